From an optimization exercise on the open Yosys and OpenROAD flow, aimed at small area; shortcuts taken in it are not production practice. In this exercise RTL edits were held to simulation tests only and were not proved equivalent to the original. The runs stand in the order in which they began. Some may have run side by side, so a run need not build on the results above it, and the first need not be the original design. Some runs may be left out. An edit can pass the tests and still lose a function that they never use. The clock port is modelled as an ideal driver; clocking choices that lean on that would not hold on a real chip.

[flow/constraint.sdc]
create_clock -name core_clock -period 8.0 [get_ports {clock}]
set_input_delay 1.6000 -clock core_clock [delete_from_list [all_inputs] [get_ports {clock}]]
set_output_delay 1.6000 -clock core_clock [all_outputs]
set_load 0.01 [all_outputs]
[flow/config.mk]
export PLATFORM = sky130hd
export DESIGN_NAME = mem_issue_sched
export DESIGN_NICKNAME = mem_issue_sched
export VERILOG_FILES = /design/flow/design.v
export SDC_FILE = /design/flow/constraint.sdc
export NUM_CORES = 4
export LEC_CHECK = 0
export CAP_MARGIN = 20
export CORE_MARGIN = 2
export CORE_UTILIZATION = 40
export SLEW_MARGIN = 20
[flow/design.v]
module mem_issue_sched #(
  parameter int NLD = 4,
  parameter int NST = 4
) (
  input  logic        clock,
  input  logic        resetn,
  input  logic        alloc_valid,
  input  logic        alloc_store,
  input  logic [31:0] alloc_address,
  input  logic [31:0] alloc_data,
  input  logic [4:0]  alloc_dst,
  output logic        rs_lok,
  output logic        rs_sok,
  output logic        rs_free,
  output logic        mem_req,
  output logic        mem_we,
  output logic [31:0] mem_addr,
  output logic [31:0] mem_wdata,
  input  logic        mem_ack,
  input  logic [31:0] mem_rdata,
  output logic [63:0] out_databus,
  output logic        write_databus,
  output logic [4:0]  out_dst,
  output logic [31:0] out_dst_data,
  output logic        write_dst
);
  typedef enum logic [1:0] {S_IDLE, S_REQ, S_DONE} state_t;
  state_t      state_q, state_d;
  logic [3:0]  seq_q, seq_d;
  logic [NLD-1:0] ld_busy_q, ld_busy_d;
  logic [31:0]    ld_addr_q [NLD];
  logic [31:0]    ld_addr_d [NLD];
  logic [4:0]     ld_dst_q  [NLD];
  logic [4:0]     ld_dst_d  [NLD];
  logic [3:0]     ld_seq_q  [NLD];
  logic [3:0]     ld_seq_d  [NLD];
  logic [NST-1:0] st_busy_q, st_busy_d;
  logic [31:0]    st_addr_q [NST];
  logic [31:0]    st_addr_d [NST];
  logic [31:0]    st_data_q [NST];
  logic [31:0]    st_data_d [NST];
  logic [3:0]     st_seq_q  [NST];
  logic [3:0]     st_seq_d  [NST];
  logic        cur_store_q, cur_store_d;
  logic [1:0]  cur_idx_q, cur_idx_d;
  logic        mem_req_q, mem_req_d;
  logic        mem_we_q, mem_we_d;
  logic [31:0] mem_addr_q, mem_addr_d;
  logic [31:0] mem_wdata_q, mem_wdata_d;
  logic        write_databus_q, write_databus_d;
  logic [63:0] out_databus_q, out_databus_d;
  logic        write_dst_q, write_dst_d;
  logic [4:0]  out_dst_q, out_dst_d;
  logic [31:0] out_dst_data_q, out_dst_data_d;
  logic        rs_lok_q, rs_lok_d;
  logic        rs_sok_q, rs_sok_d;
  logic        rs_free_q, rs_free_d;
  function automatic logic older(input logic [3:0] a, input logic [3:0] b);
    logic [3:0] diff;
    diff = b - a;
    older = (diff != 4'd0) && !diff[3];
  endfunction
  logic [NLD-1:0] ld_elig;
  logic           ld_ok, st_ok, ld_free_ok, st_free_ok, first, pick_store;
  logic [1:0]     ld_pick, st_pick, ld_free_idx, st_free_idx;
  always_comb begin
    st_ok   = 1'b0;
    st_pick = 2'd0;
    for (int i = 0; i < NST; i++) begin
      first = st_busy_q[i];
      for (int j = 0; j < NST; j++)
        if (j != i && st_busy_q[j] && !older(st_seq_q[i], st_seq_q[j])) first = 1'b0;
      if (first) begin
        st_ok   = 1'b1;
        st_pick = 2'(i);
      end
    end
    for (int i = 0; i < NLD; i++) begin
      ld_elig[i] = ld_busy_q[i];
      for (int j = 0; j < NST; j++)
        if (st_busy_q[j] && st_addr_q[j] == ld_addr_q[i] && older(st_seq_q[j], ld_seq_q[i]))
          ld_elig[i] = 1'b0;
    end
    ld_ok   = 1'b0;
    ld_pick = 2'd0;
    for (int i = 0; i < NLD; i++) begin
      first = ld_elig[i];
      for (int j = 0; j < NLD; j++)
        if (j != i && ld_elig[j] && !older(ld_seq_q[i], ld_seq_q[j])) first = 1'b0;
      if (first) begin
        ld_ok   = 1'b1;
        ld_pick = 2'(i);
      end
    end
    ld_free_ok  = 1'b0;
    ld_free_idx = 2'd0;
    for (int i = NLD - 1; i >= 0; i--)
      if (!ld_busy_q[i]) begin
        ld_free_ok  = 1'b1;
        ld_free_idx = 2'(i);
      end
    st_free_ok  = 1'b0;
    st_free_idx = 2'd0;
    for (int i = NST - 1; i >= 0; i--)
      if (!st_busy_q[i]) begin
        st_free_ok  = 1'b1;
        st_free_idx = 2'(i);
      end
    pick_store = st_ok && (!ld_ok || older(st_seq_q[st_pick], ld_seq_q[ld_pick]));
  end
  always_comb begin
    state_d         = state_q;
    seq_d           = seq_q;
    ld_busy_d       = ld_busy_q;
    for (int i = 0; i < NLD; i++) begin
      ld_addr_d[i]  = ld_addr_q[i];
      ld_dst_d[i]   = ld_dst_q[i];
      ld_seq_d[i]   = ld_seq_q[i];
    end
    st_busy_d       = st_busy_q;
    for (int i = 0; i < NST; i++) begin
      st_addr_d[i]  = st_addr_q[i];
      st_data_d[i]  = st_data_q[i];
      st_seq_d[i]   = st_seq_q[i];
    end
    cur_store_d     = cur_store_q;
    cur_idx_d       = cur_idx_q;
    mem_req_d       = mem_req_q;
    mem_we_d        = mem_we_q;
    mem_addr_d      = mem_addr_q;
    mem_wdata_d     = mem_wdata_q;
    write_databus_d = write_databus_q;
    out_databus_d   = out_databus_q;
    write_dst_d     = write_dst_q;
    out_dst_d       = out_dst_q;
    out_dst_data_d  = out_dst_data_q;
    if (alloc_valid) begin
      if (alloc_store && st_free_ok) begin
        st_busy_d[st_free_idx] = 1'b1;
        st_addr_d[st_free_idx] = alloc_address;
        st_data_d[st_free_idx] = alloc_data;
        st_seq_d[st_free_idx]  = seq_q;
        seq_d                  = seq_q + 4'd1;
      end else if (!alloc_store && ld_free_ok) begin
        ld_busy_d[ld_free_idx] = 1'b1;
        ld_addr_d[ld_free_idx] = alloc_address;
        ld_dst_d[ld_free_idx]  = alloc_dst;
        ld_seq_d[ld_free_idx]  = seq_q;
        seq_d                  = seq_q + 4'd1;
      end
    end
    case (state_q)
      S_IDLE: begin
        if (st_ok || ld_ok) begin
          cur_store_d = pick_store;
          cur_idx_d   = pick_store ? st_pick : ld_pick;
          mem_req_d   = 1'b1;
          mem_we_d    = pick_store;
          mem_addr_d  = pick_store ? st_addr_q[st_pick] : ld_addr_q[ld_pick];
          mem_wdata_d = pick_store ? st_data_q[st_pick] : 32'h0;
          state_d     = S_REQ;
        end
      end
      S_REQ: begin
        if (mem_ack) begin
          mem_req_d       = 1'b0;
          write_databus_d = 1'b1;
          out_databus_d   = {(cur_store_q ? 16'h0002 : 16'h0001), 16'h0000, mem_addr_q};
          if (!cur_store_q) begin
            write_dst_d    = 1'b1;
            out_dst_d      = ld_dst_q[cur_idx_q];
            out_dst_data_d = mem_rdata;
          end
          state_d = S_DONE;
        end
      end
      default: begin
        write_databus_d = 1'b0;
        write_dst_d     = 1'b0;
        if (cur_store_q) st_busy_d[cur_idx_q] = 1'b0;
        else             ld_busy_d[cur_idx_q] = 1'b0;
        state_d = S_IDLE;
      end
    endcase
    rs_lok_d  = ~&ld_busy_d;
    rs_sok_d  = ~&st_busy_d;
    rs_free_d = ~|ld_busy_d && ~|st_busy_d && (state_d == S_IDLE);
  end
  always_ff @(posedge clock) begin
    if (!resetn) begin
      state_q         <= S_IDLE;
      seq_q           <= 4'd0;
      ld_busy_q       <= '0;
      for (int i = 0; i < NLD; i++) begin
        ld_addr_q[i]  <= '0;
        ld_dst_q[i]   <= '0;
        ld_seq_q[i]   <= '0;
      end
      st_busy_q       <= '0;
      for (int i = 0; i < NST; i++) begin
        st_addr_q[i]  <= '0;
        st_data_q[i]  <= '0;
        st_seq_q[i]   <= '0;
      end
      cur_store_q     <= 1'b0;
      cur_idx_q       <= 2'd0;
      mem_req_q       <= 1'b0;
      mem_we_q        <= 1'b0;
      mem_addr_q      <= 32'h0;
      mem_wdata_q     <= 32'h0;
      write_databus_q <= 1'b0;
      out_databus_q   <= 64'h0;
      write_dst_q     <= 1'b0;
      out_dst_q       <= 5'd0;
      out_dst_data_q  <= 32'h0;
      rs_lok_q        <= 1'b1;
      rs_sok_q        <= 1'b1;
      rs_free_q       <= 1'b1;
    end else begin
      state_q         <= state_d;
      seq_q           <= seq_d;
      ld_busy_q       <= ld_busy_d;
      for (int i = 0; i < NLD; i++) begin
        ld_addr_q[i]  <= ld_addr_d[i];
        ld_dst_q[i]   <= ld_dst_d[i];
        ld_seq_q[i]   <= ld_seq_d[i];
      end
      st_busy_q       <= st_busy_d;
      for (int i = 0; i < NST; i++) begin
        st_addr_q[i]  <= st_addr_d[i];
        st_data_q[i]  <= st_data_d[i];
        st_seq_q[i]   <= st_seq_d[i];
      end
      cur_store_q     <= cur_store_d;
      cur_idx_q       <= cur_idx_d;
      mem_req_q       <= mem_req_d;
      mem_we_q        <= mem_we_d;
      mem_addr_q      <= mem_addr_d;
      mem_wdata_q     <= mem_wdata_d;
      write_databus_q <= write_databus_d;
      out_databus_q   <= out_databus_d;
      write_dst_q     <= write_dst_d;
      out_dst_q       <= out_dst_d;
      out_dst_data_q  <= out_dst_data_d;
      rs_lok_q        <= rs_lok_d;
      rs_sok_q        <= rs_sok_d;
      rs_free_q       <= rs_free_d;
    end
  end
  assign rs_lok        = rs_lok_q;
  assign rs_sok        = rs_sok_q;
  assign rs_free       = rs_free_q;
  assign mem_req       = mem_req_q;
  assign mem_we        = mem_we_q;
  assign mem_addr      = mem_addr_q;
  assign mem_wdata     = mem_wdata_q;
  assign write_databus = write_databus_q;
  assign out_databus   = out_databus_q;
  assign write_dst     = write_dst_q;
  assign out_dst       = out_dst_q;
  assign out_dst_data  = out_dst_data_q;
endmodule
[flow/run.sh]
#!/bin/bash
# synth_recipe.tcl (not shown) runs the flow's synth.tcl, then flattens the netlist and writes it again
# the make line also repeats each setting of config.mk as NAME=value (left out here)
make -C /OpenROAD-flow-scripts/flow DESIGN_CONFIG=/design/flow/config.mk WORK_HOME=/design/flow/orfs CLKGATE_MAP_FILE= SYNTH_SCRIPT=/design/flow/synth_recipe.tcl finish
==> results of run 1 <==
[metal layers]
metal  track usage  vias to the layer above
met1         0.489                    17000
li1              -                    15500
met2         0.570                     1756
met4         0.192                        8
met5             0                        -
met3        0.0705                      416
[worst paths after layout]
path	cells past startpoint	endpoint	slack [ns]	start
worst max-delay path	22	mem_addr_q[20]$_SDFFE_PN0P_	0.70	st_seq_q[3][2]$_SDFFE_PN0P_
worst max register to register	22	mem_addr_q[20]$_SDFFE_PN0P_	0.70	st_seq_q[3][2]$_SDFFE_PN0P_
worst min-delay path	2	st_data_q[0][3]$_SDFFE_PN0P_	0.45	st_data_q[0][3]$_SDFFE_PN0P_
worst min register to register	2	st_data_q[0][3]$_SDFFE_PN0P_	0.45	st_data_q[0][3]$_SDFFE_PN0P_
[layout by cell type (no fill, tap or decap), drive strengths merged, types with 10 or more instances in the layout]
cell / count
a21o: 29
a22o: 36
o31ai: 64
clkbuf: 104
nor3: 70
nor2b: 19
nand2b: 12
o21ai: 38
nand3b: 14
o311ai: 42
fa: 29
ha: 124
nand4: 57
nand2: 1080
conb: 30
xnor2: 206
buf: 117
mux2i: 48
a21oi: 621
xor2: 401
o22ai: 37
inv: 86
nand3: 71
nor2: 132
clkinv: 10
a211oi: 37
nor4: 88
dfxtp: 594
and3: 21
a211o: 24
and2: 18
a311oi: 32
clkdlybuf4s50: 246
[metrics by stage]
step,util,std cells,setup WS (ns)
finish,0.457,5823,0.697
global route,0.457,5822,0.249
CTS,0.457,5821,0.793
detailed placement,0.432,5697,0.856
global placement,0.432,5696,0.765
floorplan,-,4770,1.70
[cell type report]
cell class	instances	area, µm²	share of cell area
diodes	2	5.00	0.000122
clock buffers	104	2070	0.0504
inverters	80	308	0.00749
repair buffers	363	3430	0.0834
well taps	1176	1470	0.0358
multi-input cells	3484	21700	0.529
clock inverters	20	180	0.00438
flip-flops and latches	594	11900	0.289
[worst min-delay path: cells and delay by family (launching register included)]
| kind | cells | cell delay, ns |
|---|---|---|
| AOI/OAI and AO/OA | 1 | 0.05 |
| and+or+nand+nor | 1 | 0.05 |
| DFF | 1 | 0.31 |
[logic make-up after synthesis]
kind of cell | Yosys count | synth area share
AO/OA/AOI/OAI | 1022 | 0.177
XOR/XNOR | 607 | 0.147
adder cells (fa/ha/maj) | 153 | 0.0589
buffers and inverters | 692 | 0.0790
flip-flops | 594 | 0.328
multiplexers | 53 | 0.0164
other | 1 | 0.000104
AND/OR/NAND/NOR | 1619 | 0.193
[registers in the layout, summed over array words and instances (netlist names)]
signal           count
mem_req_q            1
st_data_q          128
out_databus_q       34
st_seq_q            16
cur_store_q          1
rs_free_q            1
ld_busy_q            4
out_dst_q            5
st_busy_q            4
state_q              2
st_addr_q          128
ld_dst_q            20
write_dst_q          1
mem_addr_q          32
seq_q                4
ld_addr_q          128
out_dst_data_q      32
ld_seq_q            16
rs_sok_q             1
rs_lok_q             1
cur_idx_q            2
mem_wdata_q         32
write_databus_q      1
==> metrics.md, run 1 <==
| Metric | Value |
|---|---|
| Outcome | `no timing/DRC/antenna violations` |
| Sequential share of the synthesized area | `0.328` |
| Fin crit period | `7.30 ns` |
| Placed inst area | `38800 µm²` |
| Routed len/inst | `30.4 µm` |
| Post-synth top area cell | `dfxtp_1` |
| 1st-pass router iterations | `6` |
| Crit path kind | `flop to flop` |
| Final Hold Fails | `0` |
| Finished Cell Area | `41100 µm²` |
| Top post-synthesis cells by count | `1080 x nand2_1, 621 x a21oi_1, 594 x dfxtp_1` |
| Root buf cell | `clkbuf_16` |
| Metal2 WL | `78200 µm` |
| Max-slew headroom | `0.151` |
| Number of global-route vias before repair | `31.8k` |
| Bufs and invs on worst path | `4` |
| Fin Setup TNS | `0 ns` |
| RSZ-0062 raised after global routing | `false` |
| PortBufs | `247` |
| Worst-margin pin slew | `1.26 ns` |
| Post-synthesis cell area | `36200 µm²` |
| Ys Warns | `13` |
| Unique masters post-synth | `78` |
| Endpoints failing setup | `0` |
| Cells after Synth | `4741` |
| Tot GR Track Use | `0.369` |
| Starting Density | `0.403` |
| Die X | `305 µm` |
| First-pass GRT wire length | `248000 µm` |
| Top sig layer | `met5` |
| Share of cells above drive strength 1 | `0.0633` |
| Area contributors post-synth | `dfxtp_1 33%, nand2_1 11%, xor2_1 9.7%` |
| Routed via count | `34.7k` |
| Routability Congestion | `1.14` |
| Largest net degree at the start of global routing | `172` |
| Vias per cell | `5.95` |
| H-tree depth | `3` |
| Crit end category | `flop` |
| Antenna Nets Post-Route | `0` |
| Fin crit share | `0.913` |
| Clock latency (worst-skew pair) | `0.66 ns` |
| Row cnt | `110` |
| PostCTS Resize Cnt | `0` |
| Inserted Clock Buffers | `71` |
| Die area | `92900 µm²` |
| Family with the most delay on the worst path | `compound AO/OA/AOI/OAI gates` |
| Top_reg_cell synth | `dfxtp_1` |
| # hold bufs at CTS | `0` |
| Final hold slack | `0.452 ns` |
| Critical Path AT | `7.83 ns` |
| Max Slew Vio Count | `0` |
| Most common cell in the netlist | `nand2_1` |
| Slowest-stage cell, CP | `nor4b_1` |
| CTS tree | `done` |
| # fillers | `8984` |
| Nets | `4853` |
| Post-synth top area share | `0.328` |
| CP Max Fanout | `34` |
| Synth-to-layout area growth | `13.5%` |
| Worst hold path type | `flop to flop` |
| Num Clock Sinks | `594` |
| Setup Fix Bufs, Post-CTS | `0` |
| Met1 WL | `73400 µm` |
| Initial antenna violation count | `7` |
| Wire length on met3 | `15000 µm` |
| Clock-pin slew on the worst setup and hold paths | `0.06 ns` |
| Drt total wl | `177000 µm` |
| Crit path launch type | `flop` |
| Number of enable flip-flop cells after synthesis | `0` |
| Async S/R FF share, synth | `0` |
| DP HPWL | `127000 µm` |
| Clk buf depth | `3` |
| Max stage delay on crit path | `0.74 ns` |
| Max Cap Viol | `0` |
| # IOs | `278` |
| Crit-path most repeated cell | `o21ai_0` |
| Clock skew | `0.0325 ns` |
| Chip height | `305 µm` |
| Fmax | `137 MHz` |
| Congestion Overflow GR | `0` |
| Critical path data required time | `8.52 ns` |
| Initial DRC count | `4060` |
| Critical Path, Cell by Cell | `inv_1 > ha_1 > a21oi_1 > o21ai_0 > xnor2_1 > nor4_1 > nor4b_1 > o21ai_0 > or2_2 > buf_4 > a21oi_1 > ha_1 > a21o_1 > a21o_1 > xnor2_1 > inv_1 > and3_1 > o21ai_0 > a211oi_4 > or3_2 > buf_4 > o311ai_1` |
| Residual DRC | `0` |
| Synthesized area per cell | `7.64 µm²` |
| Core Box Area | `89900 µm²` |
| Flops & latches, synth | `594` |
Power of run 1 is not shown: the default activity estimate is doubtful for this run.
==> inputs of run 2 (changes only) <==
==> flow/design.v (replaced) <==
module mem_issue_sched #(
  parameter int NLD = 4,
  parameter int NST = 4
) (
  input  logic        clock,
  input  logic        resetn,
  input  logic        alloc_valid,
  input  logic        alloc_store,
  input  logic [31:0] alloc_address,
  input  logic [31:0] alloc_data,
  input  logic [4:0]  alloc_dst,
  output logic        rs_lok,
  output logic        rs_sok,
  output logic        rs_free,
  output logic        mem_req,
  output logic        mem_we,
  output logic [31:0] mem_addr,
  output logic [31:0] mem_wdata,
  input  logic        mem_ack,
  input  logic [31:0] mem_rdata,
  output logic [63:0] out_databus,
  output logic        write_databus,
  output logic [4:0]  out_dst,
  output logic [31:0] out_dst_data,
  output logic        write_dst
);
  localparam int NAQ = NLD + NST;
  logic [NAQ-1:0] aq_v;
  logic [NAQ-1:0] aq_t;
  logic [31:0]    aq_a [NAQ];
  logic [NST-1:0] sq_v;
  logic [31:0]    sq_d [NST];
  logic [NLD-1:0] lq_v;
  logic [4:0]     lq_d [NLD];
  logic        done_q;    
  logic [31:0] rdata_q;   
  logic push_st, push_ld, push, deq, deq_st, deq_ld;
  logic [NAQ-1:0] aq_m;
  logic [NST-1:0] sq_m;
  logic [NLD-1:0] lq_m;
  assign rs_lok  = ~&lq_v;
  assign rs_sok  = ~&sq_v;
  assign rs_free = ~|lq_v && ~|sq_v;
  assign push_st = alloc_valid && alloc_store && rs_sok;
  assign push_ld = alloc_valid && !alloc_store && rs_lok;
  assign push    = push_st || push_ld;
  assign deq    = done_q;
  assign deq_st = done_q && aq_t[0];
  assign deq_ld = done_q && !aq_t[0];
  always_comb begin
    aq_m[0] = !aq_v[0] || deq;
    for (int i = 1; i < NAQ; i++) aq_m[i] = !aq_v[i] || aq_m[i-1];
    sq_m[0] = !sq_v[0] || deq_st;
    for (int i = 1; i < NST; i++) sq_m[i] = !sq_v[i] || sq_m[i-1];
    lq_m[0] = !lq_v[0] || deq_ld;
    for (int i = 1; i < NLD; i++) lq_m[i] = !lq_v[i] || lq_m[i-1];
  end
  always_ff @(posedge clock) begin
    for (int i = 0; i < NAQ - 1; i++)
      if (aq_m[i]) begin
        aq_a[i] <= aq_a[i+1];
        aq_t[i] <= aq_t[i+1];
      end
    if (aq_m[NAQ-1]) begin
      aq_a[NAQ-1] <= alloc_address;
      aq_t[NAQ-1] <= alloc_store;
    end
    for (int i = 0; i < NST - 1; i++)
      if (sq_m[i]) sq_d[i] <= sq_d[i+1];
    if (sq_m[NST-1]) sq_d[NST-1] <= alloc_data;
    for (int i = 0; i < NLD - 1; i++)
      if (lq_m[i]) lq_d[i] <= lq_d[i+1];
    if (lq_m[NLD-1]) lq_d[NLD-1] <= alloc_dst;
    rdata_q <= mem_rdata;
  end
  always_ff @(posedge clock) begin
    if (!resetn) begin
      aq_v   <= '0;
      sq_v   <= '0;
      lq_v   <= '0;
      done_q <= 1'b0;
    end else begin
      for (int i = 0; i < NAQ - 1; i++)
        if (aq_m[i]) aq_v[i] <= aq_v[i+1];
      if (aq_m[NAQ-1]) aq_v[NAQ-1] <= push;
      for (int i = 0; i < NST - 1; i++)
        if (sq_m[i]) sq_v[i] <= sq_v[i+1];
      if (sq_m[NST-1]) sq_v[NST-1] <= push_st;
      for (int i = 0; i < NLD - 1; i++)
        if (lq_m[i]) lq_v[i] <= lq_v[i+1];
      if (lq_m[NLD-1]) lq_v[NLD-1] <= push_ld;
      done_q <= mem_req && mem_ack;
    end
  end
  assign mem_req       = aq_v[0] && !done_q && (aq_t[0] ? sq_v[0] : lq_v[0]);
  assign mem_we        = aq_t[0];
  assign mem_addr      = aq_a[0];
  assign mem_wdata     = sq_d[0];
  assign write_databus = done_q;
  assign write_dst     = done_q && !aq_t[0];
  assign out_databus   = {14'b0, aq_t[0], !aq_t[0], 16'b0, aq_a[0]};
  assign out_dst       = lq_d[0];
  assign out_dst_data  = rdata_q;
endmodule
==> run 2 against run 1 <==
  * Final cell count shrank 77%
  * Count of clock-buffer cells in the layout shrank 50
  * Clock skew fell by 0.019 ns
  * Die area fell by 60%
  * Still clean on timing, DRC and antenna
  * Critical path depth fell by 19
  * Sequential cell count fell by 133
  * Critical endpoint is now mem_req
  * Worst hold slack worse by 0.041 ns
  * Utilization increased by 6.4 points
  * Cell area is 55% lower
  * Worst setup slack improved by 3.2 ns
  * Largest cell class is now flip-flops and latches
==> metrics.md, run 2 <==
| Metric | Value |
|---|---|
| Congestion Overflow GR | `0 (unchanged)` |
| Worst hold path type | `flop to flop` |
| Fin Setup TNS | `0 ns (unchanged)` |
| Chip height | `193 µm (-37%)` |
| Number of global-route vias before repair | `5423 (-83%)` |
| Crit path kind | `flop to output port` |
| Cells after Synth | `593 (-87%)` |
| DP HPWL | `13700 µm (-89%)` |
| Max-slew headroom | `0.342 (+0.191)` |
| Routed len/inst | `14.9 µm (-51%)` |
| Starting Density | `0.403 (about the same)` |
| Die area | `37100 µm² (-60%)` |
| # IOs | `278 (unchanged)` |
| H-tree depth | `2 (-1)` |
| Unique masters post-synth | `31 (-60%)` |
| Outcome | `no timing/DRC/antenna violations` |
| Family with the most delay on the worst path | `simple AND/OR/NAND/NOR gates` |
| Area contributors post-synth | `edfxtp_1 87%, dfxtp_1 6.9%, buf_4 3.3%` |
| Largest net degree at the start of global routing | `37 (-78%)` |
| Share of cells above drive strength 1 | `0.0914 (+0.0281)` |
| Residual DRC | `0 (unchanged)` |
| Drt total wl | `20300 µm (-89%)` |
| Core Box Area | `35300 µm² (-61%)` |
| Slowest-stage cell, CP | `nand2b_2` |
| Top flop regs | `aq_a x256, sq_d x128, rdata_q x32` |
| Antenna Nets Post-Route | `0 (unchanged)` |
| Fmax | `245 MHz (+79%)` |
| Fin crit share | `0.509 (-0.404)` |
| Biggest register | `aq_a` |
| Max reg flops | `256` |
| Diodes inserted | `0 (-2)` |
| Ys Warns | `4 (-9)` |
| Post-synth top area cell | `edfxtp_1` |
| Crit end category | `output port` |
| Nets | `966 (-80%)` |
| Clock latency (worst-skew pair) | `0.54 ns (-0.12 ns)` |
| Max stage delay on crit path | `0.67 ns (-0.07 ns)` |
| Number of enable flip-flop cells after synthesis | `412 (+412)` |
| Inserted Clock Buffers | `47 (-34%)` |
| Max Slew Vio Count | `0 (unchanged)` |
| Final Hold Fails | `0 (unchanged)` |
| PortBufs | `247 (unchanged)` |
| Tot GR Track Use | `0.105 (-0.264)` |
| Initial antenna violation count | `0 (-7)` |
| Clock skew | `0.0137 ns (-0.0189 ns)` |
| Crit path launch type | `flop` |
| Most common cell after layout, fill and taps aside | `edfxtp_1` |
| Die X | `193 µm (-37%)` |
| Bufs and invs on worst path | `1 (-3)` |
| First-pass GRT wire length | `29400 µm (-88%)` |
| Initial DRC count | `217 (-95%)` |
| Critical path data required time | `6.40 ns (-2.12 ns)` |
| Async S/R FF share, synth | `0 (unchanged)` |
| Worst-margin pin slew | `0.987 ns (-0.275 ns)` |
| Top post-synthesis cells by count | `412 x edfxtp_1, 63 x buf_4, 49 x dfxtp_1` |
| Most common cell in the netlist | `edfxtp_1` |
| Sequential share of the synthesized area | `0.938 (+0.610)` |
| Post-synth top area share | `0.869 (+0.541)` |
| Critical Path, Cell by Cell | `nand2b_2 > nor2_1 > clkdlybuf4s50_1` |
| Synth-to-layout area growth | `29.4%` |
| Top_reg_cell synth | `edfxtp_1` |
| RSZ-0062 raised after global routing | `false` |
| Num Clock Sinks | `461 (-22%)` |
| PostCTS Resize Cnt | `0 (unchanged)` |
| Critical Path AT | `2.47 ns (-5.36 ns)` |
| Post-synthesis cell area | `14200 µm² (-61%)` |
| Row cnt | `69 (-37%)` |
| # hold bufs at CTS | `0 (unchanged)` |
| Synthesized area per cell | `24.0 µm² (+210%)` |
| Endpoints failing setup | `0 (unchanged)` |
| CP Max Fanout | `36 (+5.9%)` |
| Routability Congestion | `0.736 (-35%)` |
| Most frequent cells in the layout | `412 x edfxtp_1, 247 x clkdlybuf4s50_1, 49 x dfxtp_1, 47 x clkbuf_16, 30 x conb_1` |
| Flops & latches, synth | `461 (-22%)` |
| Max Cap Viol | `0 (unchanged)` |
| Final hold slack | `0.411 ns (-0.0414 ns)` |
| Routed via count | `5731 (-83%)` |
| 1st-pass router iterations | `4 (-2)` |
| Clk buf depth | `3 (unchanged)` |
| Fin crit period | `4.07 ns (-3.23 ns)` |
| Setup Fix Bufs, Post-CTS | `0 (unchanged)` |
| Vias per cell | `4.22 (-29%)` |
| CTS tree | `done` |
| Clock-pin slew on the worst setup and hold paths | `0.06 ns (about the same)` |
| Root buf cell | `clkbuf_16` |
==> run 2: per-stage QoR <==
stage                util  cell area, µm²  cells  worst slack [ns]
finish              0.522           18400   1358              3.93
global route        0.522           18400   1358              3.70
CTS                 0.522           18400   1358              3.83
detailed placement  0.481           17000   1272              4.40
global placement    0.481           17000   1272              4.47
floorplan               -           14300    622              4.78
==> run 2: worst reg2reg max path, delay by kind of cell (launching register included) <==
| kind | cells | cell delay (ns) |
|---|---|---|
| flops | 1 | 0.37 |
| simple gates | 3 | 2.01 |
==> run 2: final timing paths <==
| kind | from | endpoint | slack, ns | depth (start not counted) |
|---|---|---|---|---|
| max | done_q$_SDFF_PN0_ | mem_req | 3.93 | 3 |
| min | aq_a[7][28]$_DFFE_PP_ | aq_a[6][28]$_DFFE_PP_ | 0.41 | 0 |
| max reg2reg | done_q$_SDFF_PN0_ | aq_a[7][23]$_DFFE_PP_ | 5.19 | 3 |
| min reg2reg | aq_a[7][28]$_DFFE_PP_ | aq_a[6][28]$_DFFE_PP_ | 0.41 | 0 |
==> run 2: final cells by class <==
| cell class | count | area, µm² |
|---|---|---|
| fill | 2811 | 16900 |
| clock inverter | 32 | 249 |
| sequential | 461 | 13400 |
| inverter | 14 | 52.6 |
| multi-input combinational | 83 | 469 |
| tap | 461 | 577 |
| timing repair buffer | 253 | 2520 |
| clock buffer | 54 | 1200 |
==> run 2: kinds of logic after synthesis <==
kind of cell,synth area share
AOI/OAI and AO/OA,0.00985
and+or+nand+nor,0.0138
other,0.000263
muxes,0.000703
DFF,0.938
buffers and inverters,0.0372
==> run 2: layer usage <==
layer / GRT usage / share of wire
met1: 0.134 / 0.42
met2: 0.172 / 0.50
met3: 0.0278 / 0.063
met4: 0.0405 / 0.023
met5: 0 / 0
Power of run 2 is not shown: the default activity estimate is doubtful for this run.
==> inputs of run 3 (changes only) <==
--- a/flow/config.mk
+++ b/flow/config.mk
@@ -10,2 +10,3 @@
 export CORE_UTILIZATION = 40
+export CTS_BUF_LIST = sky130_fd_sc_hd__clkbuf_4 sky130_fd_sc_hd__clkbuf_8
 export SLEW_MARGIN = 20
==> run 3 against run 2 <==
  * Still clean on timing, DRC and antenna
  * Global-route usage grew 0.52 points
  * Area after synthesis did not move
  * Die area did not move
  * Utilization shrank 0.053 points
  * First-iteration DRC count fell by 19%
  * Critical path depth unchanged
  * Worst hold slack worse by 0.011 ns
  * Wire length rose by 2.1%
  * Sequential share of layout area grew 0.074 points
  * Via count is 1.8% higher
  * Critical path type unchanged
  * Highest routed layer unchanged
==> metrics.md, run 3 <==
| Metric | Value |
|---|---|
| Root buf cell | `clkbuf_8` |
| Top flop regs | `aq_a x256, sq_d x128, rdata_q x32` |
| Synth-to-layout area growth | `29.3%` |
| Diodes inserted | `0 (unchanged)` |
| 1st-pass router iterations | `4 (unchanged)` |
| # IOs | `278 (unchanged)` |
| Unique masters post-synth | `31 (unchanged)` |
| Cells after Synth | `593 (unchanged)` |
| Async S/R FF share, synth | `0 (unchanged)` |
| Number of enable flip-flop cells after synthesis | `412 (unchanged)` |
| H-tree depth | `3 (+1)` |
| Max-slew headroom | `0.323 (-0.0193)` |
| PortBufs | `247 (unchanged)` |
| CP Max Fanout | `36 (unchanged)` |
| Routability Congestion | `0.736 (unchanged)` |
| Largest net degree at the start of global routing | `37 (unchanged)` |
| Vias per cell | `4.15 (-1.7%)` |
| Die X | `193 µm (unchanged)` |
| Wire length on met3 | `1390 µm (+9.9%)` |
| Top sig layer | `met4` |
| Ys Warns | `4 (unchanged)` |
| Crit end category | `output port` |
| Finished Cell Area | `18400 µm² (-0.10%)` |
| Routed via count | `5835 (+1.8%)` |
| Routed len/inst | `14.7 µm (-1.4%)` |
| Area contributors post-synth | `edfxtp_1 87%, dfxtp_1 6.9%, buf_4 3.3%` |
| Antenna Nets Post-Route | `0 (unchanged)` |
| Clk buf depth | `3 (unchanged)` |
| Inserted Clock Buffers | `72 (+53%)` |
| Final Hold Fails | `0 (unchanged)` |
| Post-synthesis cell area | `14200 µm² (unchanged)` |
| Core Box Area | `35300 µm² (unchanged)` |
| Most common cell after layout, fill and taps aside | `edfxtp_1` |
| Top post-synthesis cells by count | `412 x edfxtp_1, 63 x buf_4, 49 x dfxtp_1` |
| Setup Fix Bufs, Post-CTS | `0 (unchanged)` |
| Max Cap Viol | `0 (unchanged)` |
| Endpoints failing setup | `0 (unchanged)` |
| First-pass GRT wire length | `30300 µm (+3.1%)` |
| Fmax | `241 MHz (-1.7%)` |
| # fillers | `2838 (+0.96%)` |
| Final worst slack | `3.85 ns (-0.0720 ns)` |
| Starting Density | `0.403 (unchanged)` |
| DP HPWL | `13700 µm (unchanged)` |
| Clock latency (worst-skew pair) | `0.59 ns (+0.05 ns)` |
| Chip height | `193 µm (unchanged)` |
| Most frequent cells in the layout | `412 x edfxtp_1, 247 x clkdlybuf4s50_1, 75 x clkbuf_8, 49 x dfxtp_1, 30 x conb_1` |
| Post-synth top area cell | `edfxtp_1` |
| Synthesized area per cell | `24.0 µm² (unchanged)` |
| Fin crit period | `4.15 ns (+0.0720 ns)` |
| Biggest register | `aq_a` |
| Fin Setup TNS | `0 ns (unchanged)` |
| PostCTS Resize Cnt | `0 (unchanged)` |
| Max Slew Vio Count | `0 (unchanged)` |
| Num Clock Sinks | `461 (unchanged)` |
| Clock-pin slew on the worst setup and hold paths | `0.06 ns (about the same)` |
| Die area | `37100 µm² (unchanged)` |
| Crit path kind | `flop to output port` |
| CTS tree | `done` |
| Critical path data required time | `6.40 ns (about the same)` |
| Number of global-route vias before repair | `5725 (+5.6%)` |
| Nets | `991 (+2.6%)` |
| Crit path launch type | `flop` |
| Max reg flops | `256 (unchanged)` |
| Critical Path AT | `2.55 ns (+0.08 ns)` |
| Share of cells above drive strength 1 | `0.138 (+0.0462)` |
| Congestion Overflow GR | `0 (unchanged)` |
| Most common cell in the netlist | `edfxtp_1` |
| Met1 WL | `8410 µm (-0.77%)` |
| Row cnt | `69 (unchanged)` |
| Initial DRC count | `176 (-19%)` |
| Worst-margin pin slew | `1.02 ns (+0.0290 ns)` |
| Flops & latches, synth | `461 (unchanged)` |
| Drt total wl | `20700 µm (+2.1%)` |
| Pre-CTS worst setup slack | `4.40 ns (unchanged)` |
| Outcome | `no timing/DRC/antenna violations` |
| Worst hold path type | `flop to flop` |
| Metal2 WL | `10200 µm (+1.8%)` |
| Residual DRC | `0 (unchanged)` |
| Post-synth top area share | `0.869 (unchanged)` |
| Placed inst area | `17000 µm² (unchanged)` |
| Clock skew | `0.0268 ns (+0.0131 ns)` |
| Fin crit share | `0.518 (+0.00900)` |
| Initial antenna violation count | `0 (unchanged)` |
| RSZ-0062 raised after global routing | `false` |
| # hold bufs at CTS | `0 (unchanged)` |
| Top_reg_cell synth | `edfxtp_1` |
| Sequential share of the synthesized area | `0.938 (unchanged)` |
| Tot GR Track Use | `0.110 (+0.00517)` |
==> run 3: area by class of cell <==
| type | instances | area, µm² | share of cell area |
|---|---|---|---|
| sequential | 461 | 13400 | 0.726 |
| timing repair buffer | 253 | 2520 | 0.137 |
| clock buffer | 99 | 1210 | 0.0659 |
| tap | 461 | 577 | 0.0313 |
| multi-input combinational | 83 | 469 | 0.0255 |
| clock inverter | 35 | 220 | 0.0120 |
| inverter | 14 | 52.6 | 0.00286 |
==> run 3: path summary, 6_finish.rpt <==
kind | start | endpoint | slack (ns) | depth (start not counted)
setup / recovery | done_q$_SDFF_PN0_ | mem_req | 3.85 | 3
hold / removal | sq_d[2][12]$_DFFE_PP_ | sq_d[1][12]$_DFFE_PP_ | 0.40 | 0
setup reg to reg | done_q$_SDFF_PN0_ | aq_a[7][23]$_DFFE_PP_ | 5.15 | 3
hold reg to reg | sq_d[2][12]$_DFFE_PP_ | sq_d[1][12]$_DFFE_PP_ | 0.40 | 0
==> run 3: worst max-delay path, cell delays in order, from the launching register on <==
cell             delay, ns
dfxtp_1               0.37
nand2b_2              0.69
nor2_1                0.33
clkdlybuf4s50_1       0.57
==> run 3: cells by family after synthesis <==
group,synth area share
multiplexers,0.000703
AO/OA/AOI/OAI,0.00985
buffers and inverters,0.0372
flip-flops,0.938
other,0.000263
AND/OR/NAND/NOR,0.0138
==> run 3: stage by stage <==
stage	cells	utilization	hold WS (ns)
after global placement	1272	0.481	0.400
after global routing	1406	0.521	0.408
final	1406	0.521	0.400
after detailed placement	1272	0.481	0.405
after floorplan	622	-	0.400
after CTS	1406	0.521	0.397
==> run 3: per-layer routing <==
metal  vias up  global-route usage
li1       2789                   -
met1      2787               0.134
met2       201               0.175
met3        58              0.0349
met4         0              0.0628
met5         -                   0
Power of run 3 is not shown: the default activity estimate is doubtful for this run.
==> inputs of run 4 (changes only) <==
==> flow/flow/run.sh (new file) <==
#!/bin/bash
# The standard layout, with the smallest buffer on every input and output port instead of the
# one buffer_ports picks by default. Each step's full log stays under orfs/logs/; make's own
# output goes to standard_finish.log in the work folder.
set -euo pipefail
export BUFFER_PORTS_ARGS="-buffer_cell sky130_fd_sc_hd__buf_1"
bash standard.sh finish > standard_finish.log 2>&1
==> flow/standard.sh (new file) <==
#!/bin/bash
# synth_recipe.tcl (not shown) runs the flow's synth.tcl, then flattens the netlist and writes it again
# the make line also repeats each setting of config.mk as NAME=value (left out here)
make -C /OpenROAD-flow-scripts/flow DESIGN_CONFIG=/design/flow/config.mk WORK_HOME=/design/flow/orfs CLKGATE_MAP_FILE= SYNTH_SCRIPT=/design/flow/synth_recipe.tcl "${@:-finish}"
removed: flow/run.sh
==> run 4 against run 3 <==
  * Sequential cell count unchanged
  * Wire length decreased by 4.7%
  * Global-route usage decreased by 0.51 points
  * Via count decreased by 1.9%
  * Critical endpoint unchanged
  * Highest routed layer unchanged
==> metrics.md, run 4 <==
| Metric | Value |
|---|---|
| Outcome | `no timing/DRC/antenna violations` |
| Clock latency (worst-skew pair) | `0.59 ns (about the same)` |
| Worst-margin pin slew | `0.968 ns (-0.0478 ns)` |
| Critical path data required time | `6.40 ns (about the same)` |
| # hold bufs at CTS | `0 (unchanged)` |
| Most common cell in the netlist | `edfxtp_1` |
| Async S/R FF share, synth | `0 (unchanged)` |
| CP Max Fanout | `36 (unchanged)` |
| Nets | `990 (-0.10%)` |
| Inserted Clock Buffers | `73 (+1.4%)` |
| Most frequent cells in the layout | `412 x edfxtp_1, 247 x buf_1, 77 x clkbuf_8, 49 x dfxtp_1, 30 x conb_1` |
| Top flop regs | `aq_a x256, sq_d x128, rdata_q x32` |
| Final Hold Fails | `0 (unchanged)` |
| Congestion Overflow GR | `0 (unchanged)` |
| Die area | `37100 µm² (unchanged)` |
| Routability Congestion | `0.710 (-3.5%)` |
| Initial DRC count | `272 (+55%)` |
| Crit path kind | `flop to output port` |
| Cells after Synth | `593 (unchanged)` |
| Initial antenna violation count | `0 (unchanged)` |
| Area of the multi-input gates | `472 µm² (+0.53%)` |
| Die X | `193 µm (unchanged)` |
| Pre-CTS worst setup slack | `4.72 ns (+0.311 ns)` |
| Post-synthesis cell area | `14200 µm² (unchanged)` |
| First-pass GRT wire length | `29000 µm (-4.4%)` |
| Top_reg_cell synth | `edfxtp_1` |
| Crit path launch | `done_q$_SDFF_PN0_` |
| Number of cells on the worst reg-to-reg path | `4 (+1)` |
| Top post-synthesis cells by count | `412 x edfxtp_1, 63 x buf_4, 49 x dfxtp_1` |
| Endpoints failing setup | `0 (unchanged)` |
| Number of enable flip-flop cells after synthesis | `412 (unchanged)` |
| Num Clock Sinks | `461 (unchanged)` |
| Max reg flops | `256 (unchanged)` |
| Chip height | `193 µm (unchanged)` |
| Vias per cell | `4.08 (-1.8%)` |
| R2R Path End | `aq_a[6][23]$_DFFE_PP_` |
| Routed len/inst | `14.0 µm (-4.6%)` |
| Fin crit period | `3.85 ns (-0.291 ns)` |
| Residual DRC | `0 (unchanged)` |
| Max-slew headroom | `0.354 (+0.0318)` |
| Root buf cell | `clkbuf_8` |
| # IOs | `278 (unchanged)` |
| Worst reg2reg path startpoint | `done_q$_SDFF_PN0_` |
| Largest net degree at the start of global routing | `37 (unchanged)` |
| CTS tree | `done` |
| Fin Setup TNS | `0 ns (unchanged)` |
| Ys Warns | `4 (unchanged)` |
| Share of cells above drive strength 1 | `0.143 (+0.00575)` |
| Synthesized area per cell | `24.0 µm² (unchanged)` |
| Worst R2R Setup Slack | `5.02 ns (-0.13 ns)` |
| Worst hold path type | `flop to flop` |
| Clk buf depth | `3 (unchanged)` |
| Unique masters post-synth | `31 (unchanged)` |
| DP HPWL | `13000 µm (-5.0%)` |
| PostCTS Resize Cnt | `0 (unchanged)` |
| Worst setup endpoint | `mem_req` |
| Fmax | `259 MHz (+7.5%)` |
| Post-synth top area share | `0.869 (unchanged)` |
| Crit path launch type | `flop` |
| Crit end category | `output port` |
| Routed via count | `5723 (-1.9%)` |
| Synth-to-layout area growth | `18.6%` |
| # fillers | `2962 (+4.4%)` |
| Final worst slack | `4.15 ns (+0.291 ns)` |
| Drt total wl | `19700 µm (-4.7%)` |
| Tot GR Track Use | `0.105 (-0.00515)` |
| Area occupied by registers | `13400 µm² (unchanged)` |
| 1st-pass router iterations | `4 (unchanged)` |
| Flops & latches, synth | `461 (unchanged)` |
| Max Slew Vio Count | `0 (unchanged)` |
| Fin crit share | `0.482 (-0.0363)` |
| Core Box Area | `35300 µm² (unchanged)` |
| Number of global-route vias before repair | `5476 (-4.3%)` |
| Clock skew | `0.0254 ns (-0.00141 ns)` |
| Max Cap Viol | `0 (unchanged)` |
| Setup Fix Bufs, Post-CTS | `0 (unchanged)` |
| RSZ-0062 raised after global routing | `false` |
| Critical Path AT | `2.25 ns (-0.30 ns)` |
| Most common cell after layout, fill and taps aside | `edfxtp_1` |
| Area contributors post-synth | `edfxtp_1 87%, dfxtp_1 6.9%, buf_4 3.3%` |
| Antenna Nets Post-Route | `0 (unchanged)` |
| Post-synth top area cell | `edfxtp_1` |
| Row cnt | `69 (unchanged)` |
| Sequential share of the synthesized area | `0.938 (unchanged)` |
| H-tree depth | `3 (unchanged)` |
| Starting Density | `0.403 (unchanged)` |
| Biggest register | `aq_a` |
| Clock-pin slew on the worst setup and hold paths | `0.06 ns (about the same)` |
| PortBufs | `247 (unchanged)` |
[run 4: cell counts after synthesis]
No cell type changed its count.
[run 4: worst min path at each step]
stage	from	to	slack, ns	cells past startpoint
global route	aq_a[5][7]$_DFFE_PP_	aq_a[4][7]$_DFFE_PP_	0.41	0
CTS	aq_a[4][9]$_DFFE_PP_	aq_a[3][9]$_DFFE_PP_	0.40	0
floorplan	aq_a[1][0]$_DFFE_PP_	aq_a[0][0]$_DFFE_PP_	0.40	0
detailed placement	aq_a[1][28]$_DFFE_PP_	aq_a[0][28]$_DFFE_PP_	0.40	0
global placement	sq_d[3][1]$_DFFE_PP_	sq_d[2][1]$_DFFE_PP_	0.40	0
finish	aq_a[4][9]$_DFFE_PP_	aq_a[3][9]$_DFFE_PP_	0.40	0
[run 4: through the flow]
stage	area, µm²	std cells	util	hold WS [ns]
after global routing	16900	1403	0.478	0.409
after global placement	15400	1269	0.436	0.400
after detailed placement	15400	1269	0.436	0.405
after CTS	16900	1402	0.477	0.405
after floorplan	14300	622	-	0.400
final	16900	1404	0.478	0.399
[run 4: area by class of cell]
type	count	area share
flip-flops and latches	461	0.791
clock buffers	104	0.0748
repair buffers	251	0.0572
well taps	461	0.0342
multi-input cells	83	0.0280
clock inverters	29	0.0113
inverters	14	0.00311
diodes	1	0.000148
[run 4: critical path, stage by stage (launching register included)]
cell      delay [ns]
dfxtp_1         0.50
nand2b_2        0.83
nor2_1          0.16
buf_1           0.17
[run 4: metal layers]
metal	track usage	vias up	share of wire
met4	0.0555	0	0.027
met5	0	-	0
met3	0.0358	43	0.070
li1	-	2781	-
met1	0.130	2703	0.41
met2	0.164	196	0.49
[run 4: logic make-up (layout without fill, tap and decap cells)]
group | count (synthesis) | after routing | synth area share
other | 1 | 31 | 0.000263
DFF | 461 | 461 | 0.938
AOI/OAI and AO/OA | 19 | 19 | 0.00985
buffers and inverters | 78 | 398 | 0.0372
and+or+nand+nor | 33 | 33 | 0.0138
muxes | 1 | 1 | 0.000703
Power of run 4 is not shown: the default activity estimate is doubtful for this run.
==> inputs of run 5 (changes only) <==
==> flow/flow/run.sh (replaced) <==
#!/bin/bash
# The standard layout with two changes: the smallest buffer on every input and output port
# instead of the one buffer_ports picks by default, and a clock tree of a few large clusters
# without dummy loads. Each step's full log stays under orfs/logs/; make's own output goes to
# standard_finish.log in the work folder.
set -euo pipefail
export BUFFER_PORTS_ARGS="-buffer_cell sky130_fd_sc_hd__buf_1"
export CTS_ARGS="-sink_clustering_enable -repair_clock_nets -buf_list sky130_fd_sc_hd__clkbuf_16 -sink_clustering_size 35 -sink_clustering_max_diameter 100 -dont_use_dummy_load"
bash standard.sh finish > standard_finish.log 2>&1
--- a/flow/config.mk
+++ b/flow/config.mk
@@ -9,4 +9,3 @@
 export CORE_MARGIN = 2
-export CORE_UTILIZATION = 40
-export CTS_BUF_LIST = sky130_fd_sc_hd__clkbuf_4 sky130_fd_sc_hd__clkbuf_8
+export CORE_UTILIZATION = 65
 export SLEW_MARGIN = 20
==> run 5 against run 4 <==
  * Die area fell by 38%
  * Area after synthesis did not move
  * Worst hold slack got worse by 0.058 ns
  * Count of clock-buffer cells in the layout fell by 87
  * Fmax rose by 6.3%
  * Final cell count fell by 21%
==> metrics.md, run 5 <==
| Metric | Value |
|---|---|
| Core Box Area | `21700 µm² (-39%)` |
| Tot GR Track Use | `0.146 (+0.0410)` |
| Setup Fix Bufs, Post-CTS | `0 (unchanged)` |
| Endpoints failing setup | `0 (unchanged)` |
| # fillers | `1308 (-56%)` |
| First-pass GRT wire length | `27100 µm (-6.5%)` |
| Flops & latches, synth | `461 (unchanged)` |
| Worst hold path type | `flop to flop` |
| Max reg flops | `256 (unchanged)` |
| PortBufs | `247 (unchanged)` |
| Max Slew Vio Count | `0 (unchanged)` |
| Routed via count | `5441 (-4.9%)` |
| Num Clock Sinks | `461 (unchanged)` |
| Fmax | `276 MHz (+6.3%)` |
| Nets | `935 (-5.6%)` |
| Finished Core Util | `0.720 (+0.242)` |
| Clk buf depth | `3 (unchanged)` |
| Synth-to-layout area growth | `9.66%` |
| Starting Density | `0.656 (+0.253)` |
| Synthesized area per cell | `24.0 µm² (unchanged)` |
| Crit path launch type | `flop` |
| H-tree depth | `1 (-2)` |
| Number of enable flip-flop cells after synthesis | `412 (unchanged)` |
| Top post-synthesis cells by count | `412 x edfxtp_1, 63 x buf_4, 49 x dfxtp_1` |
| Critical Path AT | `2.03 ns (-0.22 ns)` |
| Ys Warns | `4 (unchanged)` |
| Non-Filler Instances | `1107 (-21%)` |
| Cells after Synth | `593 (unchanged)` |
| Final Hold Fails | `0 (unchanged)` |
| Diodes inserted | `0 (-1)` |
| Critical Path, Cell by Cell | `nand2b_2 > nor2_1 > buf_1` |
| Placed inst area | `15200 µm² (-1.4%)` |
| Max stage delay on crit path | `0.75 ns (-0.08 ns)` |
| Clock-pin slew on the worst setup and hold paths | `0.12 ns (+0.06 ns)` |
| Residual DRC | `0 (unchanged)` |
| Die X | `152 µm (-21%)` |
| Finished Cell Area | `15600 µm² (-7.5%)` |
| Sequential share of the synthesized area | `0.938 (unchanged)` |
| Antenna Nets Post-Route | `0 (unchanged)` |
| Row cnt | `54 (-22%)` |
| Bufs and invs on worst path | `1 (unchanged)` |
| Family with the most delay on the worst path | `simple AND/OR/NAND/NOR gates` |
| Most common cell in the netlist | `edfxtp_1` |
| Chip height | `152 µm (-21%)` |
| Async S/R FF share, synth | `0 (unchanged)` |
| Clock skew | `0.0657 ns (+0.0404 ns)` |
| Area contributors post-synth | `edfxtp_1 87%, dfxtp_1 6.9%, buf_4 3.3%` |
| Routability Congestion | `0.803 (+13%)` |
| Share of cells above drive strength 1 | `0.0399 (-0.103)` |
| Crit end category | `output port` |
| Initial antenna violation count | `0 (unchanged)` |
| Congestion Overflow GR | `0 (unchanged)` |
| RSZ-0062 raised after global routing | `false` |
| Outcome | `no timing/DRC/antenna violations` |
| CTS tree | `done` |
| Inserted Clock Buffers | `17 (-77%)` |
| Vias per cell | `4.92 (+21%)` |
| Post-synthesis cell area | `14200 µm² (unchanged)` |
| Max-slew headroom | `0.418 (+0.0632)` |
| Top flop regs | `aq_a x256, sq_d x128, rdata_q x32` |
| Biggest register | `aq_a` |
| Die area | `23100 µm² (-38%)` |
| Crit path kind | `flop to output port` |
| Placed cells | `1090 (-14%)` |
| # hold bufs at CTS | `0 (unchanged)` |
| DP HPWL | `11800 µm (-9.4%)` |
| # IOs | `278 (unchanged)` |
| 1st-pass router iterations | `4 (unchanged)` |
| Top_reg_cell synth | `edfxtp_1` |
| Initial DRC count | `371 (+36%)` |
| Worst-margin pin slew | `0.874 ns (-0.0948 ns)` |
| Most common cell after layout, fill and taps aside | `edfxtp_1` |
| Slowest-stage cell, CP | `nand2b_2` |
| Max Cap Viol | `0 (unchanged)` |
| Number of global-route vias before repair | `5192 (-5.2%)` |
| CP Max Fanout | `36 (unchanged)` |
| Post-synth top area share | `0.869 (unchanged)` |
| Routed len/inst | `15.5 µm (+10%)` |
| Root buf cell | `clkbuf_16` |
| Drt total wl | `17200 µm (-13%)` |
| Fin crit period | `3.63 ns (-0.227 ns)` |
| Post-synth top area cell | `edfxtp_1` |
| Largest net degree at the start of global routing | `37 (unchanged)` |
| Unique masters post-synth | `31 (unchanged)` |
| Fin Setup TNS | `0 ns (unchanged)` |
| Fin crit share | `0.453 (-0.0284)` |
| PostCTS Resize Cnt | `0 (unchanged)` |
| Clock latency (worst-skew pair) | `0.51 ns (-0.08 ns)` |
| Critical path data required time | `6.40 ns (about the same)` |
| Most frequent cells in the layout | `412 x edfxtp_1, 247 x buf_1, 49 x dfxtp_1, 30 x conb_1, 17 x clkbuf_16` |
## run 5: cell counts after synthesis
No cell type changed its count.
## run 5: area by class of cell
type	instances	area [µm²]	area share
timing repair buffer	252	965	0.0618
sequential	461	13400	0.856
tap	280	350	0.0224
inverter	14	52.6	0.00337
clock buffer	17	425	0.0273
multi-input combinational	83	462	0.0296
## run 5: per-stage QoR
stage          hold slack, ns  setup slack (ns)
2_1_floorplan           0.400              4.78
6_report                0.341              4.37
4_1_cts                 0.340              4.32
5_1_grt                 0.338              4.19
3_5_place_dp            0.405              4.92
3_3_place_gp            0.400              4.94
## run 5: logic make-up (layout without fill, tap and decap cells)
family	count (synthesis)	count (layout)	synth area share
compound gates	19	19	0.00985
buf+inv	78	283	0.0372
flops	461	461	0.938
mux	1	1	0.000703
other cells	1	30	0.000263
simple gates	33	33	0.0138
## run 5: path summary, 6_finish.rpt
kind / startpoint / to / slack, ns / depth (start not counted)
setup / recovery: done_q$_SDFF_PN0_ / mem_req / 4.37 / 3
hold / removal: aq_a[6][5]$_DFFE_PP_ / aq_a[5][5]$_DFFE_PP_ / 0.34 / 0
setup reg to reg: done_q$_SDFF_PN0_ / aq_a[6][5]$_DFFE_PP_ / 5.54 / 3
hold reg to reg: aq_a[6][5]$_DFFE_PP_ / aq_a[5][5]$_DFFE_PP_ / 0.34 / 0
## run 5: worst reg2reg max path, cell delays in order (launching register included)
cell and delay (ns):
dfxtp_1 0.39, nand2b_2 0.63, nor4_2 0.63, inv_2 0.40
## run 5: layer usage
layer  track usage  part of all wire  routed length [µm]  vias up
met3        0.0260             0.056                 954       22
li1              -                 -                   -     2613
met4        0.0405             0.020                 342        0
met5             0                 0                   0        -
met1         0.205              0.42                7170     2630
met2         0.243              0.51                8690      176
Power of run 5 is not shown: the default activity estimate is doubtful for this run.
==> inputs of run 6 (changes only) <==
--- a/flow/design.v
+++ b/flow/design.v
@@ -94,3 +94,3 @@
   end
-  assign mem_req       = aq_v[0] && !done_q && (aq_t[0] ? sq_v[0] : lq_v[0]);
+  assign mem_req       = aq_v[0] && !done_q;
   assign mem_we        = aq_t[0];
==> flow/flow/run.sh (replaced) <==
#!/bin/bash
# The standard layout with two changes: the smallest buffer on every input and output port
# instead of the one buffer_ports picks by default, and a clock tree of small clock buffers
# without dummy loads. Each step's full log stays under orfs/logs/; make's own output goes to
# standard_finish.log in the work folder.
set -euo pipefail
export BUFFER_PORTS_ARGS="-buffer_cell sky130_fd_sc_hd__buf_1"
export CTS_ARGS="-sink_clustering_enable -repair_clock_nets -buf_list sky130_fd_sc_hd__clkbuf_4 -sink_clustering_size 10 -sink_clustering_max_diameter 50 -dont_use_dummy_load"
bash standard.sh finish > standard_finish.log 2>&1
--- a/flow/config.mk
+++ b/flow/config.mk
@@ -7,2 +7,3 @@
 export LEC_CHECK = 0
+export ABC_AREA = 1
 export CAP_MARGIN = 20
==> run 6 against run 5 <==
  * Still clean
  * First-iteration DRC count down 22%
  * Global-route usage up 0.54 points
  * Non-clock buffer count down 1
  * Sequential cell count unchanged
  * Critical endpoint unchanged
  * Highest routed layer unchanged
==> metrics.md, run 6 <==
| Metric | Value |
|---|---|
| Outcome | `no timing/DRC/antenna violations` |
| Clock latency (worst-skew pair) | `0.65 ns (+0.14 ns)` |
| Die X | `152 µm (about the same)` |
| Crit path launch type | `flop` |
| Number of cells on the worst reg-to-reg path | `3 (unchanged)` |
| Most frequent cells in the layout | `412 x edfxtp_1, 247 x buf_1, 52 x clkbuf_4, 49 x dfxtp_1, 30 x conb_1` |
| Area occupied by registers | `13400 µm² (unchanged)` |
| Cells after Synth | `597 (+0.67%)` |
| Pre-CTS worst setup slack | `5.17 ns (+0.250 ns)` |
| Slowest-stage cell, CP | `dfxtp_1` |
| Worst hold path type | `flop to flop` |
| Max stage delay on crit path | `0.37 ns (-0.38 ns)` |
| Critical Path AT | `1.74 ns (-0.29 ns)` |
| Crit-path most repeated cell | `inv_2` |
| Clock skew | `0.0381 ns (-0.0276 ns)` |
| Share of cells above drive strength 1 | `0.0913 (+0.0514)` |
| Inserted Clock Buffers | `52 (+35)` |
| Nets | `973 (+4.1%)` |
| Tot GR Track Use | `0.151 (+0.00537)` |
| Final Hold Fails | `0 (unchanged)` |
| Crit end category | `output port` |
| Unique masters post-synth | `24 (-23%)` |
| Bufs and invs on worst path | `4 (+3)` |
| Async S/R FF share, synth | `0 (unchanged)` |
| CTS tree | `done` |
| Worst reg2reg path startpoint | `aq_v[1]$_SDFFE_PN0P_` |
| Endpoints failing setup | `0 (unchanged)` |
| Largest net degree at the start of global routing | `37 (unchanged)` |
| Worst hold start | `aq_a[6][15]$_DFFE_PP_` |
| Clock-pin slew on the worst setup and hold paths | `0.10 ns (-0.02 ns)` |
| Initial antenna violation count | `1 (+1)` |
| Most common cell after layout, fill and taps aside | `edfxtp_1` |
| Routability Congestion | `0.747 (-6.9%)` |
| Worst-margin pin slew | `0.905 ns (+0.0311 ns)` |
| Chip height | `152 µm (about the same)` |
| Post-synth top area cell | `edfxtp_1` |
| Post-synth top area share | `0.870 (about the same)` |
| Max reg flops | `256 (unchanged)` |
| Biggest register | `aq_a` |
| Ys Warns | `4 (unchanged)` |
| Starting Density | `0.658 (+0.00188)` |
| Initial DRC count | `288 (-22%)` |
| PortBufs | `247 (unchanged)` |
| Row cnt | `54 (unchanged)` |
| Critical path data required time | `6.40 ns (about the same)` |
| Max-slew headroom | `0.396 (-0.0214)` |
| Routed via count | `5557 (+2.1%)` |
| Antenna Nets Post-Route | `0 (unchanged)` |
| Die area | `23100 µm² (about the same)` |
| Fin crit share | `0.417 (-0.0364)` |
| R2R Path End | `aq_a[6][21]$_DFFE_PP_` |
| Post-synthesis cell area | `14200 µm² (about the same)` |
| Number of enable flip-flop cells after synthesis | `412 (unchanged)` |
| Area contributors post-synth | `edfxtp_1 87%, dfxtp_1 6.9%, buf_4 3.3%` |
| Flops & latches, synth | `461 (unchanged)` |
| Vias per cell | `4.85 (-1.3%)` |
| Final worst slack | `4.66 ns (+0.291 ns)` |
| Fin Setup TNS | `0 ns (unchanged)` |
| # hold bufs at CTS | `0 (unchanged)` |
| Critical Path, Cell by Cell | `inv_2 > nand2_1 > buf_4 > inv_2 > buf_1` |
| Root buf cell | `clkbuf_4` |
| Core Box Area | `21600 µm² (-0.31%)` |
| Worst hold endpoint | `aq_a[5][15]$_DFFE_PP_` |
| Setup Fix Bufs, Post-CTS | `0 (unchanged)` |
| Crit path kind | `flop to output port` |
| Sequential share of the synthesized area | `0.938 (about the same)` |
| DP HPWL | `11400 µm (-3.7%)` |
| RSZ-0062 raised after global routing | `false` |
| PostCTS Resize Cnt | `0 (unchanged)` |
| # IOs | `278 (unchanged)` |
| Fmax | `300 MHz (+8.7%)` |
| CP Max Fanout | `35 (-2.8%)` |
| Area of the multi-input gates | `410 µm² (-11%)` |
| First-pass GRT wire length | `27800 µm (+2.6%)` |
| Drt total wl | `16900 µm (-1.5%)` |
| Residual DRC | `0 (unchanged)` |
| Finished Core Util | `0.720 (+0.000860)` |
| Synth-to-layout area growth | `9.48%` |
| Hold depth | `0 (unchanged)` |
| Max Slew Vio Count | `0 (unchanged)` |
| Routed len/inst | `14.8 µm (-4.8%)` |
| Synthesized area per cell | `23.8 µm² (-0.70%)` |
| Max Cap Viol | `0 (unchanged)` |
| H-tree depth | `2 (+1)` |
| # fillers | `1367 (+4.5%)` |
| Top_reg_cell synth | `edfxtp_1` |
| Clk buf depth | `3 (unchanged)` |
| Most common cell in the netlist | `edfxtp_1` |
| Number of global-route vias before repair | `5784 (+11%)` |
| 1st-pass router iterations | `4 (unchanged)` |
| Num Clock Sinks | `461 (unchanged)` |
| Top post-synthesis cells by count | `412 x edfxtp_1, 63 x buf_4, 49 x dfxtp_1` |
| Worst R2R Setup Slack | `5.38 ns (-0.16 ns)` |
| Fin crit period | `3.34 ns (-0.291 ns)` |
| Family with the most delay on the worst path | `buffers and inverters` |
| Top flop regs | `aq_a x256, sq_d x128, rdata_q x32` |
| Congestion Overflow GR | `0 (unchanged)` |
-- run 6: cell count changes after synthesis, sizes merged, moves of 2 or more --
cell,before,now
a21boi,6,0
a21oi,4,13
and3,2,0
bufinv,0,2
inv,14,21
nand2,8,10
nand3,4,2
nand4,2,5
nor2,3,14
nor2b,4,0
o21a,6,1
or4,2,0
-- run 6: per-stage QoR --
step	instances	instance area (µm²)	hold slack, ns
floorplan	626	14300	0.400
global placement	1093	15200	0.400
detailed placement	1093	15200	0.405
CTS	1145	15600	0.389
global route	1146	15600	0.402
finish	1146	15600	0.408
-- run 6: final cells by class --
type / instances / area share
inverter: 23 / 0.00731
antenna: 1 / 0.000161
multi-input combinational: 78 / 0.0263
tap: 280 / 0.0225
clock buffer: 52 / 0.0251
sequential: 461 / 0.857
timing repair buffer: 251 / 0.0614
-- run 6: cell families after synthesis --
logic type             synth area share
DFF                               0.938
other                          0.000264
buffers and inverters            0.0415
and+or+nand+nor                  0.0144
AOI/OAI and AO/OA               0.00536
-- run 6: worst max path at each step --
| stage | startpoint | end | cells past startpoint |
|---|---|---|---|
| 3_5_place_dp | aq_v[1]$_SDFFE_PN0P_ | aq_a[7][8]$_DFFE_PP_ | 3 |
| 6_report | done_q$_SDFF_PN0_ | mem_req | 5 |
| 5_1_grt | done_q$_SDFF_PN0_ | mem_req | 5 |
| 2_1_floorplan | done_q$_SDFF_PN0_ | mem_req | 3 |
| 3_3_place_gp | aq_t[0]$_DFFE_PP_ | sq_d[2][31]$_DFFE_PP_ | 4 |
| 4_1_cts | done_q$_SDFF_PN0_ | mem_req | 5 |
-- run 6: layer usage --
layer,up-vias,wire length (µm),GRT usage
li1,2692,-,-
met1,2544,7230,0.207
met2,279,7850,0.236
met3,42,1430,0.0482
met4,0,395,0.0547
met5,-,0,0
Power of run 6 is not shown: the default activity estimate is doubtful for this run.
==> inputs of run 7 (changes only) <==
--- a/flow/flow/run.sh
+++ b/flow/flow/run.sh
@@ -7,2 +7,3 @@
 export BUFFER_PORTS_ARGS="-buffer_cell sky130_fd_sc_hd__buf_1"
+export SKIP_REPAIR_TIE_FANOUT=1
 export CTS_ARGS="-sink_clustering_enable -repair_clock_nets -buf_list sky130_fd_sc_hd__clkbuf_4 -sink_clustering_size 10 -sink_clustering_max_diameter 50 -dont_use_dummy_load"
--- a/flow/config.mk
+++ b/flow/config.mk
@@ -8,5 +8,5 @@
 export ABC_AREA = 1
-export CAP_MARGIN = 20
+export CAP_MARGIN = 0
 export CORE_MARGIN = 2
 export CORE_UTILIZATION = 65
-export SLEW_MARGIN = 20
+export SLEW_MARGIN = 0
==> run 7 against run 6 <==
  * Still clean
  * Register-to-register slack lost 0.26 ns
  * Die area did not move
  * Global-route usage rose by 0.94 points
  * Final cell count is 2.4% lower
  * Utilization down 0.52 points
  * Fmax shrank 0.82%
==> metrics.md, run 7 <==
| Metric | Value |
|---|---|
| Outcome | `no timing/DRC/antenna violations` |
| Worst hold path type | `flop to flop` |
| Placed cells | `1065 (-2.6%)` |
| Critical Path, Cell by Cell | `inv_2 > nand2_1 > buf_4 > inv_2 > buf_1` |
| Clock-pin slew on the worst setup and hold paths | `0.10 ns (about the same)` |
| Worst R2R Setup Slack | `5.12 ns (-0.26 ns)` |
| Top post-synthesis cells by count | `412 x edfxtp_1, 63 x buf_4, 49 x dfxtp_1` |
| R2R Path End | `aq_a[7][10]$_DFFE_PP_` |
| Top flop regs | `aq_a x256, sq_d x128, rdata_q x32` |
| Num Clock Sinks | `461 (unchanged)` |
| Ys Warns | `4 (unchanged)` |
| DP HPWL | `12000 µm (+5.8%)` |
| Chip height | `152 µm (unchanged)` |
| Cells after Synth | `597 (unchanged)` |
| Tot GR Track Use | `0.161 (+0.00939)` |
| # fillers | `1358 (-0.66%)` |
| Crit-path most repeated cell | `inv_2` |
| Critical Path AT | `1.76 ns (+0.02 ns)` |
| Post-synth top area cell | `edfxtp_1` |
| Congestion Overflow GR | `0 (unchanged)` |
| PortBufs | `247 (unchanged)` |
| Unique masters post-synth | `24 (unchanged)` |
| H-tree depth | `2 (unchanged)` |
| Fin crit share | `0.421 (+0.00346)` |
| RSZ-0062 raised after global routing | `false` |
| Top_reg_cell synth | `edfxtp_1` |
| Final Hold Fails | `0 (unchanged)` |
| Number of cells on the worst reg-to-reg path | `3 (unchanged)` |
| Clock latency (worst-skew pair) | `0.67 ns (+0.02 ns)` |
| Bufs and invs on worst path | `4 (unchanged)` |
| Residual DRC | `0 (unchanged)` |
| Nets | `945 (-2.9%)` |
| Area contributors post-synth | `edfxtp_1 87%, dfxtp_1 6.9%, buf_4 3.3%` |
| Finished Cell Area | `15500 µm² (-0.72%)` |
| Non-Filler Instances | `1118 (-2.4%)` |
| Synthesized area per cell | `23.8 µm² (unchanged)` |
| Fin crit period | `3.36 ns (+0.0276 ns)` |
| Post-synth top area share | `0.870 (unchanged)` |
| Routability Congestion | `0.744 (-0.50%)` |
| Routed len/inst | `16.2 µm (+9.7%)` |
| # hold bufs at CTS | `0 (unchanged)` |
| Inserted Clock Buffers | `52 (unchanged)` |
| CTS tree | `done` |
| Max reg flops | `256 (unchanged)` |
| Sequential share of the synthesized area | `0.938 (unchanged)` |
| Critical path data required time | `6.40 ns (about the same)` |
| Initial DRC count | `323 (+12%)` |
| Worst-margin pin slew | `1.22 ns (+0.320 ns)` |
| Routed via count | `5462 (-1.7%)` |
| Most common cell after layout, fill and taps aside | `edfxtp_1` |
| Final worst slack | `4.64 ns (-0.0276 ns)` |
| Largest net degree at the start of global routing | `37 (unchanged)` |
| Endpoints failing setup | `0 (unchanged)` |
| Number of global-route vias before repair | `5556 (-3.9%)` |
| Most common cell in the netlist | `edfxtp_1` |
| Root buf cell | `clkbuf_4` |
| Max Slew Vio Count | `0 (unchanged)` |
| Starting Density | `0.658 (unchanged)` |
| Synth-to-layout area growth | `8.69%` |
| Antenna Nets Post-Route | `0 (unchanged)` |
| Worst hold start | `sq_d[2][5]$_DFFE_PP_` |
| Setup Fix Bufs, Post-CTS | `0 (unchanged)` |
| Max stage delay on crit path | `0.38 ns (about the same)` |
| Max-slew headroom | `0.183 (-0.213)` |
| First-pass GRT wire length | `29000 µm (+4.6%)` |
| CP Max Fanout | `35 (unchanged)` |
| Vias per cell | `4.89 (+0.75%)` |
| Biggest register | `aq_a` |
| Drt total wl | `18100 µm (+7.0%)` |
| # IOs | `278 (unchanged)` |
| Share of cells above drive strength 1 | `0.0908 (-0.000529)` |
| Most frequent cells in the layout | `412 x edfxtp_1, 247 x buf_1, 52 x clkbuf_4, 49 x dfxtp_1, 15 x inv_1` |
| Clk buf depth | `3 (unchanged)` |
| 1st-pass router iterations | `5 (+1)` |
| Initial antenna violation count | `1 (unchanged)` |
| Crit path launch type | `flop` |
| Crit path kind | `flop to output port` |
| Clock skew | `0.0405 ns (+0.00246 ns)` |
| Fmax | `297 MHz (-0.82%)` |
| Post-synthesis cell area | `14200 µm² (unchanged)` |
| PostCTS Resize Cnt | `0 (unchanged)` |
| Die X | `152 µm (unchanged)` |
| Core Box Area | `21600 µm² (unchanged)` |
| Crit end category | `output port` |
| Die area | `23100 µm² (unchanged)` |
| Hold depth | `0 (unchanged)` |
| Async S/R FF share, synth | `0 (unchanged)` |
| Fin Setup TNS | `0 ns (unchanged)` |
| Max Cap Viol | `0 (unchanged)` |
| Number of enable flip-flop cells after synthesis | `412 (unchanged)` |
| Worst hold endpoint | `sq_d[1][5]$_DFFE_PP_` |
| Worst reg2reg path startpoint | `aq_v[1]$_SDFFE_PN0P_` |
| Row cnt | `54 (unchanged)` |
| Family with the most delay on the worst path | `buffers and inverters` |
| Slowest-stage cell, CP | `dfxtp_1` |
| Pre-CTS worst setup slack | `5.02 ns (-0.147 ns)` |
| Flops & latches, synth | `461 (unchanged)` |
| Placed inst area | `15100 µm² (-0.67%)` |
-- run 7: kinds of logic (layout without fill, tap and decap cells) --
| kind of cell | count (synthesis) | after routing | synth area share |
|---|---|---|---|
| DFF | 461 | 461 | 0.938 |
| other | 1 | 2 | 0.000264 |
| AOI/OAI and AO/OA | 14 | 14 | 0.00536 |
| and+or+nand+nor | 34 | 34 | 0.0144 |
| buffers and inverters | 87 | 327 | 0.0415 |
-- run 7: per-layer routing --
metal,vias up,track usage,part of all wire
met3,37,0.0439,0.078
li1,2647,-,-
met4,0,0.0601,0.023
met1,2513,0.229,0.43
met2,265,0.246,0.47
met5,-,0,0
-- run 7: cell type report --
class	instances	area (µm²)	area share
Sequential cell	461	13400	0.863
Tap cell	280	350	0.0227
Antenna cell	1	2.50	0.000162
Timing Repair Buffer	252	965	0.0624
Multi-Input combinational cell	49	290	0.0188
Inverter	23	114	0.00736
Clock buffer	52	390	0.0252
-- run 7: worst max-delay path by stage --
| stage | slack [ns] | depth (start not counted) | endpoint | startpoint |
|---|---|---|---|---|
| 2_1_floorplan | 5.02 | 3 | mem_req | done_q$_SDFF_PN0_ |
| 3_3_place_gp | 5.18 | 3 | aq_a[7][27]$_DFFE_PP_ | aq_v[1]$_SDFFE_PN0P_ |
| 3_5_place_dp | 5.02 | 3 | aq_a[7][14]$_DFFE_PP_ | aq_v[1]$_SDFFE_PN0P_ |
| 4_1_cts | 4.53 | 5 | mem_req | done_q$_SDFF_PN0_ |
| 5_1_grt | 4.42 | 5 | mem_req | done_q$_SDFF_PN0_ |
| 6_report | 4.64 | 5 | mem_req | done_q$_SDFF_PN0_ |
-- run 7: through the flow --
step / util / hold slack, ns
final: 0.715 / 0.399
after global routing: 0.715 / 0.381
after CTS: 0.715 / 0.379
after detailed placement: 0.697 / 0.405
after global placement: 0.697 / 0.401
after floorplan: - / 0.400
-- run 7: worst register-to-register path: stages (launching register included) --
cell and delay [ns]:
dfxtp_1 0.42, nand4_4 0.51, nor3_4 0.45, nand4_2 0.89
Power of run 7 is not shown: the default activity estimate is doubtful for this run.
==> inputs of run 8 (changes only) <==
--- a/flow/config.mk
+++ b/flow/config.mk
@@ -10,3 +10,3 @@
 export CORE_MARGIN = 2
-export CORE_UTILIZATION = 65
+export CORE_UTILIZATION = 80
 export SLEW_MARGIN = 0
==> run 8 against run 7 <==
  * The run now fails in 3_5_place_dp
  * Synthesized cell count stayed put
  * Area after synthesis stayed put
==> metrics.md, run 8 <==
| Metric | Value |
|---|---|
| Top post-synthesis cells by count | `412 x edfxtp_1, 63 x buf_4, 49 x dfxtp_1` |
| Routability Congestion | `0.733 (-1.5%)` |
| Area contributors post-synth | `edfxtp_1 87%, dfxtp_1 6.9%, buf_4 3.3%` |
| Fail Step | `3_5_place_dp` |
| Post-synthesis cell area | `14200 µm² (unchanged)` |
| Top_reg_cell synth | `edfxtp_1` |
| Post-synth top area cell | `edfxtp_1` |
| # IOs | `278 (unchanged)` |
| PortBufs | `247 (unchanged)` |
| Row cnt | `48 (-11%)` |
| Err | `[ERROR DPL-0033] detailed placement checks failed during check placement.` |
| Number of enable flip-flop cells after synthesis | `412 (unchanged)` |
| Sequential share of the synthesized area | `0.938 (unchanged)` |
| Starting Density | `0.820 (+0.162)` |
| Ys Warns | `4 (unchanged)` |
| DP HPWL | `14600 µm (+22%)` |
| Async S/R FF share, synth | `0 (unchanged)` |
| Flops & latches, synth | `461 (unchanged)` |
| Most common cell in the netlist | `edfxtp_1` |
| Outcome | `aborted with a tool error` |
| Chip height | `137 µm (-9.6%)` |
| Post-synth top area share | `0.870 (unchanged)` |
| Unique masters post-synth | `24 (unchanged)` |
| Cells after Synth | `597 (unchanged)` |
| Die X | `137 µm (-9.6%)` |
| Synthesized area per cell | `23.8 µm² (unchanged)` |
-- run 8: cell counts after synthesis --
Identical to the previous run, type by type.
-- run 8: how the worst max path moves through the flow --
| stage | end | cells past startpoint |
|---|---|---|
| after floorplan | mem_req | 3 |
| after global placement | aq_a[7][26]$_DFFE_PP_ | 3 |
-- run 8: kinds of logic after synthesis --
family | share of synthesized area
compound gates | 0.00536
buf+inv | 0.0415
flops | 0.938
other cells | 0.000264
simple gates | 0.0144
-- run 8: through the flow --
step | worst slack [ns] | hold slack, ns | area, µm²
2_1_floorplan | 5.02 | 0.400 | 14200
3_3_place_gp | 5.34 | 0.400 | 15000
==> inputs of run 9 (changes only) <==
--- a/flow/config.mk
+++ b/flow/config.mk
@@ -10,3 +10,3 @@
 export CORE_MARGIN = 2
-export CORE_UTILIZATION = 80
+export CORE_UTILIZATION = 72
 export SLEW_MARGIN = 0
==> run 9 against run 8 <==
  * Now clean on timing, DRC and antenna
  * Area after synthesis unchanged
  * Synthesized cell count unchanged
==> metrics.md, run 9 <==
| Metric | Value |
|---|---|
| Outcome | `no timing/DRC/antenna violations` |
| Fin crit share | `0.408` |
| PostCTS Resize Cnt | `0` |
| Routed len/inst | `16.1 µm` |
| Sequential share of the synthesized area | `0.938 (unchanged)` |
| Core Box Area | `19400 µm²` |
| Top flop regs | `aq_a x256, sq_d x128, rdata_q x32` |
| Inserted Clock Buffers | `52` |
| Max reg flops | `256` |
| Row cnt | `51 (+6.3%)` |
| CTS tree | `done` |
| Endpoints failing setup | `0` |
| Synthesized area per cell | `23.8 µm² (unchanged)` |
| Die area | `20900 µm²` |
| Setup Fix Bufs, Post-CTS | `0` |
| Post-synthesis cell area | `14200 µm² (unchanged)` |
| Number of enable flip-flop cells after synthesis | `412 (unchanged)` |
| Crit path launch type | `flop` |
| Area contributors post-synth | `edfxtp_1 87%, dfxtp_1 6.9%, buf_4 3.3%` |
| Final Hold Fails | `0` |
| Area occupied by registers | `13400 µm²` |
| H-tree depth | `2` |
| Clock-pin slew on the worst setup and hold paths | `0.10 ns` |
| Async S/R FF share, synth | `0 (unchanged)` |
| Root buf cell | `clkbuf_4` |
| Starting Density | `0.733 (-0.0863)` |
| Initial antenna violation count | `1` |
| Max Slew Vio Count | `0` |
| Top_reg_cell synth | `edfxtp_1` |
| Biggest register | `aq_a` |
| Die X | `145 µm (+5.2%)` |
| Most frequent cells in the layout | `412 x edfxtp_1, 247 x buf_1, 52 x clkbuf_4, 49 x dfxtp_1, 15 x inv_1` |
| Fin crit period | `3.27 ns` |
| # fillers | `982` |
| Initial DRC count | `276` |
| Share of cells above drive strength 1 | `0.0896` |
| Fin Setup TNS | `0 ns` |
| Ys Warns | `4 (unchanged)` |
| Unique masters post-synth | `24 (unchanged)` |
| Synth-to-layout area growth | `8.52%` |
| Worst-margin pin slew | `1.23 ns` |
| Largest net degree at the start of global routing | `37` |
| Clk buf depth | `3` |
| 1st-pass router iterations | `6` |
| Area of the multi-input gates | `285 µm²` |
| DP HPWL | `12200 µm (-17%)` |
| Most common cell in the netlist | `edfxtp_1` |
| Slowest-stage cell, CP | `dfxtp_1` |
| Max Cap Viol | `0` |
| Fmax | `306 MHz` |
| Antenna Nets Post-Route | `0` |
| Num Clock Sinks | `461` |
| Crit end category | `output port` |
| Number of global-route vias before repair | `5501` |
| Max stage delay on crit path | `0.33 ns` |
| # hold bufs at CTS | `0` |
| Clock skew | `0.0239 ns` |
| Post-synth top area cell | `edfxtp_1` |
| Chip height | `145 µm (+5.2%)` |
| Residual DRC | `0` |
| Most common cell after layout, fill and taps aside | `edfxtp_1` |
| Vias per cell | `5.06` |
| Flops & latches, synth | `461 (unchanged)` |
| Critical Path, Cell by Cell | `inv_1 > nand4_1 > nor4_1 > buf_1` |
| # IOs | `278 (unchanged)` |
| Worst hold path type | `flop to flop` |
| Placed cells | `1050` |
| Cells after Synth | `597 (unchanged)` |
| Critical Path AT | `1.67 ns` |
| Nets | `945` |
| Critical path data required time | `6.40 ns` |
| Top post-synthesis cells by count | `412 x edfxtp_1, 63 x buf_4, 49 x dfxtp_1` |
| Post-synth top area share | `0.870 (unchanged)` |
| CP Max Fanout | `3` |
| Routed via count | `5576` |
| Clock latency (worst-skew pair) | `0.65 ns` |
| Crit path kind | `flop to output port` |
| Final hold slack | `0.407 ns` |
| PortBufs | `247 (unchanged)` |
| Congestion Overflow GR | `0` |
| Tot GR Track Use | `0.177` |
| Non-Filler Instances | `1103` |
| Routability Congestion | `0.742 (+1.2%)` |
| RSZ-0062 raised after global routing | `false` |
| First-pass GRT wire length | `27200 µm` |
| Drt total wl | `17800 µm` |
| Max-slew headroom | `0.179` |
-- run 9: cell counts after synthesis --
No cell type changed its count.
-- run 9: path summary, 6_finish.rpt --
| kind | cells after the start | endpoint | startpoint | slack (ns) |
|---|---|---|---|---|
| setup / recovery | 4 | rs_free | lq_v[2]$_SDFFE_PN0P_ | 4.73 |
| hold / removal | 0 | aq_a[0][14]$_DFFE_PP_ | aq_a[1][14]$_DFFE_PP_ | 0.41 |
| setup reg to reg | 3 | aq_a[7][1]$_DFFE_PP_ | aq_v[1]$_SDFFE_PN0P_ | 5.13 |
| hold reg to reg | 0 | aq_a[0][14]$_DFFE_PP_ | aq_a[1][14]$_DFFE_PP_ | 0.41 |
-- run 9: cell families (layout without fill, tap and decap cells) --
logic type,after synthesis,count (layout),share of synthesized area
DFF,461,461,0.938
buffers and inverters,87,327,0.0415
and+or+nand+nor,34,34,0.0144
AOI/OAI and AO/OA,14,14,0.00536
other,1,2,0.000264
-- run 9: routing by layer --
layer,vias to the layer above,global-route usage,part of all wire
li1,2663,-,-
met1,2581,0.234,0.39
met2,288,0.275,0.48
met3,44,0.0593,0.094
met4,0,0.0751,0.029
met5,-,0,0
-- run 9: worst max-delay path: cells and delay by family (launching register included) --
| kind | cells | cell delay [ns] |
|---|---|---|
| DFF | 1 | 0.33 |
| and+or+nand+nor | 2 | 0.37 |
| buffers and inverters | 2 | 0.33 |
-- run 9: area by class of cell --
class                   instances  share of cell area
clock buffers                  52              0.0253
diodes                          1            0.000162
flip-flops and latches        461               0.865
multi-input cells              49              0.0185
inverters                      23             0.00737
repair buffers                252              0.0625
well taps                     265              0.0215
-- run 9: through the flow --
stage / utilization / area (µm²) / setup WS (ns)
3_5_place_dp: 0.776 / 15000 / 5.03
4_1_cts: 0.796 / 15400 / 4.68
5_1_grt: 0.796 / 15400 / 4.60
6_report: 0.796 / 15400 / 4.73
3_3_place_gp: 0.776 / 15000 / 5.29
2_1_floorplan: - / 14200 / 5.02
Power of run 9 is not shown: the default activity estimate is doubtful for this run.
==> inputs of run 10 (changes only) <==
==> flow/run.sh (new file) <==
#!/bin/bash
# synth_recipe.tcl (not shown) runs the flow's synth.tcl, then flattens the netlist and writes it again
# the make line also repeats each setting of config.mk as NAME=value (left out here)
make -C /OpenROAD-flow-scripts/flow DESIGN_CONFIG=/design/flow/config.mk WORK_HOME=/design/flow/orfs CLKGATE_MAP_FILE= SYNTH_SCRIPT=/design/flow/synth_recipe.tcl finish
--- a/flow/config.mk
+++ b/flow/config.mk
@@ -8,5 +8,8 @@
 export ABC_AREA = 1
-export CAP_MARGIN = 0
+export CAP_MARGIN = 20
 export CORE_MARGIN = 2
-export CORE_UTILIZATION = 72
-export SLEW_MARGIN = 0
+export CORE_UTILIZATION = 65
+export CTS_BUF_LIST = sky130_fd_sc_hd__clkbuf_4
+export CTS_CLUSTER_DIAMETER = 50
+export CTS_CLUSTER_SIZE = 10
+export SLEW_MARGIN = 20
removed: flow/flow/run.sh
removed: flow/standard.sh
==> run 10 against run 9 <==
  * Die area increased by 10%
  * Non-clock buffer count increased by 2
  * First-iteration DRC count decreased by 2.5%
  * Synthesized cell count unchanged
  * Still clean on timing, DRC and antenna
  * Sequential share of layout area decreased by 9.9 points
==> metrics.md, run 10 <==
| Metric | Value |
|---|---|
| Num Clock Sinks | `461 (unchanged)` |
| # hold bufs at CTS | `0 (unchanged)` |
| Max-slew headroom | `0.378 (+0.198)` |
| Slowest-stage cell, CP | `clkdlybuf4s50_1` |
| Clock latency (worst-skew pair) | `0.67 ns (+0.02 ns)` |
| First-pass GRT wire length | `28500 µm (+4.7%)` |
| Most common cell in the netlist | `edfxtp_1` |
| Most frequent cells in the layout | `412 x edfxtp_1, 247 x clkdlybuf4s50_1, 84 x clkbuf_4, 49 x dfxtp_1, 30 x conb_1` |
| Final Hold Fails | `0 (unchanged)` |
| Tot GR Track Use | `0.156 (-0.0203)` |
| Fin crit share | `0.468 (+0.0599)` |
| Chip height | `152 µm (+5.1%)` |
| Routed via count | `5599 (+0.41%)` |
| PortBufs | `247 (unchanged)` |
| Unique masters post-synth | `24 (unchanged)` |
| Finished Cell Area | `17400 µm² (+13%)` |
| Largest net degree at the start of global routing | `37 (unchanged)` |
| Cells after Synth | `597 (unchanged)` |
| Number of cells on the worst reg-to-reg path | `5 (+2)` |
| Crit path kind | `flop to output port` |
| Top post-synthesis cells by count | `412 x edfxtp_1, 63 x buf_4, 49 x dfxtp_1` |
| Sequential share of the synthesized area | `0.938 (unchanged)` |
| CTS tree | `done` |
| Routability Congestion | `0.779 (+5.0%)` |
| Bufs and invs on worst path | `4 (+2)` |
| Critical Path AT | `2.15 ns (+0.48 ns)` |
| Synthesized area per cell | `23.8 µm² (unchanged)` |
| Routed len/inst | `14.9 µm (-7.6%)` |
| Fin crit period | `3.75 ns (+0.479 ns)` |
| Crit end category | `output port` |
| Worst-margin pin slew | `0.932 ns (-0.296 ns)` |
| Most common cell after layout, fill and taps aside | `edfxtp_1` |
| Vias per cell | `4.73 (-6.4%)` |
| Worst hold path type | `flop to flop` |
| Ys Warns | `4 (unchanged)` |
| Family with the most delay on the worst path | `buffers and inverters` |
| Drt total wl | `17600 µm (-0.85%)` |
| Row cnt | `54 (+5.9%)` |
| Starting Density | `0.658 (-0.0754)` |
| Top_reg_cell synth | `edfxtp_1` |
| Synth-to-layout area growth | `22.6%` |
| Non-Filler Instances | `1183 (+7.3%)` |
| Post-synth top area share | `0.870 (unchanged)` |
| Residual DRC | `0 (unchanged)` |
| Root buf cell | `clkbuf_4` |
| Clock skew | `0.0190 ns (-0.00483 ns)` |
| Crit-path most repeated cell | `inv_2` |
| Congestion Overflow GR | `0 (unchanged)` |
| Critical path data required time | `6.40 ns (about the same)` |
| Worst R2R Setup Slack | `5.33 ns (+0.20 ns)` |
| Number of global-route vias before repair | `5654 (+2.8%)` |
| Clock-pin slew on the worst setup and hold paths | `0.10 ns (about the same)` |
| DP HPWL | `12100 µm (-0.55%)` |
| Crit path launch type | `flop` |
| Area contributors post-synth | `edfxtp_1 87%, dfxtp_1 6.9%, buf_4 3.3%` |
| Placed cells | `1095 (+4.3%)` |
| H-tree depth | `2 (unchanged)` |
| Die X | `152 µm (+5.1%)` |
| Hold depth | `0 (unchanged)` |
| CP Max Fanout | `35 (+32)` |
| Post-synthesis cell area | `14200 µm² (unchanged)` |
| Post-synth top area cell | `edfxtp_1` |
| Share of cells above drive strength 1 | `0.126 (+0.0368)` |
| Max stage delay on crit path | `0.50 ns (+0.17 ns)` |
| Crit path depth | `5 (+1)` |
| Placed inst area | `16700 µm² (+11%)` |
| Max Slew Vio Count | `0 (unchanged)` |
| Endpoints failing setup | `0 (unchanged)` |
| Fmax | `267 MHz (-13%)` |
| Initial DRC count | `269 (-2.5%)` |
| Max reg flops | `256 (unchanged)` |
| Async S/R FF share, synth | `0 (unchanged)` |
| Number of enable flip-flop cells after synthesis | `412 (unchanged)` |
| Antenna Nets Post-Route | `0 (unchanged)` |
| Flops & latches, synth | `461 (unchanged)` |
| Clk buf depth | `3 (unchanged)` |
| Critical Path, Cell by Cell | `inv_2 > nand2_1 > buf_4 > inv_2 > clkdlybuf4s50_1` |
| Biggest register | `aq_a` |
| Die area | `23100 µm² (+10%)` |
| Fin Setup TNS | `0 ns (unchanged)` |
| Outcome | `no timing/DRC/antenna violations` |
| Setup Fix Bufs, Post-CTS | `0 (unchanged)` |
| Inserted Clock Buffers | `52 (unchanged)` |
| RSZ-0062 raised after global routing | `false` |
| 1st-pass router iterations | `4 (-2)` |
| Core Box Area | `21600 µm² (+11%)` |
| # IOs | `278 (unchanged)` |
| Top flop regs | `aq_a x256, sq_d x128, rdata_q x32` |
| Initial antenna violation count | `1 (unchanged)` |
| Nets | `976 (+3.3%)` |
| Max Cap Viol | `0 (unchanged)` |
| PostCTS Resize Cnt | `0 (unchanged)` |
| Final hold slack | `0.415 ns (+0.00821 ns)` |
-- run 10: area by class of cell --
cell class	count	area, µm²
Fill cell	1106	4180
Timing Repair Buffer	254	2550
Inverter	23	114
Clock inverter	2	38.8
Tap cell	280	350
Antenna cell	1	2.50
Clock buffer	84	631
Sequential cell	461	13400
Multi-Input combinational cell	78	399
-- run 10: layer usage --
layer | vias to the layer above | share of wire | global-route usage
met5 | - | 0 | 0
met4 | 0 | 0.027 | 0.0596
met3 | 44 | 0.11 | 0.0676
met2 | 298 | 0.46 | 0.240
met1 | 2534 | 0.40 | 0.202
li1 | 2723 | - | -
-- run 10: cells by family after synthesis --
kind of cell	after synthesis	share of synthesized area
other	1	0.000264
AND/OR/NAND/NOR	34	0.0144
buffers and inverters	87	0.0415
AO/OA/AOI/OAI	14	0.00536
flip-flops	461	0.938
-- run 10: final timing paths --
check	startpoint	to
hold reg to reg	aq_a[1][27]$_DFFE_PP_	aq_a[0][27]$_DFFE_PP_
setup reg to reg	aq_t[0]$_DFFE_PP_	sq_d[2][20]$_DFFE_PP_
setup / recovery	done_q$_SDFF_PN0_	mem_req
hold / removal	aq_a[1][27]$_DFFE_PP_	aq_a[0][27]$_DFFE_PP_
-- run 10: metrics by stage --
step                      setup slack [ns]   util
after floorplan                       5.02      -
after global placement                4.97  0.774
after detailed placement              4.94  0.774
after CTS                             4.17  0.805
after global routing                  4.08  0.807
final                                 4.25  0.807
Power of run 10 is not shown: the default activity estimate is doubtful for this run.

-- static timing again, ports no longer ideal --
The results above use ideal ports. As a check the final layouts listed here were re-extracted and re-timed, cells and wires unchanged. Step 1 assumes that a clkbuf_16 drives the clock port and a buf_2 every other input. Step 2, shift: input delay + t, output delay - t, t = (earliest + latest rising clock arrival at the registers) / 2. This alone moves slack from input paths to output paths. a / b / c = ideal / step 1 / step 2; a / b = the first two.
| run | t, ns | setup WS [ns] | hold slack, ns | worst setup path after step 2 | worst data-port slew with drivers (ns) |
|---|---|---|---|---|---|
| run 1 | 0.708 | 0.697 / 0.697 / 0.697 | 0.452 / 0.452 / 0.452 | register to register | 0.17 |
| run 2 | 0.583 | 3.927 / 3.876 / 4.459 | 0.411 / 0.411 / 0.411 | register to output | 0.09 |
| run 3 | 0.621 | 3.855 / 3.808 / 4.429 | 0.400 / 0.400 / 0.400 | register to output | 0.09 |
| run 4 | 0.625 | 4.145 / 4.099 / 4.724 | 0.399 / 0.399 / 0.399 | register to output | 0.07 |
| run 5 | 0.520 | 4.372 / 4.333 / 4.852 | 0.341 / 0.341 / 0.341 | register to output | 0.06 |
| run 6 | 0.666 | 4.663 / 4.626 / 5.292 | 0.408 / 0.408 / 0.408 | register to output | 0.05 |
| run 7 | 0.691 | 4.635 / 4.595 / 5.120 | 0.399 / 0.399 / 0.399 | register to register | 0.08 |
| run 9 | 0.660 | 4.733 / 4.693 / 5.126 | 0.407 / 0.407 / 0.407 | register to register | 0.09 |
| run 10 | 0.694 | 4.253 / 4.215 / 4.909 | 0.415 / 0.415 / 0.415 | register to output | 0.06 |
After both steps every run listed still meets setup and hold.
